From an optimization exercise on the open Yosys and OpenROAD flow, aimed at small area and a short achievable clock period; shortcuts taken in it are not production practice. Function was checked by simulation only, so behaviour that the tests miss may differ from the original. The runs stand in the order in which they began. Some may have run side by side, so a run need not build on the results above it, and the first need not be the original design. Some runs may be left out. An edit can pass the tests and still lose a function that they never use. The clock port is modelled as an ideal driver; clocking choices that lean on that would not hold on a real chip. Power and IR drop assume default switching activity.

===== flow/run.sh =====
#!/bin/bash
# synth_recipe.tcl (not shown) runs the flow's synth.tcl, then flattens the netlist and writes it again
# the make line also repeats each setting of config.mk as NAME=value (left out here)
make -C /OpenROAD-flow-scripts/flow DESIGN_CONFIG=/design/flow/config.mk WORK_HOME=/design/flow/orfs CLKGATE_MAP_FILE= SYNTH_SCRIPT=/design/flow/synth_recipe.tcl finish

===== flow/config.mk =====
export PLATFORM = sky130hd
export DESIGN_NAME = ddr2_wr_stager
export DESIGN_NICKNAME = ddr2_wr_stager
export VERILOG_FILES = /design/flow/design.v
export SDC_FILE = /design/flow/constraint.sdc
export NUM_CORES = 4
export LEC_CHECK = 0
export CAP_MARGIN = 20
export CORE_MARGIN = 2
export CORE_UTILIZATION = 40
export SLEW_MARGIN = 20
export SYNTH_MEMORY_MAX_BITS = 8192

===== flow/constraint.sdc =====
create_clock -name core_clock -period 5.2 [get_ports {clk}]
set_input_delay 1.0400 -clock core_clock [delete_from_list [all_inputs] [get_ports {clk}]]
set_output_delay 1.0400 -clock core_clock [all_outputs]
set_load 0.01 [all_outputs]

===== flow/design.v =====
package ddr2_pkg;
    localparam int unsigned DDR2_DATA_W    = 144;
    localparam int unsigned DDR2_BURST_LEN = 2;
    typedef enum logic [1:0] {
        IDLE,
        WAIT,
        PAD
    } pad_state_t;
endpackage
module ddr2_sync_fifo #(
    parameter int unsigned DATA_W = 144,
    parameter int unsigned DEPTH  = 32
) (
    input  logic                    clk,
    input  logic                    rst,
    input  logic                    push,
    input  logic [DATA_W-1:0]       wdata,
    input  logic                    pop,
    output logic [DATA_W-1:0]       rdata,
    output logic [$clog2(DEPTH):0]  count,
    output logic                    full,
    output logic                    empty
);
    localparam int unsigned         PTR_W    = $clog2(DEPTH);
    localparam logic [PTR_W:0]      FULL_CNT = (PTR_W+1)'(DEPTH);
    logic [DATA_W-1:0] mem [DEPTH];
    logic [PTR_W-1:0]  wr_ptr;
    logic [PTR_W-1:0]  rd_ptr;
    always_ff @(posedge clk) begin
        if (push) begin
            mem[wr_ptr] <= wdata;
        end
    end
    always_ff @(posedge clk) begin
        if (rst) begin
            wr_ptr <= '0;
            rd_ptr <= '0;
            count  <= '0;
        end else begin
            if (push) begin
                wr_ptr <= wr_ptr + 1'b1;
            end
            if (pop) begin
                rd_ptr <= rd_ptr + 1'b1;
            end
            case ({push, pop})
                2'b10:   count <= count + 1'b1;
                2'b01:   count <= count - 1'b1;
                default: count <= count;
            endcase
        end
    end
    assign rdata = mem[rd_ptr];
    assign full  = (count == FULL_CNT);
    assign empty = (count == '0);
endmodule
module ddr2_wr_stager
#(
    parameter int unsigned       DATA_W        = ddr2_pkg::DDR2_DATA_W,
    parameter int unsigned       DEPTH         = 32,
    parameter int unsigned       BURST_LEN     = ddr2_pkg::DDR2_BURST_LEN,
    parameter int unsigned       FLUSH_TIMEOUT = 64,
    parameter logic [DATA_W-1:0] PAD_WORD      = '0
) (
    input  logic                    clk,
    input  logic                    rst,
    input  logic                    in_valid,
    input  logic [DATA_W-1:0]       in_data,
    output logic                    in_ready,
    input  logic                    flush,
    output logic                    wr_req_from_tmto,
    output logic [DATA_W-1:0]       tmto_fifo_q,
    input  logic                    tmto_fifo_rdacked,
    output logic [$clog2(DEPTH):0]  count,
    output logic [15:0]             pad_cnt,
    output logic                    overflow,
    output logic                    underflow
);
    localparam int unsigned         CNT_W        = $clog2(DEPTH) + 1;
    localparam logic [CNT_W-1:0]    BURST_CNT    = CNT_W'(BURST_LEN);
    localparam logic [15:0]         TIMEOUT_LAST = 16'(FLUSH_TIMEOUT - 1);
    ddr2_pkg::pad_state_t state;
    ddr2_pkg::pad_state_t state_nxt;
    logic [15:0]       idle_cnt;
    logic              full;
    logic              empty;
    logic              prod_push;
    logic              pad_push;
    logic              push;
    logic              pop;
    logic [DATA_W-1:0] wdata;
    logic [CNT_W-1:0]  count_nxt;
    logic              residual_nxt;
    assign in_ready         = !full && (state != ddr2_pkg::PAD);
    assign prod_push        = in_valid && in_ready;
    assign pad_push         = (state == ddr2_pkg::PAD) && !full;
    assign push             = prod_push || pad_push;
    assign pop              = tmto_fifo_rdacked && !empty;
    assign wdata            = pad_push ? PAD_WORD : in_data;
    assign wr_req_from_tmto = (count >= BURST_CNT);
    ddr2_sync_fifo #(
        .DATA_W (DATA_W),
        .DEPTH  (DEPTH)
    ) u_fifo (
        .clk   (clk),
        .rst   (rst),
        .push  (push),
        .wdata (wdata),
        .pop   (pop),
        .rdata (tmto_fifo_q),
        .count (count),
        .full  (full),
        .empty (empty)
    );
    always_comb begin
        count_nxt = count;
        if (push && !pop) begin
            count_nxt = count + 1'b1;
        end else if (pop && !push) begin
            count_nxt = count - 1'b1;
        end
        residual_nxt = (count_nxt % BURST_CNT) != '0;
    end
    always_ff @(posedge clk) begin
        if (rst) begin
            state <= ddr2_pkg::IDLE;
        end else begin
            state <= state_nxt;
        end
    end
    always_comb begin
        state_nxt = state;
        case (state)
            ddr2_pkg::IDLE: begin
                if (residual_nxt) begin
                    state_nxt = ddr2_pkg::WAIT;
                end
            end
            ddr2_pkg::WAIT: begin
                if (!residual_nxt) begin
                    state_nxt = ddr2_pkg::IDLE;
                end else if (flush || (!prod_push && (idle_cnt == TIMEOUT_LAST))) begin
                    state_nxt = ddr2_pkg::PAD;
                end
            end
            ddr2_pkg::PAD: begin
                if (!residual_nxt) begin
                    state_nxt = ddr2_pkg::IDLE;
                end
            end
            default: state_nxt = ddr2_pkg::IDLE;
        endcase
    end
    always_ff @(posedge clk) begin
        if (rst) begin
            idle_cnt <= '0;
        end else if ((state == ddr2_pkg::WAIT) && (state_nxt == ddr2_pkg::WAIT) && !prod_push) begin
            idle_cnt <= idle_cnt + 1'b1;
        end else begin
            idle_cnt <= '0;
        end
    end
    always_ff @(posedge clk) begin
        if (rst) begin
            overflow  <= 1'b0;
            underflow <= 1'b0;
            pad_cnt   <= '0;
        end else begin
            if (in_valid && full) begin
                overflow <= 1'b1;
            end
            if (tmto_fifo_rdacked && empty) begin
                underflow <= 1'b1;
            end
            if (pad_push && (pad_cnt != '1)) begin
                pad_cnt <= pad_cnt + 1'b1;
            end
        end
    end
endmodule

==> run_results.csv, run 1 <==
group,metric,value,unit
timing,finalClockSkew,0.0984,ns
timing,setup_violations,0,
layout,final_area,204000,um2
synth,synth_top_area_cell,"edfxtp_1",
synth,ys_seq_area_frac,0.798,
synth,synth_edf_count,4608,
synth,synth_area_leaders,"edfxtp_1, mux4_2, o22ai_1",
route,route.antenna.remaining_nets,0,
placed_design,gp_congestion,0.761,
synth,syn-cell-area,175000,um2
synth,synth-async-reset-ratio,0,
synth,synth_ff_type,"edfxtp_1",
synth,synth_common_cells,"edfxtp_1, mux4_2, o22ai_1, clkbuf_1, and2_1",
synth,synth_top_area_share,0.792,
synth,synth-seq-cells,4665,
timing,slew_viol_final,0,
critical_path,worstPathMaxFanout,40,
synth,yosysMostFrequentCell,"edfxtp_1",
run,cap_viol_max_count,0,
timing,hold_violations,0,
clock_tree,cts_max_level,5,
timing,worstMarginPinSlew,1.17,ns
synth,synthCells,7417,
placed_design,port_buffers,318,
layout,fill_cells,35100,
hold_path,holdPathStages,1,
clock_tree,ctsHoldBuffers,0,
layout,synthToLayoutAreaGrowth,16.9,%
route,drt_first_pass_iters,6,
clock_tree,clock_latency,0.99,ns
floorplan,core,435000,um2
floorplan,row_count,242,
floorplan,die_x,665,um
clock_tree,clk_pin_slew_worst_paths,0.06,ns
global_route,grt_pass1_wl,666000,um
floorplan,pin_count,319,
global_route,grt_pass1_vias,86600,
power_and_ir_drop,power.total,0.0922,W
timing,max_freq,0.195,GHz
synth,synth.avg_cell_area,23.6,um2
critical_path,critPathKind,"reg2out",
status,status,"complete, no violations",
layout,final_core_util,0.470,
floorplan,initial_utilization,0.402,
floorplan,die_h,665,um
hold_path,hold_path.class,"reg2reg",
power_and_ir_drop,p_per_area,451,nW/um2
timing,fin_tns_setup,0,ns
timing,slew_headroom,0.217,
clock_tree,root_buffer,"clkbuf_16",
timing,fin_crit,5.13,ns
critical_path,arrival,4.09,ns
floorplan,die_area,442000,um2
global_route,grt-ovfl-total,0,
power_and_ir_drop,p_leak,61.4,nW
placed_design,hpwl,253000,um
timing,fin_crit_sh,0.987,
critical_path,ff2ff_path_depth,13,
clock_tree,clock-sinks,4665,
route,drc,0,
critical_path,critPathLaunchType,"flip-flop",
critical_path,required,4.16,ns
critical_path,cp-end-kind,"primary output",
layout,ff_latch_area,140000,um2
global_route,antenna_found_initial,30,
synth,synthDistinctLibCells,52,
route,drt_iter0_markers,10400,
clock_tree,clk_path_buf_depth,4,
global_route,grt_start_max_net_pins,97,
synth,yosysWarnings,2,
route,vias,84300,
layout,multi_input_area,34100,um2
power_and_ir_drop,peakVddDrop,0.354,mV
clock_tree,numCtsBuffers,463,
clock_tree,cts_tree,"done",
placed_design,postPlaceCellArea,189000,um2
route,via_per_inst,5.85,
global_route,grt_use_total,0.211,
layout,drive_gt1_frac,0.281,
route,wl_per_cell,33.0,um
route,totalWireLength,475000,um
layout,final_net_count,8390,
==> state kept, by name, indices dropped and copies added (netlist names), 2 cells and up, named ones only <==
register	flops
idle_cnt	16
pad_cnt	16
state	2
u_fifo.count	6
u_fifo.mem	4608
u_fifo.rd_ptr	5
u_fifo.wr_ptr	5
==> through the flow <==
stage	instances	hold slack [ns]	setup slack (ns)
global route	14400	0.486	-0.00359
CTS	14400	0.462	0.00237
global placement	13500	0.444	0.151
finish	14400	0.471	0.0669
detailed placement	13500	0.464	0.324
floorplan	7417	0.430	-0.982
==> critical path, cell delays in order (launching register included) <==
cell and delay, ns:
dfxtp_4 0.60, or3_4 0.42, buf_12 0.33, o22ai_1 0.33, nor4_4 0.47, buf_4 0.22
clkdlybuf4s50_1 0.56
==> per-layer routing <==
| layer | vias to the layer above | track usage | share of wire |
|---|---|---|---|
| met2 | 3680 | 0.354 | 0.50 |
| met5 | - | 0 | 0.000027 |
| met4 | 2 | 0.0513 | 0.024 |
| met3 | 607 | 0.0299 | 0.071 |
| met1 | 46200 | 0.292 | 0.41 |
| li1 | 33800 | - | - |
==> final cells by class <==
| class | instances | share of cell area |
|---|---|---|
| multi-input cells | 2322 | 0.167 |
| flip-flops and latches | 4665 | 0.683 |
| repair buffers | 758 | 0.0419 |
| clock inverters | 299 | 0.0135 |
| diodes | 48 | 0.000588 |
| clock buffers | 563 | 0.0589 |
| well taps | 5734 | 0.0351 |
| inverters | 16 | 0.000294 |
==> kinds of logic after synthesis <==
logic type      count (synthesis)  synth area share
flops                        4665             0.798
mux                          1208             0.152
compound gates                577            0.0208
simple gates                  489            0.0158
buf+inv                       430            0.0104
xor+xnor                       33           0.00165
fa+ha+maj                      15           0.00107
==> worst paths after layout <==
check	from	to	slack [ns]
worst max-delay path	flip-flop	tmto_fifo_q[70]	0.07
worst min-delay path	idle_cnt[0]	idle_cnt[0]	0.47
worst max register to register	u_fifo.count[0]	idle_cnt[6]	1.05
worst min register to register	idle_cnt[0]	idle_cnt[0]	0.47
==> report_power, final <==
| group | switching, W | internal [W] | total, W | leakage (nW) |
|---|---|---|---|---|
| registers | 0.000166 | 0.0426 | 0.0428 | 42.0 |
| clock network | 0.0143 | 0.0184 | 0.0327 | 7.22 |
| logic | 0.00841 | 0.00826 | 0.0167 | 12.2 |
==> layout by cell type (no fill, tap or decap), types with 10 or more instances in the layout <==
cell type,netlist,final
edfxtp_1,4608,4608
mux4_2,1152,1152
o22ai_1,553,552
clkbuf_16,0,465
clkdlybuf4s50_1,0,309
buf_4,2,278
buf_12,0,160
clkinv_1,0,120
and2_1,145,112
clkbuf_1,246,94
clkinv_2,0,91
nor4_1,125,88
nor2_1,97,65
dfxtp_1,57,52
mux2_2,50,50
diode_2,0,48
bufinv_16,0,38
and2_2,0,33
nor2_4,1,33
nor3_1,33,32
nor4_2,0,31
nand2_1,22,20
xnor2_1,19,19
inv_1,16,16
ha_1,15,15
xor2_1,14,14
clkinvlp_4,0,14
nand3_1,14,13
inv_6,0,12
nand4_1,11,11
clkinv_16,0,10
==> what timing repair did <==
item,CTS,global route
resized for setup,28,11
setup buffers,16,0
setup endpoints to repair,100,11
gates cloned,1,0
endpoints found under the hold margin,0,0
pin swaps,1,1
==> run 2, diff against run 1 <==
==> flow/design.v (replaced) <==
package ddr2_pkg;
    localparam int unsigned DDR2_DATA_W    = 144;
    localparam int unsigned DDR2_BURST_LEN = 2;
    typedef enum logic [1:0] {
        IDLE,
        WAIT,
        PAD
    } pad_state_t;
endpackage
module ddr2_wr_stager
#(
    parameter int unsigned       DATA_W        = ddr2_pkg::DDR2_DATA_W,
    parameter int unsigned       DEPTH         = 32,
    parameter int unsigned       BURST_LEN     = ddr2_pkg::DDR2_BURST_LEN,
    parameter int unsigned       FLUSH_TIMEOUT = 64,
    parameter logic [DATA_W-1:0] PAD_WORD      = '0
) (
    input  logic                    clk,
    input  logic                    rst,
    input  logic                    in_valid,
    input  logic [DATA_W-1:0]       in_data,
    output logic                    in_ready,
    input  logic                    flush,
    output logic                    wr_req_from_tmto,
    output logic [DATA_W-1:0]       tmto_fifo_q,
    input  logic                    tmto_fifo_rdacked,
    output logic [$clog2(DEPTH):0]  count,
    output logic [15:0]             pad_cnt,
    output logic                    overflow,
    output logic                    underflow
);
    localparam int unsigned      CNT_W  = $clog2(DEPTH) + 1;
    localparam int unsigned      RING_N = DEPTH - 1;
    localparam logic [5:0]       TIMEOUT_LAST = 6'(FLUSH_TIMEOUT - 1);
    logic [CNT_W-1:0]             cnt_r;
    logic                         rdy_r;      
    logic                         padp_r;     
    logic                         ge2_r;      
    logic                         st_wait;
    logic                         st_pad;
    logic [5:0]                   idle_cnt;
    logic [RING_N-1:0]            wr_oh;
    logic [RING_N-1:0]            rd_oh;
    logic [RING_N-1:0][DATA_W-1:0] ring;
    logic [DATA_W-1:0]            q_r;
    logic c0, c1, c2, c31, c32;
    assign c0  = (cnt_r == CNT_W'(0));
    assign c1  = (cnt_r == CNT_W'(1));
    assign c2  = (cnt_r == CNT_W'(2));
    assign c31 = (cnt_r == CNT_W'(DEPTH-1));
    assign c32 = (cnt_r == CNT_W'(DEPTH));
    logic prod_push, push, pop, inc, dec, res_n;
    assign prod_push = in_valid && rdy_r;
    assign push      = prod_push || padp_r;
    assign pop       = tmto_fifo_rdacked && !c0;
    assign inc       = push && !pop;
    assign dec       = pop && !push;
    assign res_n     = cnt_r[0] ^ push ^ pop;    
    logic [DATA_W-1:0] wdata;
    assign wdata = padp_r ? PAD_WORD : in_data;
    logic timeout, wait_n, pad_n;
    assign timeout = !prod_push && (idle_cnt == TIMEOUT_LAST);
    assign wait_n  = res_n && ((!st_wait && !st_pad) || (st_wait && !flush && !timeout));
    assign pad_n   = res_n && (st_pad || (st_wait && (flush || timeout)));
    logic full_n, ge2_n;
    assign full_n = inc ? c31 : (dec ? 1'b0 : c32);
    assign ge2_n  = inc ? (ge2_r || c1) : (dec ? (ge2_r && !c2) : ge2_r);
    always_ff @(posedge clk) begin
        if (rst) begin
            cnt_r    <= '0;
            rdy_r    <= 1'b1;
            padp_r   <= 1'b0;
            ge2_r    <= 1'b0;
            st_wait  <= 1'b0;
            st_pad   <= 1'b0;
            idle_cnt <= '0;
        end else begin
            if (inc) cnt_r <= cnt_r + 1'b1;
            else if (dec) cnt_r <= cnt_r - 1'b1;
            rdy_r    <= !full_n && !pad_n;
            padp_r   <= pad_n && !full_n;
            ge2_r    <= ge2_n;
            st_wait  <= wait_n;
            st_pad   <= pad_n;
            if (st_wait && wait_n && !prod_push) idle_cnt <= idle_cnt + 1'b1;
            else idle_cnt <= '0;
        end
    end
    logic wr_adv, rd_adv;
    assign wr_adv = push && (ge2_r || (c1 && !pop));
    assign rd_adv = pop && ge2_r;
    always_ff @(posedge clk) begin
        if (rst) begin
            wr_oh <= RING_N'(1);
            rd_oh <= RING_N'(1);
        end else begin
            if (wr_adv) wr_oh <= {wr_oh[RING_N-2:0], wr_oh[RING_N-1]};
            if (rd_adv) rd_oh <= {rd_oh[RING_N-2:0], rd_oh[RING_N-1]};
        end
    end
    for (genvar i = 0; i < RING_N; i++) begin : g_ring
        always_ff @(posedge clk) begin
            if (wr_oh[i] && !c32) ring[i] <= wdata;
        end
    end
    logic [DATA_W-1:0] ring_rd;
    always_comb begin
        ring_rd = '0;
        for (int i = 0; i < RING_N; i++) begin
            ring_rd = ring_rd | (ring[i] & {DATA_W{rd_oh[i]}});
        end
    end
    always_ff @(posedge clk) begin
        if (tmto_fifo_rdacked || c0) q_r <= ge2_r ? ring_rd : wdata;
    end
    always_ff @(posedge clk) begin
        if (rst) begin
            overflow  <= 1'b0;
            underflow <= 1'b0;
            pad_cnt   <= '0;
        end else begin
            if (in_valid && c32) overflow <= 1'b1;
            if (tmto_fifo_rdacked && c0) underflow <= 1'b1;
            if (padp_r && (pad_cnt != '1)) pad_cnt <= pad_cnt + 1'b1;
        end
    end
    assign in_ready         = rdy_r;
    assign wr_req_from_tmto = ge2_r;
    assign tmto_fifo_q      = q_r;
    assign count            = cnt_r;
endmodule
==> run 2 against run 1 <==
Compared with the run above: count of clock-buffer cells in the layout decreased by 37; area after synthesis is 3.5% lower; final area fell by 3.9%; setup slack better by 1.3 ns; non-clock buffer count decreased by 143; maximum frequency is 35% higher; sequential power grew 6.1%; cell count up 4.9%; register-to-register slack improved by 0.34 ns; synthesized cell count up 17%; global-route usage increased by 6.6 points; critical endpoint is now ring[1219].
==> run_results.csv, run 2 <==
group,metric,value,unit
timing,slew_viol_final,0,
synth,synth_ff_type,"edfxtp_1",
floorplan,die_x,653,um
timing,max_freq,0.263,GHz
timing,finalClockSkew,0.0590,ns
route,drt_first_pass_iters,6,
clock_tree,clk_pin_slew_worst_paths,0.07,ns
route,vias,101000,
synth,synthDistinctLibCells,60,
layout,multi_input_area,26900,um2
layout,ff_latch_area,140000,um2
critical_path,required,5.83,ns
clock_tree,clock_latency,1.03,ns
clock_tree,ctsHoldBuffers,0,
synth,synthCells,8705,
clock_tree,postCtsSetupRepairBufs,0,
layout,final_net_count,9352,
critical_path,cp-end-kind,"flip-flop",
global_route,antenna_found_initial,19,
critical_path,critPathSlowestCell,"and2_4",
global_route,grt_pass1_wl,820000,um
clock_tree,numCtsBuffers,455,
clock_tree,cts_max_level,5,
layout,final_core_util,0.468,
status,status,"complete, no violations",
critical_path,worstPathMaxFanout,36,
layout,fill_cells,34600,
layout,largest_register_ffs,4464,
synth,synth_top_area_cell,"edfxtp_1",
synth,ys_seq_area_frac,0.832,
timing,fin_tns_setup,0,ns
critical_path,crit_buf_inv,3,
layout,final_common_cell,"edfxtp_1",
route,via_per_inst,6.71,
critical_path,arrival,4.43,ns
timing,fin_crit_sh,0.732,
floorplan,initial_utilization,0.402,
critical_path,crit_family,"simple AND/OR/NAND/NOR gates",
global_route,grt_pass1_vias,97300,
route,route.antenna.remaining_nets,0,
route,totalWireLength,608000,um
synth,yosysMostFrequentCell,"edfxtp_1",
power_and_ir_drop,p_per_area,436,nW/um2
route,drt_iter0_markers,18400,
layout,drive_gt1_frac,0.124,
global_route,grt_start_max_net_pins,96,
critical_path,critPathKind,"reg2reg",
hold_path,hold_path.class,"reg2reg",
synth,synth-seq-cells,4705,
floorplan,row_count,238,
route,wl_per_cell,40.2,um
timing,worstMarginPinSlew,1.26,ns
synth,synth_top_area_share,0.821,
layout,final_cell_mix,"edfxtp_1, a22o_1, a221oi_1",
synth,synth_area_leaders,"edfxtp_1, a221oi_1, a22o_1",
clock_tree,cts_tree,"done",
floorplan,pin_count,319,
placed_design,gp_congestion,0.827,
timing,grt_setup_unrepaired,"no",
synth,synth_edf_count,4608,
clock_tree,clock-sinks,4705,
route,drc,0,
synth,synth.avg_cell_area,19.4,um2
synth,synth_common_cells,"edfxtp_1, a221oi_1, a22o_1, a22oi_1, clkbuf_1",
timing,slew_headroom,0.159,
critical_path,worstPathCellList,"inv_1, ha_1, nand3_1, buf_4, and2_4, buf_12",
layout,regMostFlops,"ring",
timing,hold_violations,0,
placed_design,port_buffers,318,
critical_path,critPathLaunchType,"flip-flop",
global_route,grt-ovfl-total,0,
run,cap_viol_max_count,0,
critical_path,max_stage_delay,0.89,ns
layout,synthToLayoutAreaGrowth,16.5,%
synth,synth-async-reset-ratio,0,
power_and_ir_drop,peakVddDrop,0.325,mV
clock_tree,root_buffer,"clkbuf_16",
layout,largest_registers,"ring (4464), q_r (144)",
timing,setup_violations,0,
timing,fin_crit,3.81,ns
floorplan,die_area,427000,um2
placed_design,hpwl,297000,um
global_route,grt_use_total,0.276,
clock_tree,cts_resized,0,
synth,yosysWarnings,1,
power_and_ir_drop,p_leak,60.6,nW
synth,syn-cell-area,169000,um2
floorplan,core,420000,um2
clock_tree,clk_path_buf_depth,4,
floorplan,die_h,653,um
[run 2: changes by cell type after synthesis, moves of 113 or more]
cell,delta
nand3_1,+170
buf_1,+128
nor4_1,-121
a22o_1,+864
nor2b_1,+143
and2_1,-113
nand2_1,+205
o22ai_1,-553
o32a_1,+144
mux4_2,-1152
a22oi_1,+432
nand4_1,+285
a221oi_1,+864
[run 2: routing by layer]
| layer | share of wire | GRT usage | vias up |
|---|---|---|---|
| li1 | - | - | 38400 |
| met2 | 0.47 | 0.445 | 8486 |
| met3 | 0.12 | 0.0439 | 1293 |
| met4 | 0.050 | 0.124 | 6 |
| met5 | 0.000066 | 0 | - |
| met1 | 0.36 | 0.372 | 53100 |
[run 2: cells by family after synthesis]
kind of cell             synth area share
AO/OA/AOI/OAI                       0.122
flip-flops                          0.832
buffers and inverters              0.0138
adder cells (fa/ha/maj)          0.000668
multiplexers                     0.000386
XOR/XNOR                         0.000668
AND/OR/NAND/NOR                    0.0303
[run 2: area by class of cell]
class	count	area share
sequential	4705	0.715
multi-input combinational	3409	0.137
clock buffer	526	0.0598
timing repair buffer	615	0.0365
tap	5520	0.0352
clock inverter	317	0.0161
antenna	14	0.000178
inverter	8	0.000153
[run 2: worst min-delay path: stages (launching register included)]
cell     delay, ns
dfxtp_1       0.32
nand3_1       0.07
a21oi_1       0.06
[run 2: worst paths after layout]
check,start,end,slack (ns),cells after the start
setup reg to reg,cnt_r[0],ring[1219],1.39,6
hold reg to reg,wr_oh[22],wr_oh[23],0.48,2
hold / removal,wr_oh[22],wr_oh[23],0.48,2
setup / recovery,cnt_r[0],ring[1219],1.39,6
[run 2: power breakdown]
group          switching (W)  total, W  internal [W]
sequential           0.00114    0.0454        0.0442
combinational        0.00467   0.00688       0.00221
clock                 0.0146    0.0334        0.0189
[run 2: through the flow]
stage	hold WS [ns]	std cells	cell area [um2]	power [W]	worst slack, ns
CTS	0.480	15100	196000	0.0857	1.36
global route	0.516	15100	196000	0.0876	1.34
global placement	0.453	14300	181000	0.0528	1.38
detailed placement	0.479	14300	181000	0.0530	1.47
floorplan	0.431	8705	169000	0.0485	0.101
finish	0.478	15100	196000	0.0857	1.39
==> run 3, diff against run 2 <==
--- a/flow/design.v
+++ b/flow/design.v
@@ -36,6 +36,8 @@
     logic                         rdy_r;      
     logic                         padp_r;     
     logic                         ge2_r;      
+    logic                         empty_r;    
+    logic                         full_r;     
     logic                         st_wait;
     logic                         st_pad;
     logic [5:0]                   idle_cnt;
@@ -44,11 +46,11 @@
     logic [RING_N-1:0][DATA_W-1:0] ring;
     logic [DATA_W-1:0]            q_r;
     logic c0, c1, c2, c31, c32;
-    assign c0  = (cnt_r == CNT_W'(0));
+    assign c0  = empty_r;
     assign c1  = (cnt_r == CNT_W'(1));
     assign c2  = (cnt_r == CNT_W'(2));
     assign c31 = (cnt_r == CNT_W'(DEPTH-1));
-    assign c32 = (cnt_r == CNT_W'(DEPTH));
+    assign c32 = full_r;
     logic prod_push, push, pop, inc, dec, res_n;
     assign prod_push = in_valid && rdy_r;
     assign push      = prod_push || padp_r;
@@ -62,7 +64,8 @@
     assign timeout = !prod_push && (idle_cnt == TIMEOUT_LAST);
     assign wait_n  = res_n && ((!st_wait && !st_pad) || (st_wait && !flush && !timeout));
     assign pad_n   = res_n && (st_pad || (st_wait && (flush || timeout)));
-    logic full_n, ge2_n;
+    logic full_n, ge2_n, empty_n;
+    assign empty_n = inc ? 1'b0 : (dec ? c1 : c0);
     assign full_n = inc ? c31 : (dec ? 1'b0 : c32);
     assign ge2_n  = inc ? (ge2_r || c1) : (dec ? (ge2_r && !c2) : ge2_r);
     always_ff @(posedge clk) begin
@@ -71,6 +74,8 @@
             rdy_r    <= 1'b1;
             padp_r   <= 1'b0;
             ge2_r    <= 1'b0;
+            empty_r  <= 1'b1;
+            full_r   <= 1'b0;
             st_wait  <= 1'b0;
             st_pad   <= 1'b0;
             idle_cnt <= '0;
@@ -80,6 +85,8 @@
             rdy_r    <= !full_n && !pad_n;
             padp_r   <= pad_n && !full_n;
             ge2_r    <= ge2_n;
+            empty_r  <= empty_n;
+            full_r   <= full_n;
             st_wait  <= wait_n;
             st_pad   <= pad_n;
             if (st_wait && wait_n && !prod_push) idle_cnt <= idle_cnt + 1'b1;
--- a/flow/config.mk
+++ b/flow/config.mk
@@ -7,6 +7,7 @@
 export LEC_CHECK = 0
 export CAP_MARGIN = 20
 export CORE_MARGIN = 2
-export CORE_UTILIZATION = 40
+export CORE_UTILIZATION = 55
+export SETUP_SLACK_MARGIN = 2.6
 export SLEW_MARGIN = 20
 export SYNTH_MEMORY_MAX_BITS = 8192
==> run 3 against run 2 <==
Compared with the run above: still clean on timing, DRC and antenna; via count is 0.11% lower; core utilization up 17 points; final area down 1.3%; combinational power decreased by 44%; sequential share of layout area grew 1.0 points; flip-flop and latch count up 2; non-clock buffer count rose by 100; count of clock-buffer cells in the layout grew 43; cell count fell by 8.9%; global-route usage rose by 9.4 points; maximum frequency is 30% higher; clock power fell by 3%; critical path type is now reg2out; critical endpoint is now tmto_fifo_q[49]; largest power group unchanged.
==> run_results.csv, run 3 <==
group,metric,value,unit
layout,drive_gt1_frac,0.141,
layout,synthToLayoutAreaGrowth,14.7,%
synth,synth_top_area_share,0.819,
floorplan,core,306000,um2
critical_path,critPathSlowestCell,"edfxtp_1",
route,vias,101000,
floorplan,die_x,558,um
layout,regMostFlops,"ring",
route,wl_per_cell,42.8,um
placed_design,hpwl,267000,um
synth,synth_common_cells,"edfxtp_1, a221oi_1, a22o_1, a22oi_1, nand4_1",
layout,fin_cells,13800,
hold_path,hold_path.class,"reg2reg",
timing,fin_crit,2.93,ns
layout,final_net_count,9432,
global_route,grt-ovfl-total,0,
synth,ys_seq_area_frac,0.831,
critical_path,cp-end-kind,"primary output",
critical_path,critPathKind,"reg2out",
synth,synth_ff_type,"edfxtp_1",
power_and_ir_drop,peakVddDrop,0.374,mV
run,cap_viol_max_count,0,
layout,fill_cells,21100,
power_and_ir_drop,p_leak,60.7,nW
synth,synth_top_area_cell,"edfxtp_1",
floorplan,row_count,203,
global_route,grt_use_total,0.371,
floorplan,pin_count,319,
critical_path,reg2reg_from,"full_r",
timing,slew_viol_final,0,
placed_design,port_buffers,318,
layout,final_common_cell,"edfxtp_1",
timing,hold-worst-slack,0.435,ns
timing,fin_crit_sh,0.563,
power_and_ir_drop,p_per_area,413,nW/um2
route,route.antenna.remaining_nets,0,
clock_tree,cts_max_level,5,
synth,synth_edf_count,4608,
critical_path,worstPathMaxFanout,2,
route,totalWireLength,589000,um
synth,synth-seq-cells,4707,
timing,fin_tns_setup,0,ns
layout,final_cell_mix,"edfxtp_1, a22o_1, a221oi_1",
clock_tree,root_buffer,"clkbuf_16",
placed_design,dp.cells,12900,
synth,synthCells,8662,
timing,worstMarginPinSlew,1.19,ns
synth,yosysMostFrequentCell,"edfxtp_1",
placed_design,gp_congestion,0.804,
timing,hold_violations,0,
clock_tree,clock-sinks,4707,
global_route,grt_start_max_net_pins,86,
route,drc,0,
critical_path,arrival,1.89,ns
synth,synth.avg_cell_area,19.5,um2
critical_path,rr_endpoint,"ring[1648]",
global_route,antenna_found_initial,13,
critical_path,ff2ff_path_depth,2,
critical_path,crit_start,"q_r[49]",
route,drt_first_pass_iters,6,
floorplan,initial_utilization,0.553,
clock_tree,numCtsBuffers,466,
synth,synth_area_leaders,"edfxtp_1, a221oi_1, a22o_1",
critical_path,crit_buf_inv,1,
layout,largest_registers,"ring (4464), q_r (144)",
placed_design,postPlaceCellArea,179000,um2
timing,slew_headroom,0.206,
clock_tree,clk_path_buf_depth,4,
critical_path,endpoint,"tmto_fifo_q[49]",
critical_path,critPathLaunchType,"flip-flop",
timing,finalClockSkew,0.0684,ns
global_route,grt_pass1_vias,95600,
critical_path,crit_family,"flip-flops",
floorplan,die_h,558,um
clock_tree,clock_latency,1.01,ns
synth,synth-async-reset-ratio,0,
synth,syn-cell-area,169000,um2
layout,largest_register_ffs,4464,
layout,final_core_util,0.634,
layout,final_area,194000,um2
critical_path,max_stage_delay,0.68,ns
global_route,grt_pass1_wl,791000,um
status,status,"complete, no violations",
timing,grt_setup_unrepaired,"yes",
critical_path,cp.depth,1,
floorplan,die_area,312000,um2
critical_path,regToRegSetupSlack,2.54,ns
clock_tree,clk_pin_slew_worst_paths,0.06,ns
route,via_per_inst,7.35,
critical_path,worstPathCellList,"buf_2",
route,drt_iter0_markers,17500,
clock_tree,cts_tree,"done",
timing,max_freq,0.342,GHz
synth,yosysWarnings,1,
clock_tree,ctsHoldBuffers,0,
critical_path,required,4.16,ns
synth,synthDistinctLibCells,58,
timing,setup_violations,0,
-- run 3: cell type report --
| cell class | instances | area, um2 | share of cell area |
|---|---|---|---|
| Clock buffer | 569 | 12200 | 0.0628 |
| Timing Repair Buffer | 715 | 7130 | 0.0368 |
| Clock inverter | 289 | 2400 | 0.0124 |
| Antenna cell | 8 | 20.0 | 0.000103 |
| Sequential cell | 4707 | 141000 | 0.725 |
| Inverter | 12 | 45.0 | 0.000232 |
| Tap cell | 4100 | 5130 | 0.0265 |
| Multi-Input combinational cell | 3373 | 26400 | 0.136 |
-- run 3: per-layer routing --
layer,vias to the layer above,global-route usage,share of wire
li1,38500,-,-
met1,53400,0.532,0.37
met2,8165,0.588,0.47
met3,1183,0.0592,0.12
met4,0,0.119,0.037
met5,-,0,0
-- run 3: report_power, final --
group	internal, W	switching [W]	total [W]
registers	0.0433	0.000488	0.0438
clock network	0.0182	0.0144	0.0325
logic	0.00110	0.00277	0.00387
-- run 3: worst min path at each step --
stage,depth (start not counted),endpoint,start
floorplan,1,st_wait,st_pad
finish,1,st_wait,st_pad
detailed placement,1,st_wait,st_pad
CTS,1,st_wait,st_pad
global route,1,st_wait,st_pad
global placement,1,st_wait,st_pad
-- run 3: logic make-up after synthesis --
logic type,synth area share
XOR/XNOR,0.000600
AO/OA/AOI/OAI,0.120
AND/OR/NAND/NOR,0.0299
flip-flops,0.831
buffers and inverters,0.0163
multiplexers,0.00222
adder cells (fa/ha/maj),0.000592
-- run 3: stage by stage --
step / power [W] / setup WS, ns
CTS: 0.0801 / 2.20
finish: 0.0802 / 2.27
floorplan: 0.0462 / 2.04
global route: 0.0818 / 2.27
global placement: 0.0484 / 1.75
detailed placement: 0.0485 / 1.80
-- run 3: repair_timing --
item / in CTS / in global routing
setup endpoints to repair: 324 / 100
setup buffers: 31 / 9
gates resized for setup: 730 / 12
==> run 4, diff against run 3 <==
--- a/flow/config.mk
+++ b/flow/config.mk
@@ -8,6 +8,8 @@
 export CAP_MARGIN = 20
 export CORE_MARGIN = 2
 export CORE_UTILIZATION = 55
+export CTS_CLUSTER_DIAMETER = 100
+export CTS_CLUSTER_SIZE = 25
 export SETUP_SLACK_MARGIN = 2.6
 export SLEW_MARGIN = 20
 export SYNTH_MEMORY_MAX_BITS = 8192
==> run 4 against run 3 <==
Compared with the run above: synthesized cell count did not move; flip-flop and latch count did not move; clock skew fell by 0.016 ns; maximum frequency rose by 0.14%; sequential share of layout area rose by 3.5 points; setup slack improved by 0.0042 ns; highest routed layer is now met5; final area fell by 4.6%; via count fell by 2.2%.
==> run_results.csv, run 4 <==
group,metric,value,unit
layout,final_net_count,9178,
synth,synthDistinctLibCells,58,
clock_tree,cts_max_level,4,
clock_tree,clk_pin_slew_worst_paths,0.10,ns
synth,syn-cell-area,169000,um2
layout,drive_gt1_frac,0.105,
synth,synth_top_area_cell,"edfxtp_1",
power_and_ir_drop,power.share.combinational,0.059,
synth,synth-async-reset-ratio,0,
floorplan,core,306000,um2
floorplan,initial_utilization,0.553,
floorplan,pin_count,319,
critical_path,crit_family,"flip-flops",
layout,synthToLayoutAreaGrowth,9.45,%
critical_path,critPathSlowestCell,"edfxtp_1",
clock_tree,root_buffer,"clkbuf_16",
global_route,grt_use_total,0.367,
power_and_ir_drop,p_leak,56.3,nW
layout,regMostFlops,"ring",
critical_path,worstPathCellList,"buf_2",
floorplan,die_x,558,um
synth,synth_top_area_share,0.819,
power_and_ir_drop,p_clk_frac,0.284,
layout,final_area,185000,um2
global_route,grt_start_max_net_pins,86,
placed_design,gp_congestion,0.804,
timing,fin_crit_sh,0.562,
critical_path,critPathKind,"reg2out",
placed_design,hpwl,267000,um
power_and_ir_drop,share_seq_of_total_power,0.657,
timing,setup_violations,0,
clock_tree,clk_path_buf_depth,4,
floorplan,row_count,203,
critical_path,max_stage_delay,0.71,ns
critical_path,critPathLaunchType,"flip-flop",
timing,slew_headroom,0.214,
critical_path,cp-end-kind,"primary output",
global_route,grt-ovfl-total,0,
layout,fill_cells,21900,
power_and_ir_drop,p_per_area,359,nW/um2
placed_design,postPlaceCellArea,179000,um2
synth,synth_common_cells,"edfxtp_1, a221oi_1, a22o_1, a22oi_1, nand4_1",
synth,ys_seq_area_frac,0.831,
route,vias,99000,
synth,synth_area_leaders,"edfxtp_1, a221oi_1, a22o_1",
power_and_ir_drop,p_sw_frac,0.220,
synth,synthCells,8662,
power_and_ir_drop,peakVddDrop,0.317,mV
synth,synth_ff_type,"edfxtp_1",
route,drt_first_pass_iters,8,
timing,worstMarginPinSlew,1.18,ns
clock_tree,clock_latency,0.96,ns
synth,yosysWarnings,1,
timing,fin_crit,2.92,ns
critical_path,cp.depth,1,
critical_path,required,4.16,ns
synth,synth-seq-cells,4707,
run,cap_viol_max_count,0,
synth,synth.avg_cell_area,19.5,um2
route,route.antenna.remaining_nets,0,
global_route,grt_pass1_wl,779000,um
power_and_ir_drop,p_int,0.0518,W
timing,hold-worst-slack,0.433,ns
critical_path,arrival,1.88,ns
timing,hold_violations,0,
route,via_per_inst,7.52,
global_route,antenna_found_initial,13,
route,drc,0,
hold_path,hold_path.class,"reg2reg",
placed_design,port_buffers,318,
status,status,"complete, no violations",
timing,max_freq,0.342,GHz
layout,final_cell_mix,"edfxtp_1, a22o_1, a221oi_1",
timing,grt_setup_unrepaired,"yes",
route,wl_per_cell,44.2,um
timing,fin_tns_setup,0,ns
hold_path,holdPathStages,1,
layout,final_common_cell,"edfxtp_1",
floorplan,die_h,558,um
critical_path,worstPathMaxFanout,2,
floorplan,die_area,312000,um2
clock_tree,clock-sinks,4707,
power_and_ir_drop,p_switching,0.0146,W
timing,slew_viol_final,0,
route,totalWireLength,582000,um
clock_tree,cts_tree,"done",
layout,largest_registers,"ring (4464), q_r (144)",
global_route,grt_pass1_vias,92700,
critical_path,ff2ff_path_depth,5,
timing,finalClockSkew,0.0527,ns
synth,synth_edf_count,4608,
critical_path,crit_buf_inv,1,
layout,largest_register_ffs,4464,
route,drt_iter0_markers,18300,
synth,yosysMostFrequentCell,"edfxtp_1",
clock_tree,numCtsBuffers,211,
==> run 4: cell count changes in the layout (fill, tap and decap cells not counted), sizes merged <==
cell	previous run	this run
clkdlybuf4s15	6	17
buf	561	551
clkbuf	569	241
inv	24	17
clkinv	236	3
bufinv	32	0
diode	8	9
clkinvlp	9	0
==> run 4: worst paths after layout <==
check | from | end | slack, ns
max | q_r[49] | tmto_fifo_q[49] | 2.28
min | st_pad | st_wait | 0.43
max reg2reg | rd_oh[26] | q_r[10] | 2.55
min reg2reg | st_pad | st_wait | 0.43
==> run 4: timing repair <==
| item | 4_1_cts | 5_1_grt |
|---|---|---|
| setup endpoints to repair | 297 | 92 |
| hold buffers | 0 | 0 |
| gates resized for setup | 723 | 11 |
| setup buffers | 39 | 1 |
==> run 4: cell type report <==
| type | instances | area [um2] | share of cell area |
|---|---|---|---|
| Timing Repair Buffer | 716 | 7220 | 0.0390 |
| Clock inverter | 8 | 131 | 0.000710 |
| Sequential cell | 4707 | 141000 | 0.760 |
| Clock buffer | 241 | 5460 | 0.0295 |
| Antenna cell | 9 | 22.5 | 0.000122 |
| Tap cell | 4100 | 5130 | 0.0277 |
| Multi-Input combinational cell | 3373 | 26400 | 0.143 |
| Inverter | 12 | 45.0 | 0.000244 |
==> run 4: kinds of logic after synthesis <==
kind of cell / after synthesis / synth area share
AO/OA/AOI/OAI: 2379 / 0.120
XOR/XNOR: 10 / 0.000600
adder cells (fa/ha/maj): 8 / 0.000592
buffers and inverters: 582 / 0.0163
flip-flops: 4707 / 0.831
multiplexers: 37 / 0.00222
AND/OR/NAND/NOR: 939 / 0.0299
==> run 4: routing by layer <==
| metal | GRT usage | routed length (um) | vias up | share of wire |
|---|---|---|---|---|
| li1 | - | - | 37500 | - |
| met1 | 0.527 | 214000 | 52600 | 0.37 |
| met2 | 0.585 | 275000 | 7931 | 0.47 |
| met3 | 0.0617 | 74100 | 950 | 0.13 |
| met4 | 0.102 | 19200 | 6 | 0.033 |
| met5 | 0 | 42 | - | 0.000072 |
==> run 4: power groups by stage <==
stage	logic (W)	registers (W)	clock network, W
final	0.00389	0.0437	0.0189
after global routing	0.00410	0.0437	0.0200
after global placement	0.00382	0.0446	0
after detailed placement	0.00392	0.0446	0
after CTS	0.00378	0.0437	0.0189
after floorplan	0.00172	0.0445	0
==> run 4: through the flow <==
stage	total power, W	utilization	cells	setup WS [ns]
2_1_floorplan	0.0462	-	8662	2.04
3_3_place_gp	0.0484	0.586	12900	1.75
3_5_place_dp	0.0485	0.586	12900	1.80
4_1_cts	0.0663	0.604	13200	2.21
5_1_grt	0.0679	0.605	13200	2.26
6_report	0.0665	0.605	13200	2.28
==> run 5, diff against run 4 <==
--- a/flow/design.v
+++ b/flow/design.v
@@ -117,8 +117,14 @@
             ring_rd = ring_rd | (ring[i] & {DATA_W{rd_oh[i]}});
         end
     end
+    logic              q_ld;
+    logic [DATA_W-1:0] q_d;
+    logic [DATA_W-1:0] q_n;
+    assign q_ld = tmto_fifo_rdacked || c0;
+    assign q_d  = ge2_r ? ring_rd : wdata;
     always_ff @(posedge clk) begin
-        if (tmto_fifo_rdacked || c0) q_r <= ge2_r ? ring_rd : wdata;
+        if (q_ld) q_n <= ~q_d;
+        q_r <= q_ld ? q_d : ~q_n;
     end
     always_ff @(posedge clk) begin
         if (rst) begin
==> run 5 against run 4 <==
Compared with the run above: routed wire length is 6.6% higher; core utilization is 0.75 points higher; via count is 6.8% higher; area after synthesis is 3.1% higher; count of clock-buffer cells in the layout is 151 higher; first-iteration DRC count is 19% higher; non-clock buffer count is 63 higher; register-to-register slack worse by 0.09 ns; worst hold slack worse by 0.012 ns; clock power is 6% higher; global-route usage is 0.67 points higher; highest routed layer unchanged.
==> run_results.csv, run 5 <==
group,metric,value,unit
timing,grt_setup_unrepaired,"yes",
clock_tree,clk_pin_slew_worst_paths,0.10,ns
floorplan,row_count,206,
synth,yosysWarnings,1,
timing,worstMarginPinSlew,1.33,ns
synth,synth_ff_type,"edfxtp_1",
layout,largest_registers,"ring (4464), q_n (144), q_r (144)",
power_and_ir_drop,p_per_area,358,nW/um2
global_route,grt_pass1_vias,98000,
layout,final_net_count,9977,
timing,slew_headroom,0.114,
clock_tree,clk_path_buf_depth,4,
synth,synth_compound_area_frac,0.122,
synth,synthDistinctLibCells,51,
route,wl_per_cell,43.8,um
critical_path,worstPathCellList,"buf_12, nor2b_4, buf_4, o21a_1, o2bb2ai_1",
critical_path,worstPathMaxFanout,67,
timing,fin_crit,2.74,ns
synth,synth_top_area_cell,"edfxtp_1",
floorplan,die_area,321000,um2
critical_path,cp-end-kind,"flip-flop",
clock_tree,cts_max_level,4,
layout,synthToLayoutAreaGrowth,10.8,%
synth,yosys.area_share.simple,0.0384,
synth,synth_area_leaders,"edfxtp_1, a22oi_1, a22o_1",
route,route.antenna.remaining_nets,0,
timing,slew_viol_final,0,
route,drt_first_pass_iters,9,
critical_path,critPathLaunchType,"flip-flop",
timing,finalClockSkew,0.0446,ns
placed_design,pre_cts_ws,1.78,ns
floorplan,die_x,567,um
floorplan,initial_utilization,0.553,
global_route,grt-ovfl-total,0,
hold_path,hold_path.class,"reg2reg",
global_route,grt_pass1_wl,822000,um
placed_design,dp.cells,13600,
placed_design,postPlaceCellArea,185000,um2
layout,final_common_cell,"edfxtp_1",
critical_path,required,6.03,ns
clock_tree,cts_tree,"done",
global_route,antenna_found_initial,17,
layout,fin_cells,14200,
placed_design,port_buffers,318,
synth,synth_common_cells,"edfxtp_1, a22oi_1, a22o_1, a221oi_1, nand3_1",
route,totalWireLength,620000,um
clock_tree,clock-sinks,4851,
synth,synth_comb_area_leader,"compound AO/OA/AOI/OAI gates",
layout,drive_gt1_frac,0.113,
floorplan,die_h,567,um
timing,setup_violations,0,
timing,fin_crit_sh,0.527,
timing,timing.final.ws_setup,2.46,ns
clock_tree,ctsHoldBuffers,0,
timing,fin_tns_setup,0,ns
synth,synth-async-reset-ratio,0,
clock_tree,root_buffer,"clkbuf_16",
synth,synth-seq-cells,4851,
synth,ys_seq_area_frac,0.822,
floorplan,pin_count,319,
run,cap_viol_max_count,0,
layout,fill_cells,22600,
synth,syn-cell-area,174000,um2
synth,synthCells,9446,
layout,final_cell_mix,"edfxtp_1, a22oi_1, a22o_1",
synth,muxShareOfSynthArea,0.000115,
status,status,"complete, no violations",
power_and_ir_drop,peakVddDrop,0.310,mV
critical_path,max_stage_delay,0.72,ns
synth,synth_top_area_share,0.794,
route,via_per_inst,7.46,
route,drc,0,
power_and_ir_drop,power.total,0.0691,W
layout,final_area,193000,um2
synth,synth_fa_ha_area_frac,0.000574,
power_and_ir_drop,p_leak,59.5,nW
global_route,grt_start_max_net_pins,84,
synth,synth_xor_area_frac,0.00113,
synth,synth.avg_cell_area,18.4,um2
placed_design,hpwl,280000,um
placed_design,gp_congestion,0.798,
timing,max_freq,0.365,GHz
synth,yosysMostFrequentCell,"edfxtp_1",
route,drt_iter0_markers,21700,
route,vias,106000,
global_route,grt_use_total,0.373,
synth,synth_edf_count,4608,
critical_path,critPathKind,"reg2reg",
clock_tree,clock_latency,0.97,ns
floorplan,core,315000,um2
timing,hold_violations,0,
layout,regMostFlops,"ring",
clock_tree,numCtsBuffers,216,
critical_path,critPathSlowestCell,"dfxtp_4",
layout,largest_register_ffs,4464,
critical_path,arrival,3.57,ns
-- run 5: cell types whose count changed in the layout (fill, tap and decap cells not counted), sizes merged, moves of 143 or more --
cell	change
clkbuf	+155
dfxtp	+144
o32a	-145
a221oi	-284
o2bb2ai	+144
a22o	-284
o21ai	+147
nand3	+280
o21a	+143
a22oi	+568
-- run 5: timing repair --
| item | in CTS | in global routing |
|---|---|---|
| gates cloned | 5 | 3 |
| setup buffers | 68 | 45 |
| resized for setup | 833 | 27 |
| endpoints found under the setup margin | 527 | 404 |
-- run 5: cell type report --
type | count | area (um2) | area share
Clock inverter | 7 | 90.1 | 0.000467
Inverter | 7 | 26.3 | 0.000136
Sequential cell | 4851 | 144000 | 0.744
Clock buffer | 392 | 6150 | 0.0319
Tap cell | 4160 | 5200 | 0.0270
Timing Repair Buffer | 779 | 8730 | 0.0452
Multi-Input combinational cell | 3965 | 29100 | 0.151
Antenna cell | 11 | 27.5 | 0.000143
-- run 5: cell families after synthesis --
logic type,count (synthesis)
flip-flops,4851
XOR/XNOR,21
AO/OA/AOI/OAI,2682
buffers and inverters,630
multiplexers,2
adder cells (fa/ha/maj),8
AND/OR/NAND/NOR,1252
-- run 5: worst max-delay path, delay by kind of cell, from the launching register on --
family | cells | cell delay [ns]
flops | 1 | 0.72
compound gates | 2 | 0.29
buf+inv | 2 | 0.69
simple gates | 1 | 0.30
-- run 5: routing by layer --
metal,vias to the layer above,global-route usage,share of wire
met3,1002,0.0615,0.13
li1,40100,-,-
met2,8535,0.580,0.46
met1,56000,0.547,0.37
met5,-,0,0.00011
met4,6,0.113,0.035
-- run 5: report_power, final --
group	internal, W	switching, W	total, W	leakage [nW]
clock	0.00810	0.0119	0.0200	2.96
sequential	0.0443	0.000529	0.0449	43.9
combinational	0.00132	0.00281	0.00414	12.6
total	0.0538	0.0153	0.0691	59.5
-- run 5: per-stage QoR --
stage / util / hold WS [ns]
global placement: 0.586 / 0.407
detailed placement: 0.586 / 0.413
global route: 0.612 / 0.438
floorplan: - / 0.398
CTS: 0.609 / 0.421
finish: 0.612 / 0.421
-- run 5: final timing paths --
path / startpoint / end / slack, ns / cells after the start
worst max register to register: padp_r / q_r[80] / 2.46 / 5
worst max-delay path: padp_r / q_r[80] / 2.46 / 5
worst min-delay path: q_n[54] / q_r[54] / 0.42 / 1
worst min register to register: q_n[54] / q_r[54] / 0.42 / 1
==> run 6, diff against run 5 <==
--- a/flow/design.v
+++ b/flow/design.v
@@ -33,7 +33,11 @@
     localparam int unsigned      RING_N = DEPTH - 1;
     localparam logic [5:0]       TIMEOUT_LAST = 6'(FLUSH_TIMEOUT - 1);
     logic [CNT_W-1:0]             cnt_r;
+    logic [CNT_W-1:0]             cnt_b;
     logic                         rdy_r;      
+    logic                         rdy_b;
+    logic                         ge2_b;
+    logic [15:0]                  pad_b;
     logic                         padp_r;     
     logic                         ge2_r;      
     logic                         empty_r;    
@@ -47,31 +51,45 @@
     logic [DATA_W-1:0]            q_r;
     logic c0, c1, c2, c31, c32;
     assign c0  = empty_r;
-    assign c1  = (cnt_r == CNT_W'(1));
-    assign c2  = (cnt_r == CNT_W'(2));
-    assign c31 = (cnt_r == CNT_W'(DEPTH-1));
+    logic [CNT_W-1:0] cnt_i;
+    logic             rdy_i, ge2_i;
+    logic [15:0]      pad_i;
+    assign cnt_i = ~cnt_b;
+    assign rdy_i = !rdy_b;
+    assign ge2_i = !ge2_b;
+    assign pad_i = ~pad_b;
+    assign c1  = (cnt_i == CNT_W'(1));
+    assign c2  = (cnt_i == CNT_W'(2));
+    assign c31 = (cnt_i == CNT_W'(DEPTH-1));
     assign c32 = full_r;
     logic prod_push, push, pop, inc, dec, res_n;
-    assign prod_push = in_valid && rdy_r;
+    assign prod_push = in_valid && rdy_i;
     assign push      = prod_push || padp_r;
     assign pop       = tmto_fifo_rdacked && !c0;
     assign inc       = push && !pop;
     assign dec       = pop && !push;
-    assign res_n     = cnt_r[0] ^ push ^ pop;    
+    assign res_n     = cnt_i[0] ^ push ^ pop;    
     logic [DATA_W-1:0] wdata;
     assign wdata = padp_r ? PAD_WORD : in_data;
     logic timeout, wait_n, pad_n;
     assign timeout = !prod_push && (idle_cnt == TIMEOUT_LAST);
     assign wait_n  = res_n && ((!st_wait && !st_pad) || (st_wait && !flush && !timeout));
     assign pad_n   = res_n && (st_pad || (st_wait && (flush || timeout)));
+    logic [CNT_W-1:0] cnt_n;
+    assign cnt_n = inc ? cnt_i + 1'b1 : (dec ? cnt_i - 1'b1 : cnt_i);
+    logic [15:0] padc_n;
+    assign padc_n = (padp_r && (pad_i != '1)) ? pad_i + 1'b1 : pad_i;
     logic full_n, ge2_n, empty_n;
     assign empty_n = inc ? 1'b0 : (dec ? c1 : c0);
     assign full_n = inc ? c31 : (dec ? 1'b0 : c32);
-    assign ge2_n  = inc ? (ge2_r || c1) : (dec ? (ge2_r && !c2) : ge2_r);
+    assign ge2_n  = inc ? (ge2_i || c1) : (dec ? (ge2_i && !c2) : ge2_i);
     always_ff @(posedge clk) begin
         if (rst) begin
             cnt_r    <= '0;
+            cnt_b    <= '1;
             rdy_r    <= 1'b1;
+            rdy_b    <= 1'b0;
+            ge2_b    <= 1'b1;
             padp_r   <= 1'b0;
             ge2_r    <= 1'b0;
             empty_r  <= 1'b1;
@@ -80,9 +98,11 @@
             st_pad   <= 1'b0;
             idle_cnt <= '0;
         end else begin
-            if (inc) cnt_r <= cnt_r + 1'b1;
-            else if (dec) cnt_r <= cnt_r - 1'b1;
+            cnt_r    <= cnt_n;
+            cnt_b    <= ~cnt_n;
             rdy_r    <= !full_n && !pad_n;
+            rdy_b    <= !(!full_n && !pad_n);
+            ge2_b    <= !ge2_n;
             padp_r   <= pad_n && !full_n;
             ge2_r    <= ge2_n;
             empty_r  <= empty_n;
@@ -94,20 +114,25 @@
         end
     end
     logic wr_adv, rd_adv;
-    assign wr_adv = push && (ge2_r || (c1 && !pop));
-    assign rd_adv = pop && ge2_r;
+    assign wr_adv = push && (ge2_i || (c1 && !pop));
+    assign rd_adv = pop && ge2_i;
+    logic [RING_N-1:0] wr_oh_n;
+    logic [RING_N-1:0] we_r;       
+    assign wr_oh_n = wr_adv ? {wr_oh[RING_N-2:0], wr_oh[RING_N-1]} : wr_oh;
     always_ff @(posedge clk) begin
         if (rst) begin
             wr_oh <= RING_N'(1);
             rd_oh <= RING_N'(1);
+            we_r  <= RING_N'(1);
         end else begin
-            if (wr_adv) wr_oh <= {wr_oh[RING_N-2:0], wr_oh[RING_N-1]};
+            wr_oh <= wr_oh_n;
             if (rd_adv) rd_oh <= {rd_oh[RING_N-2:0], rd_oh[RING_N-1]};
+            we_r  <= wr_oh_n & {RING_N{!full_n}};
         end
     end
     for (genvar i = 0; i < RING_N; i++) begin : g_ring
         always_ff @(posedge clk) begin
-            if (wr_oh[i] && !c32) ring[i] <= wdata;
+            if (we_r[i]) ring[i] <= wdata;
         end
     end
     logic [DATA_W-1:0] ring_rd;
@@ -121,7 +146,7 @@
     logic [DATA_W-1:0] q_d;
     logic [DATA_W-1:0] q_n;
     assign q_ld = tmto_fifo_rdacked || c0;
-    assign q_d  = ge2_r ? ring_rd : wdata;
+    assign q_d  = ge2_i ? ring_rd : wdata;
     always_ff @(posedge clk) begin
         if (q_ld) q_n <= ~q_d;
         q_r <= q_ld ? q_d : ~q_n;
@@ -131,10 +156,12 @@
             overflow  <= 1'b0;
             underflow <= 1'b0;
             pad_cnt   <= '0;
+            pad_b     <= '1;
         end else begin
             if (in_valid && c32) overflow <= 1'b1;
             if (tmto_fifo_rdacked && c0) underflow <= 1'b1;
-            if (padp_r && (pad_cnt != '1)) pad_cnt <= pad_cnt + 1'b1;
+            pad_cnt   <= padc_n;
+            pad_b     <= ~padc_n;
         end
     end
     assign in_ready         = rdy_r;
==> flow/flow/run.sh (new file) <==
#!/bin/bash
# Own flow: the standard layout (standard.sh, all steps), with one change: before pin
# placement, pins.tcl asks for each in_data[k] / tmto_fifo_q[k] pair to sit side by side.
# Every tool's output goes to standard.log in the work folder (ORFS keeps its per-step
# logs under orfs/logs as usual).
set -euo pipefail
here=$(cd "$(dirname "${BASH_SOURCE[0]}")" && pwd)
export PRE_IO_PLACEMENT_TCL="$here/pins.tcl"
bash standard.sh > standard.log 2>&1
==> flow/flow/pins.tcl (new file) <==
# Keep each data bit's input and output pins side by side, so that bit's storage column
# sits next to both of its pins.
for {set k 0} {$k < 144} {incr k} {
  set_io_pin_constraint -group -order -pin_names [list "in_data\[$k\]" "tmto_fifo_q\[$k\]"]
}
==> flow/standard.sh (new file) <==
#!/bin/bash
# synth_recipe.tcl (not shown) runs the flow's synth.tcl, then flattens the netlist and writes it again
# the make line also repeats each setting of config.mk as NAME=value (left out here)
make -C /OpenROAD-flow-scripts/flow DESIGN_CONFIG=/design/flow/config.mk WORK_HOME=/design/flow/orfs CLKGATE_MAP_FILE= SYNTH_SCRIPT=/design/flow/synth_recipe.tcl "${@:-finish}"
--- a/flow/config.mk
+++ b/flow/config.mk
@@ -7,9 +7,9 @@
 export LEC_CHECK = 0
 export CAP_MARGIN = 20
 export CORE_MARGIN = 2
-export CORE_UTILIZATION = 55
+export CORE_UTILIZATION = 65
 export CTS_CLUSTER_DIAMETER = 100
 export CTS_CLUSTER_SIZE = 25
-export SETUP_SLACK_MARGIN = 2.6
+export SETUP_SLACK_MARGIN = 2.75
 export SLEW_MARGIN = 20
 export SYNTH_MEMORY_MAX_BITS = 8192
removed: flow/run.sh
==> run 6 against run 5 <==
Compared with the run above: sequential share of layout area up 0.45 points; sequential power grew 1%; flip-flop and latch count is 55 higher; combinational power up 5.3%; maximum frequency grew 7.2%; routed wire length is 3.9% lower; via count increased by 0.34%; area after synthesis increased by 0.79%; critical path depth is 4 lower; count of clock-buffer cells in the layout decreased by 14; highest routed layer unchanged.
==> run_results.csv, run 6 <==
group,metric,value,unit
placed_design,port_buffers,318,
timing,fin_tns_setup,0,ns
floorplan,pin_count,319,
global_route,grt_start_max_net_pins,103,
synth,synthCells,9481,
synth,syn-cell-area,176000,um2
route,totalWireLength,596000,um
synth,yosysWarnings,1,
route,vias,106000,
clock_tree,root_buffer,"clkbuf_16",
floorplan,initial_utilization,0.654,
clock_tree,clock_latency,0.97,ns
global_route,antenna_found_initial,17,
critical_path,cp.depth,1,
power_and_ir_drop,power.total,0.0696,W
global_route,grt-ovfl-total,0,
clock_tree,cts_tree,"done",
timing,fin_crit_sh,0.492,
layout,ff_latch_area,145000,um2
route,drt_first_pass_iters,14,
route,via_per_inst,7.80,
clock_tree,clk_pin_slew_worst_paths,0.10,ns
synth,synth.avg_cell_area,18.5,um2
critical_path,critPathLaunchType,"flip-flop",
layout,final_common_cell,"edfxtp_1",
critical_path,cp-end-kind,"primary output",
synth,synth_area_leaders,"edfxtp_1, a221oi_1, a22o_1",
timing,slew_headroom,0.188,
route,route.antenna.remaining_nets,0,
route,drc,0,
layout,final_cell_mix,"edfxtp_1, a22oi_1, a22o_1",
placed_design,gp_congestion,0.791,
synth,synth-seq-cells,4906,
critical_path,crit_family,"flip-flops",
timing,slew_viol_final,0,
timing,worstMarginPinSlew,1.22,ns
layout,synthToLayoutAreaGrowth,10.1,%
layout,regMostFlops,"ring",
critical_path,required,4.16,ns
hold_path,holdPathStages,3,
critical_path,regToRegSetupSlack,2.70,ns
synth,synth_edf_count,4608,
layout,multi_input_area,28600,um2
clock_tree,clk_path_buf_depth,3,
run,cap_viol_max_count,0,
floorplan,row_count,190,
route,drt_iter0_markers,23200,
clock_tree,cts_max_level,4,
route,wl_per_cell,43.8,um
placed_design,hpwl,252000,um
global_route,grt_use_total,0.427,
synth,synth-async-reset-ratio,0,
clock_tree,numCtsBuffers,214,
layout,largest_registers,"ring (4464), q_n (144), q_r (144)",
floorplan,die_area,274000,um2
timing,fin_crit,2.56,ns
critical_path,worstPathCellList,"buf_6",
floorplan,die_h,524,um
clock_tree,clock-sinks,4906,
critical_path,arrival,1.52,ns
critical_path,max_stage_delay,0.45,ns
timing,finalClockSkew,0.0444,ns
layout,fill_cells,16300,
global_route,grt_pass1_wl,796000,um
synth,synth_ff_type,"edfxtp_1",
synth,ys_seq_area_frac,0.822,
critical_path,crit_buf_inv,1,
hold_path,hold_path.class,"in2reg",
status,status,"complete, no violations",
critical_path,critPathKind,"reg2out",
global_route,grt_pass1_vias,98200,
layout,drive_gt1_frac,0.111,
critical_path,worstPathMaxFanout,1,
timing,grt_setup_unrepaired,"yes",
synth,synth_common_cells,"edfxtp_1, a221oi_1, a22o_1, a22oi_1, dfxtp_1",
floorplan,core,268000,um2
layout,final_net_count,10000,
critical_path,ff2ff_path_depth,6,
timing,setup_violations,0,
synth,yosysMostFrequentCell,"edfxtp_1",
timing,max_freq,0.391,GHz
floorplan,die_x,524,um
power_and_ir_drop,p_per_area,360,nW/um2
power_and_ir_drop,peakVddDrop,0.427,mV
layout,largest_register_ffs,4464,
timing,hold_violations,0,
synth,synth_top_area_cell,"edfxtp_1",
power_and_ir_drop,p_leak,60.4,nW
synth,synthDistinctLibCells,53,
synth,synth_top_area_share,0.788,
critical_path,critPathSlowestCell,"dfxtp_4",
==> run 6: cell types whose count changed after synthesis, sizes merged, moves of 144 or more <==
| cell | change |
|---|---|
| o2bb2ai | -144 |
| nand2b | +144 |
| a22oi | -280 |
| nand3 | -283 |
| a31o | +145 |
| o21ai | -149 |
| nor2 | +188 |
==> run 6: cell families (layout without fill, tap and decap cells) <==
logic type	count (synthesis)	count (layout)	share of synthesized area
other	0	9	0
muxes	31	31	0.00177
buffers and inverters	624	1178	0.0170
xor gates and xnor gates	24	24	0.00120
adders and majority gates	8	8	0.000570
DFF	4906	4906	0.822
AOI/OAI and AO/OA	2504	2504	0.116
and+or+nand+nor	1384	1384	0.0419
==> run 6: worst paths after layout <==
check / start / end
worst max register to register: rd_oh[21] / q_r[75]
worst min-delay path: in_valid / overflow
worst max-delay path: q_r[86] / tmto_fifo_q[86]
worst min register to register: idle_cnt[0] / idle_cnt[0]
==> run 6: tightest hold or removal path, delay by kind of cell <==
family / cells / cell delay (ns)
simple gates: 1 / 0.07
buf+inv: 1 / 0.11
compound gates: 1 / 0.07
==> run 6: stage by stage <==
step | cells | util | setup slack [ns] | area (um2) | hold WS (ns)
2_1_floorplan | 9481 | - | 1.26 | 176000 | 0.413
3_3_place_gp | 13100 | 0.687 | 1.34 | 184000 | 0.425
3_5_place_dp | 13100 | 0.687 | 1.31 | 184000 | 0.456
4_1_cts | 13500 | 0.716 | 2.57 | 192000 | 0.475
5_1_grt | 13600 | 0.721 | 2.62 | 193000 | 0.391
6_report | 13600 | 0.721 | 2.64 | 193000 | 0.391
==> run 6: final cells by class <==
type / instances / area share
clock buffers: 378 / 0.0310
multi-input cells: 3951 / 0.148
diodes: 9 / 0.000116
well taps: 3552 / 0.0230
repair buffers: 765 / 0.0476
inverters: 19 / 0.000369
flip-flops and latches: 4906 / 0.749
clock inverters: 16 / 0.00122
==> run 6: routing by layer <==
metal / wire [um] / GRT usage
met1: 202000 / 0.610
met2: 273000 / 0.655
met3: 95300 / 0.0955
met4: 26100 / 0.158
met5: 92 / 0.000520
==> run 6: timing repair <==
action | in CTS | in global routing
cloned | 11 | 8
pin swaps | 1 | 2
hold buffers | 0 | 0
endpoints found under the setup margin | 509 | 283
setup buffers | 56 | 48
gates resized for setup | 976 | 97
==> run 6: where the power goes <==
group	leakage [nW]	switching [W]	internal, W
logic	13.0	0.00279	0.00157
clock network	2.95	0.0119	0.00795
registers	44.4	0.000591	0.0449
==> run 7, diff against run 6 <==
--- a/flow/design.v
+++ b/flow/design.v
@@ -41,6 +41,7 @@
     logic                         padp_r;     
     logic                         ge2_r;      
     logic                         empty_r;    
+    logic                         nempty_r;   
     logic                         full_r;     
     logic                         st_wait;
     logic                         st_pad;
@@ -93,6 +94,7 @@
             padp_r   <= 1'b0;
             ge2_r    <= 1'b0;
             empty_r  <= 1'b1;
+            nempty_r <= 1'b0;
             full_r   <= 1'b0;
             st_wait  <= 1'b0;
             st_pad   <= 1'b0;
@@ -106,6 +108,7 @@
             padp_r   <= pad_n && !full_n;
             ge2_r    <= ge2_n;
             empty_r  <= empty_n;
+            nempty_r <= !empty_n;
             full_r   <= full_n;
             st_wait  <= wait_n;
             st_pad   <= pad_n;
@@ -142,14 +145,14 @@
             ring_rd = ring_rd | (ring[i] & {DATA_W{rd_oh[i]}});
         end
     end
-    logic              q_ld;
-    logic [DATA_W-1:0] q_d;
-    logic [DATA_W-1:0] q_n;
-    assign q_ld = tmto_fifo_rdacked || c0;
-    assign q_d  = ge2_i ? ring_rd : wdata;
+    logic              q_ld, q_hold, q_ld_ring, q_ld_in;
+    assign q_ld      = tmto_fifo_rdacked || empty_r;
+    assign q_hold    = !tmto_fifo_rdacked && nempty_r;
+    assign q_ld_ring = q_ld && ge2_i;
+    assign q_ld_in   = q_ld && !ge2_i && !padp_r;
     always_ff @(posedge clk) begin
-        if (q_ld) q_n <= ~q_d;
-        q_r <= q_ld ? q_d : ~q_n;
+        q_r <= (ring_rd & {DATA_W{q_ld_ring}}) | (in_data & {DATA_W{q_ld_in}}) |
+               (q_r & {DATA_W{q_hold}});
     end
     always_ff @(posedge clk) begin
         if (rst) begin
==> flow/flow/run.sh (replaced) <==
#!/bin/bash
# Own flow: the standard layout (standard.sh, all steps), with three changes:
# - before pin placement, pins.tcl asks for each in_data[k] / tmto_fifo_q[k] pair to sit
#   side by side;
# - REMOVE_ABC_BUFFERS=1: the floorplan step removes the buffers Yosys/ABC put on
#   high-fanout nets, and the resizer rebuffers those nets with sized buffers instead;
# - before clock tree synthesis, movebuf.tcl moves each output port's buffer next to the
#   flip-flop that drives it (and legalizes), so the buffer drives the wire to the pin.
# Every tool's output goes to standard.log in the work folder (ORFS keeps its per-step
# logs under orfs/logs as usual).
set -euo pipefail
here=$(cd "$(dirname "${BASH_SOURCE[0]}")" && pwd)
export PRE_IO_PLACEMENT_TCL="$here/pins.tcl"
export PRE_CTS_TCL="$here/movebuf.tcl"
bash standard.sh REMOVE_ABC_BUFFERS=1 finish > standard.log 2>&1
==> flow/flow/movebuf.tcl (new file) <==
# Move each output port's buffer onto the cell that drives it (detailed placement then
# legalizes it next to that cell), so the stronger buffer drives the long wire to the pin.
set block [ord::get_db_block]
set moved 0
foreach bt [$block getBTerms] {
  if {[$bt getIoType] != "OUTPUT"} { continue }
  set net [$bt getNet]
  if {$net == "NULL"} { continue }
  set buf ""
  foreach it [$net getITerms] { if {[$it isOutputSignal]} { set buf [$it getInst] } }
  if {$buf == ""} { continue }
  set innet ""
  foreach it [$buf getITerms] { if {[$it isInputSignal] && [$it getNet] != "NULL"} { set innet [$it getNet] } }
  if {$innet == ""} { continue }
  set drv ""
  foreach it [$innet getITerms] { if {[$it isOutputSignal]} { set drv [$it getInst] } }
  if {$drv == ""} { continue }
  set loc [$drv getLocation]
  $buf setLocation [lindex $loc 0] [lindex $loc 1]
  incr moved
}
puts "movebuf: moved $moved output buffers"
# Legalize the moved buffers.
detailed_placement
--- a/flow/config.mk
+++ b/flow/config.mk
@@ -7,9 +7,9 @@
 export LEC_CHECK = 0
 export CAP_MARGIN = 20
 export CORE_MARGIN = 2
-export CORE_UTILIZATION = 65
+export CORE_UTILIZATION = 60
 export CTS_CLUSTER_DIAMETER = 100
 export CTS_CLUSTER_SIZE = 25
-export SETUP_SLACK_MARGIN = 2.75
+export SETUP_SLACK_MARGIN = 2.95
 export SLEW_MARGIN = 20
 export SYNTH_MEMORY_MAX_BITS = 8192
==> run 7 against run 6 <==
Compared with the run above: clock power about the same; routed wire length is 0.18% higher; combinational power down 13%; first-iteration DRC count down 10%; die area rose by 3.7%; sequential share of layout area shrank 0.29 points; core utilization shrank 4.6 points; global-route usage decreased by 2.2 points; area after synthesis is 4.2% lower; via count decreased by 3.6%; cell count is 2.2% lower.
==> run_results.csv, run 7 <==
group,metric,value,unit
status,status,"complete, no violations",
clock_tree,clk_pin_slew_worst_paths,0.10,ns
global_route,grt_pass1_wl,790000,um
layout,drive_gt1_frac,0.140,
critical_path,critPathSlowestCell,"dfxtp_2",
timing,hold_violations,0,
synth,synth_top_area_cell,"edfxtp_1",
critical_path,worstPathMaxFanout,2,
layout,largest_registers,"ring (4464), q_r (144)",
floorplan,initial_utilization,0.603,
floorplan,pin_count,319,
critical_path,crit_family,"flip-flops",
power_and_ir_drop,power.share.combinational,0.057,
synth,synth_ff_type,"edfxtp_1",
layout,final_cell_mix,"edfxtp_1, a22oi_1, a22o_1",
synth,synthCells,8894,
layout,final_net_count,9578,
clock_tree,cts_tree,"done",
synth,synth_area_leaders,"edfxtp_1, a22oi_1, dfxtp_1",
floorplan,core,279000,um2
synth,synth_common_cells,"edfxtp_1, a22oi_1, a221oi_1, a22o_1, clkbuf_1",
global_route,grt_pass1_vias,94200,
clock_tree,clock-sinks,4763,
synth,synth-async-reset-ratio,0,
global_route,grt_start_max_net_pins,77,
synth,yosysMostFrequentCell,"edfxtp_1",
layout,regMostFlops,"ring",
route,drt_iter0_markers,20800,
synth,synth_top_area_share,0.797,
floorplan,die_x,534,um
timing,worstMarginPinSlew,1.17,ns
route,drt_first_pass_iters,8,
hold_path,hold_path.class,"reg2reg",
power_and_ir_drop,p_per_area,353,nW/um2
timing,setup_violations,0,
power_and_ir_drop,peakVddDrop,0.367,mV
synth,synth_fa_ha_area_frac,0.000446,
route,via_per_inst,7.69,
power_and_ir_drop,p_sw_frac,0.215,
placed_design,dp.cells,12700,
layout,multi_input_area,26800,um2
global_route,grt_use_total,0.404,
timing,hold-worst-slack,0.456,ns
layout,synthToLayoutAreaGrowth,11.9,%
layout,fill_cells,18500,
critical_path,critPathKind,"reg2out",
synth,syn-cell-area,168000,um2
power_and_ir_drop,p_int,0.0522,W
global_route,grt-ovfl-total,0,
timing,finalClockSkew,0.0313,ns
clock_tree,ctsHoldBuffers,0,
route,vias,102000,
synth,synth-seq-cells,4763,
layout,ff_latch_area,140000,um2
placed_design,hpwl,269000,um
route,drc,0,
power_and_ir_drop,p_clk_frac,0.293,
synth,ys_seq_area_frac,0.832,
timing,slew_viol_final,0,
clock_tree,numCtsBuffers,212,
timing,grt_setup_unrepaired,"yes",
critical_path,worstPathCellList,"buf_6",
floorplan,row_count,194,
route,route.antenna.remaining_nets,0,
layout,largest_register_ffs,4464,
run,cap_viol_max_count,0,
floorplan,die_h,534,um
timing,fin_crit,2.50,ns
power_and_ir_drop,share_seq_of_total_power,0.650,
critical_path,required,4.16,ns
route,totalWireLength,597000,um
critical_path,max_stage_delay,0.36,ns
critical_path,cp-end-kind,"primary output",
timing,slew_headroom,0.223,
critical_path,arrival,1.46,ns
synth,synth_xor_area_frac,0.000781,
synth,synthDistinctLibCells,59,
layout,final_common_cell,"edfxtp_1",
critical_path,crit_buf_inv,1,
timing,max_freq,0.400,GHz
critical_path,critPathLaunchType,"flip-flop",
power_and_ir_drop,p_switching,0.0143,W
placed_design,gp_congestion,0.794,
synth,synth_comb_area_leader,"compound AO/OA/AOI/OAI gates",
clock_tree,clock_latency,0.96,ns
synth,yosys.area_share.simple,0.0317,
route,wl_per_cell,44.9,um
timing,fin_crit_sh,0.480,
layout,fin_cells,13300,
floorplan,die_area,285000,um2
synth,muxShareOfSynthArea,0.00203,
global_route,antenna_found_initial,28,
synth,synth_edf_count,4464,
synth,synth.avg_cell_area,18.9,um2
synth,synth_compound_area_frac,0.119,
power_and_ir_drop,p_leak,58.4,nW
synth,yosysWarnings,1,
placed_design,port_buffers,318,
[run 7: changes by cell type after synthesis, sizes merged, moves of 142 or more]
cell    before   now
a221oi     721   470
a222oi       0   144
a22o       720   470
a22oi      720  1220
a31o       145     1
buf        309   160
edfxtp    4608  4464
nand2      229    76
nand2b     145     3
o21ai        3   155
or3        148     5
[run 7: cells by family (layout without fill, tap and decap cells)]
group,after synthesis,in the layout
XOR/XNOR,15,15
adder cells (fa/ha/maj),6,6
AND/OR/NAND/NOR,947,948
flip-flops,4763,4763
multiplexers,34,34
other,0,6
AO/OA/AOI/OAI,2527,2529
buffers and inverters,602,1277
[run 7: layout make-up]
cell class,instances,area share
flip-flops and latches,4763,0.746
multi-input cells,3532,0.143
repair buffers,898,0.0541
clock buffers,360,0.0321
well taps,3724,0.0247
inverters,16,0.000319
clock inverters,3,0.000179
diodes,6,0.0000797
[run 7: timing repair]
action                     4_1_cts  5_1_grt
setup buffers                   78       88
gates resized for setup       1178      167
setup endpoints to repair     1818      329
cloned                           4       15
pin swaps                        5       34
[run 7: path summary, 6_finish.rpt]
| check | endpoint | start | depth (start not counted) | slack [ns] |
|---|---|---|---|---|
| min reg2reg | idle_cnt[0] | idle_cnt[0] | 1 | 0.46 |
| min | idle_cnt[0] | idle_cnt[0] | 1 | 0.46 |
| max reg2reg | q_r[13] | rd_oh[16] | 6 | 2.89 |
| max | tmto_fifo_q[33] | q_r[33] | 1 | 2.70 |
[run 7: per-layer routing]
layer | up-vias | wire (um) | track usage
li1 | 38700 | - | -
met1 | 53400 | 213000 | 0.586
met2 | 8916 | 277000 | 0.632
met3 | 1219 | 84100 | 0.0698
met4 | 28 | 23500 | 0.133
met5 | - | 190 | 0
[run 7: per-stage QoR]
| stage | setup TNS (ns) | util | setup slack [ns] | area (um2) | power (W) |
|---|---|---|---|---|---|
| after floorplan | -240.06 | - | -1.29 | 166000 | 0.0455 |
| after global placement | 0 | 0.639 | 1.35 | 178000 | 0.0472 |
| after detailed placement | 0 | 0.639 | 1.23 | 178000 | 0.0474 |
| after CTS | 0 | 0.668 | 2.66 | 186000 | 0.0663 |
| after global routing | 0 | 0.675 | 2.70 | 188000 | 0.0678 |
| final | 0 | 0.675 | 2.70 | 188000 | 0.0665 |
[run 7: power by group through the flow]
stage | logic, W | clock network (W) | registers [W]
2_1_floorplan | 0.00124 | 0 | 0.0442
3_3_place_gp | 0.00330 | 0 | 0.0439
3_5_place_dp | 0.00339 | 0 | 0.0440
4_1_cts | 0.00365 | 0.0194 | 0.0432
5_1_grt | 0.00397 | 0.0206 | 0.0432
6_report | 0.00380 | 0.0195 | 0.0432
==> run 8, diff against run 7 <==
--- a/flow/config.mk
+++ b/flow/config.mk
@@ -7,9 +7,9 @@
 export LEC_CHECK = 0
 export CAP_MARGIN = 20
 export CORE_MARGIN = 2
-export CORE_UTILIZATION = 60
+export CORE_UTILIZATION = 65
 export CTS_CLUSTER_DIAMETER = 100
 export CTS_CLUSTER_SIZE = 25
-export SETUP_SLACK_MARGIN = 2.95
+export SETUP_SLACK_MARGIN = 2.85
 export SLEW_MARGIN = 20
 export SYNTH_MEMORY_MAX_BITS = 8192
==> run 8 against run 7 <==
Compared with the run above: still clean; sequential power hardly changed; register-to-register slack lost 0.12 ns; maximum frequency grew 1.2%; first-iteration DRC count grew 4.3%; clock power fell by 2%; sequential share of layout area increased by 0.94 points; cell count fell by 3.3%; largest cell class unchanged.
==> run_results.csv, run 8 <==
group,metric,value,unit
critical_path,arrival,1.43,ns
global_route,grt_use_total,0.420,
power_and_ir_drop,peakVddDrop,0.394,mV
floorplan,pin_count,319,
timing,max_freq,0.405,GHz
layout,final_common_cell,"edfxtp_1",
layout,final_cell_mix,"edfxtp_1, a22oi_1, a22o_1",
timing,hold_violations,0,
synth,synth_ff_type,"edfxtp_1",
timing,setup_violations,0,
critical_path,required,4.16,ns
synth,synth_common_cells,"edfxtp_1, a22oi_1, a221oi_1, a22o_1, clkbuf_1",
timing,fin_tns_setup,0,ns
route,drc,0,
route,totalWireLength,563000,um
layout,fill_cells,15500,
synth,ys_seq_area_frac,0.832,
placed_design,hpwl,258000,um
hold_path,hold_path.class,"reg2reg",
floorplan,die_h,513,um
critical_path,ff2ff_path_depth,6,
timing,slew_headroom,0.234,
timing,fin_crit,2.47,ns
synth,syn-cell-area,168000,um2
layout,final_net_count,9464,
power_and_ir_drop,p_leak,57.4,nW
timing,grt_setup_unrepaired,"yes",
timing,slew_viol_final,0,
clock_tree,numCtsBuffers,208,
floorplan,die_area,263000,um2
run,cap_viol_max_count,0,
clock_tree,clock_latency,0.93,ns
placed_design,port_buffers,318,
floorplan,core,257000,um2
global_route,grt_start_max_net_pins,84,
critical_path,critPathKind,"reg2out",
critical_path,crit_buf_inv,1,
critical_path,cp.depth,1,
synth,synth_edf_count,4464,
floorplan,initial_utilization,0.654,
floorplan,row_count,186,
route,route.antenna.remaining_nets,0,
route,via_per_inst,7.90,
placed_design,pre_cts_ws,1.29,ns
layout,largest_register_ffs,4464,
synth,synthDistinctLibCells,59,
synth,synth_area_leaders,"edfxtp_1, a22oi_1, dfxtp_1",
route,wl_per_cell,43.8,um
timing,finalClockSkew,0.0328,ns
global_route,grt-ovfl-total,0,
route,drt_iter0_markers,21700,
route,drt_first_pass_iters,10,
critical_path,max_stage_delay,0.36,ns
route,vias,102000,
layout,multi_input_area,26500,um2
critical_path,critPathSlowestCell,"dfxtp_2",
synth,synth_top_area_share,0.797,
clock_tree,cts_tree,"done",
clock_tree,clk_pin_slew_worst_paths,0.10,ns
timing,worstMarginPinSlew,1.15,ns
synth,synth.avg_cell_area,18.9,um2
critical_path,critPathLaunchType,"flip-flop",
synth,yosysMostFrequentCell,"edfxtp_1",
status,status,"complete, no violations",
layout,ff_latch_area,140000,um2
synth,synth-seq-cells,4763,
critical_path,worstPathMaxFanout,2,
timing,timing.final.ws_setup,2.73,ns
global_route,grt_pass1_vias,93900,
hold_path,holdPathStages,1,
synth,yosysWarnings,1,
global_route,antenna_found_initial,7,
layout,regMostFlops,"ring",
placed_design,gp_congestion,0.795,
critical_path,cp-end-kind,"primary output",
power_and_ir_drop,p_per_area,355,nW/um2
floorplan,die_x,513,um
global_route,grt_pass1_wl,759000,um
synth,synth_top_area_cell,"edfxtp_1",
clock_tree,clock-sinks,4763,
layout,drive_gt1_frac,0.126,
synth,synth-async-reset-ratio,0,
synth,synthCells,8894,
timing,fin_crit_sh,0.475,
layout,largest_registers,"ring (4464), q_r (144)",
critical_path,worstPathCellList,"buf_6",
critical_path,crit_family,"flip-flops",
layout,synthToLayoutAreaGrowth,10.5,%
-- run 8: cell counts after synthesis --
No cell type changed its count.
-- run 8: power by group --
group / switching [W] / internal [W] / total (W)
clock network: 0.0113 / 0.00777 / 0.0191
logic: 0.00232 / 0.00134 / 0.00366
registers: 0.000378 / 0.0428 / 0.0432
total: 0.0140 / 0.0519 / 0.0660
-- run 8: final cells by class --
type                       instances  area share
antenna                           10    0.000135
clock buffer                     353      0.0315
clock inverter                    11    0.000841
inverter                          16    0.000323
multi-input combinational       3530       0.143
sequential                      4763       0.755
tap                             3384      0.0228
timing repair buffer             790      0.0466
-- run 8: path summary, 6_finish.rpt --
path	start	endpoint	slack, ns
hold reg to reg	idle_cnt[0]	idle_cnt[0]	0.46
setup reg to reg	rd_oh[19]	q_r[122]	2.77
setup / recovery	q_r[131]	tmto_fifo_q[131]	2.73
hold / removal	idle_cnt[0]	idle_cnt[0]	0.46
-- run 8: logic make-up after synthesis --
logic type	count (synthesis)	share of synthesized area
AND/OR/NAND/NOR	947	0.0317
buffers and inverters	602	0.0135
XOR/XNOR	15	0.000781
flip-flops	4763	0.832
AO/OA/AOI/OAI	2527	0.119
multiplexers	34	0.00203
adder cells (fa/ha/maj)	6	0.000446
-- run 8: layer usage --
layer,vias to the layer above,global-route usage,part of all wire
met5,-,0,0.000044
li1,38400,-,-
met2,9565,0.664,0.47
met3,1382,0.0821,0.15
met4,4,0.162,0.046
met1,52200,0.587,0.34
-- run 8: what timing repair did --
| item | in CTS | in global routing |
|---|---|---|
| setup buffers | 41 | 42 |
| resized for setup | 1132 | 62 |
| setup endpoints to repair | 348 | 230 |
| gates cloned | 3 | 0 |
| hold buffers | 0 | 0 |
| pin swaps | 0 | 3 |
-- run 8: per-stage QoR --
stage	cell area (um2)	util	hold WS (ns)	instances	total power [W]
2_1_floorplan	166000	-	0.413	8308	0.0455
3_5_place_dp	178000	0.691	0.444	12400	0.0473
6_report	186000	0.723	0.460	12900	0.0660
5_1_grt	186000	0.723	0.467	12800	0.0673
3_3_place_gp	178000	0.691	0.423	12400	0.0471
4_1_cts	185000	0.720	0.458	12800	0.0657

## separate check: timing with driven ports
In the flow no input, the clock included, has a driving cell. The finished layouts below were timed again as built, in two steps. Step 1, drivers: a clkbuf_16 drives clk and a buf_2 each remaining input, both assumed. Step 2, shift: input delay + t, output delay - t, t = (earliest + latest rising clock arrival at the registers) / 2. This alone moves slack from input paths to output paths. Three values: ideal, step 1, step 2; two values: the first two.
run | shift t [ns] | setup slack, ns | hold WS [ns] | worst setup path at the end | pins driven straight from the clock port
run 1 | 1.059 | 0.067 / -0.039 / 0.760 | 0.471 / 0.425 / 0.471 | input to register | 1
run 2 | 1.120 | 1.394 / 1.325 / 1.394 | 0.478 / 0.443 / 0.478 | register to register | 1
run 3 | 1.071 | 2.273 / 2.173 / 1.823 | 0.435 / 0.435 / 0.435 | input to register | 1
run 4 | 1.028 | 2.277 / 2.178 / 1.805 | 0.433 / 0.433 / 0.433 | input to register | 1
run 5 | 1.046 | 2.460 / 2.460 / 1.700 | 0.421 / 0.421 / 0.421 | input to register | 1
run 6 | 1.044 | 2.643 / 2.544 / 1.891 | 0.391 / 0.313 / 0.471 | input to register | 1
run 7 | 1.049 | 2.702 / 2.598 / 2.116 | 0.456 / 0.456 / 0.456 | input to register | 1
run 8 | 1.020 | 2.731 / 2.630 / 2.012 | 0.460 / 0.460 / 0.460 | input to register | 1
After both steps every run listed still meets setup and hold. The setup slack of run 5, which loses most, moves by 0.000 ns with the drivers and by -0.760 ns with both steps.
